This is an optimization exercise on Yosys and OpenROAD, whose aim is small area, not a production implementation.
At most, simulation tests tie the RTL to the original design; equivalence was not proved.
Runs are listed by start time; runs that overlapped did not see each other's results, and the first one shown may already differ from the original design.
Some runs may be left out. An edit can pass the tests and still lose a function that they never use.
Only the layout flow was run in run 1; the RTL was not checked for function there.
Power figures rest on the tool's default switching activity, not on a simulated workload.

## flow/design.v

```verilog
package xdma_pkg;
  localparam int unsigned XdmaAddrWidth = 64;
  localparam logic [1:0] AxiBurstFixed = 2'b00;
  localparam logic [1:0] AxiBurstIncr  = 2'b01;
  localparam logic [1:0] AxiBurstWrap  = 2'b10;
  localparam logic [1:0] AxiRespOkay   = 2'b00;
  localparam logic [1:0] AxiRespExokay = 2'b01;
  localparam logic [1:0] AxiRespSlverr = 2'b10;
  localparam logic [1:0] AxiRespDecerr = 2'b11;
  typedef struct packed {
    logic [XdmaAddrWidth-1:0] addr;
    logic [7:0]               len;
  } ar_desc_t;
  typedef struct packed {
    logic [7:0] len;
    logic       last;
  } r_desc_t;
  function automatic logic [2:0] axi_size(input int unsigned data_width);
    axi_size = $clog2(data_width / 8);
  endfunction
endpackage
module fifo_v3 #(
  parameter int unsigned DEPTH = 4,
  parameter int unsigned WIDTH = 1
) (
  input  logic clk_i,
  input  logic rst_ni,
  output logic full_o,
  output logic empty_o,
  input  logic [WIDTH-1:0] data_i,
  input  logic push_i,
  output logic [WIDTH-1:0] data_o,
  input  logic pop_i
);
  localparam int unsigned AddrW = (DEPTH > 1) ? $clog2(DEPTH) : 1;
  localparam int unsigned CntW  = $clog2(DEPTH + 1);
  logic [WIDTH-1:0] mem_q [DEPTH];
  logic [WIDTH-1:0] mem_d [DEPTH];
  logic [AddrW-1:0] wr_ptr_q, wr_ptr_d;
  logic [AddrW-1:0] rd_ptr_q, rd_ptr_d;
  logic [CntW-1:0]  cnt_q, cnt_d;
  logic             do_push, do_pop;
  assign full_o  = (cnt_q == CntW'(DEPTH));
  assign empty_o = (cnt_q == '0);
  assign do_push = push_i && !full_o;
  assign do_pop  = pop_i && !empty_o;
  assign data_o  = mem_q[rd_ptr_q];
  always_comb begin
    for (int unsigned i = 0; i < DEPTH; i++) mem_d[i] = mem_q[i];
    wr_ptr_d = wr_ptr_q;
    rd_ptr_d = rd_ptr_q;
    cnt_d    = cnt_q;
    if (do_push) begin
      mem_d[wr_ptr_q] = data_i;
      wr_ptr_d = (wr_ptr_q == AddrW'(DEPTH - 1)) ? '0 : wr_ptr_q + AddrW'(1);
    end
    if (do_pop) begin
      rd_ptr_d = (rd_ptr_q == AddrW'(DEPTH - 1)) ? '0 : rd_ptr_q + AddrW'(1);
    end
    case ({do_push, do_pop})
      2'b10:   cnt_d = cnt_q + CntW'(1);
      2'b01:   cnt_d = cnt_q - CntW'(1);
      default: cnt_d = cnt_q;
    endcase
  end
  always_ff @(posedge clk_i or negedge rst_ni) begin
    if (!rst_ni) begin
      for (int unsigned i = 0; i < DEPTH; i++) mem_q[i] <= '0;
      wr_ptr_q <= '0;
      rd_ptr_q <= '0;
      cnt_q    <= '0;
    end else begin
      for (int unsigned i = 0; i < DEPTH; i++) mem_q[i] <= mem_d[i];
      wr_ptr_q <= wr_ptr_d;
      rd_ptr_q <= rd_ptr_d;
      cnt_q    <= cnt_d;
    end
  end
endmodule
module xdma_read_skid_buffer #(
  parameter int unsigned DataWidth = 512
) (
  input  logic                 clk_i,
  input  logic                 rst_ni,
  input  logic [DataWidth-1:0] in_data_i,
  input  logic                 in_tag_i,
  input  logic                 in_valid_i,
  output logic                 full_o,
  output logic [DataWidth-1:0] out_data_o,
  output logic                 out_tag_o,
  output logic                 out_valid_o,
  input  logic                 out_ready_i
);
  logic [DataWidth-1:0] data_q [2];
  logic [DataWidth-1:0] data_d [2];
  logic [1:0]           tag_q, tag_d;
  logic                 wr_ptr_q, wr_ptr_d;
  logic                 rd_ptr_q, rd_ptr_d;
  logic [1:0]           count_q, count_d;
  logic                 push, pop;
  assign full_o      = (count_q == 2'd2);
  assign out_valid_o = (count_q != 2'd0);
  assign out_data_o  = data_q[rd_ptr_q];
  assign out_tag_o   = tag_q[rd_ptr_q];
  assign push        = in_valid_i && !full_o;
  assign pop         = out_valid_o && out_ready_i;
  always_comb begin
    data_d[0] = data_q[0];
    data_d[1] = data_q[1];
    tag_d    = tag_q;
    wr_ptr_d = wr_ptr_q;
    rd_ptr_d = rd_ptr_q;
    count_d  = count_q;
    if (push) begin
      data_d[wr_ptr_q] = in_data_i;
      tag_d[wr_ptr_q]  = in_tag_i;
      wr_ptr_d         = !wr_ptr_q;
    end
    if (pop) begin
      rd_ptr_d = !rd_ptr_q;
    end
    case ({push, pop})
      2'b10:   count_d = count_q + 2'd1;
      2'b01:   count_d = count_q - 2'd1;
      default: count_d = count_q;
    endcase
  end
  always_ff @(posedge clk_i or negedge rst_ni) begin
    if (!rst_ni) begin
      data_q[0] <= '0;
      data_q[1] <= '0;
      tag_q    <= '0;
      wr_ptr_q <= 1'b0;
      rd_ptr_q <= 1'b0;
      count_q  <= 2'd0;
    end else begin
      data_q[0] <= data_d[0];
      data_q[1] <= data_d[1];
      tag_q    <= tag_d;
      wr_ptr_q <= wr_ptr_d;
      rd_ptr_q <= rd_ptr_d;
      count_q  <= count_d;
    end
  end
endmodule
module xdma_read_data_mover #(
  parameter int unsigned DataWidth    = 512,
  parameter int unsigned AddrWidth    = 48,
  parameter int unsigned AxiIdWidth   = 4,
  parameter int unsigned ReqFifoDepth = 4
) (
  input  logic                  clk_i,
  input  logic                  rst_ni,
  input  logic [AddrWidth-1:0]  rd_addr_i,
  input  logic [7:0]            rd_len_i,
  input  logic                  rd_last_i,
  input  logic                  rd_valid_i,
  output logic                  rd_ready_o,
  output logic [AxiIdWidth-1:0] ar_id_o,
  output logic [AddrWidth-1:0]  ar_addr_o,
  output logic [7:0]            ar_len_o,
  output logic [2:0]            ar_size_o,
  output logic [1:0]            ar_burst_o,
  output logic                  ar_valid_o,
  input  logic                  ar_ready_i,
  input  logic [DataWidth-1:0]  r_data_i,
  input  logic [1:0]            r_resp_i,
  input  logic                  r_last_i,
  input  logic                  r_valid_i,
  output logic                  r_ready_o,
  output logic [DataWidth-1:0]  data_o,
  output logic                  data_valid_o,
  input  logic                  data_ready_i,
  output logic                  trans_complete_o,
  output logic                  error_o
);
  localparam logic [2:0] ArSize = xdma_pkg::axi_size(DataWidth);
  xdma_pkg::ar_desc_t   ar_push, ar_head;
  xdma_pkg::r_desc_t    rdesc_push, rdesc_head;
  logic       ar_full, ar_empty, rdesc_full, rdesc_empty;
  logic       req_accept, ar_pop, r_hs, last_beat;
  logic       skid_full, out_tag, out_hs;
  logic [7:0] beat_cnt_q, beat_cnt_d;
  logic       error_q, error_d;
  logic       trans_complete_q, trans_complete_d;
  logic       unused_bits;
  assign rd_ready_o = !ar_full && !rdesc_full;
  assign req_accept = rd_valid_i && rd_ready_o;
  assign ar_push    = {{(xdma_pkg::XdmaAddrWidth - AddrWidth){1'b0}}, rd_addr_i, rd_len_i};
  assign rdesc_push = {rd_len_i, rd_last_i};
  fifo_v3 #(
    .DEPTH (ReqFifoDepth),
    .WIDTH ($bits(ar_push))
  ) i_ar_fifo (
    .clk_i   (clk_i),
    .rst_ni  (rst_ni),
    .full_o  (ar_full),
    .empty_o (ar_empty),
    .data_i  (ar_push),
    .push_i  (req_accept),
    .data_o  (ar_head),
    .pop_i   (ar_pop)
  );
  fifo_v3 #(
    .DEPTH (ReqFifoDepth),
    .WIDTH ($bits(rdesc_push))
  ) i_rdesc_fifo (
    .clk_i   (clk_i),
    .rst_ni  (rst_ni),
    .full_o  (rdesc_full),
    .empty_o (rdesc_empty),
    .data_i  (rdesc_push),
    .push_i  (req_accept),
    .data_o  (rdesc_head),
    .pop_i   (r_hs && last_beat)
  );
  assign ar_id_o    = '0;
  assign ar_addr_o  = ar_head.addr[AddrWidth-1:0];
  assign ar_len_o   = ar_head.len;
  assign ar_size_o  = ArSize;
  assign ar_burst_o = xdma_pkg::AxiBurstIncr;
  assign ar_valid_o = !ar_empty;
  assign ar_pop     = ar_valid_o && ar_ready_i;
  assign r_ready_o = !rdesc_empty && !skid_full;
  assign r_hs      = r_valid_i && r_ready_o;
  assign last_beat = (beat_cnt_q == rdesc_head.len);
  xdma_read_skid_buffer #(
    .DataWidth (DataWidth)
  ) i_skid (
    .clk_i       (clk_i),
    .rst_ni      (rst_ni),
    .in_data_i   (r_data_i),
    .in_tag_i    (rdesc_head.last && last_beat),
    .in_valid_i  (r_hs),
    .full_o      (skid_full),
    .out_data_o  (data_o),
    .out_tag_o   (out_tag),
    .out_valid_o (data_valid_o),
    .out_ready_i (data_ready_i)
  );
  assign out_hs = data_valid_o && data_ready_i;
  always_comb begin
    beat_cnt_d       = beat_cnt_q;
    error_d          = error_q;
    trans_complete_d = out_hs && out_tag;
    if (r_hs) begin
      beat_cnt_d = last_beat ? 8'd0 : beat_cnt_q + 8'd1;
      if (r_resp_i[1] || (r_last_i != last_beat)) begin
        error_d = 1'b1;
      end
    end
  end
  always_ff @(posedge clk_i or negedge rst_ni) begin
    if (!rst_ni) begin
      beat_cnt_q       <= 8'd0;
      error_q          <= 1'b0;
      trans_complete_q <= 1'b0;
    end else begin
      beat_cnt_q       <= beat_cnt_d;
      error_q          <= error_d;
      trans_complete_q <= trans_complete_d;
    end
  end
  assign trans_complete_o = trans_complete_q;
  assign error_o          = error_q;
  assign unused_bits = ^{r_resp_i[0], ar_head.addr};
endmodule
```

## flow/run.sh

```bash
#!/bin/bash
# synth_recipe.tcl (not shown) runs the flow's synth.tcl, then flattens the netlist and writes it again
# the make line also repeats each setting of config.mk as NAME=value (left out here)
make -C /OpenROAD-flow-scripts/flow DESIGN_CONFIG=/design/flow/config.mk WORK_HOME=/design/flow/orfs CLKGATE_MAP_FILE= SYNTH_SCRIPT=/design/flow/synth_recipe.tcl finish
```

## flow/config.mk

```make
export PLATFORM = sky130hd
export DESIGN_NAME = xdma_read_data_mover
export DESIGN_NICKNAME = xdma_read_data_mover
export VERILOG_FILES = /design/flow/design.v
export SDC_FILE = /design/flow/constraint.sdc
export NUM_CORES = 4
export LEC_CHECK = 0
export CAP_MARGIN = 20
export CORE_MARGIN = 2
export CORE_UTILIZATION = 40
export SLEW_MARGIN = 20
```

## flow/constraint.sdc

```tcl
create_clock -name core_clock -period 5.0 [get_ports {clk_i}]
set_input_delay 1.0000 -clock core_clock [delete_from_list [all_inputs] [get_ports {clk_i}]]
set_output_delay 1.0000 -clock core_clock [all_outputs]
set_load 0.01 [all_outputs]
```

==> results.py, run 1 <==
metrics = {
    "die": {
        "rows": 138,
        "die_w_um": 380.8,
        "die_h_um": 380.8,
        "die-area_mm2": 0.1450,
        "core-area_mm2": 0.1412,
        "io_pins": 1161,
        "start_util_pct": 40.22,
    },
    "min_path": {
        "min_path_type": "primary input to async pin",
    },
    "synthesis": {
        "yosysWarnings": 10,
        "synthDistinctLibCells": 37,
        "ys_seq_elements": 1314,
        "ys_top_cells_by_area": "dfrtp_1, mux2_2, buf_2, a222oi_1, mux2i_1",
        "synth-async-reset-ratio_pct": 100.0,
        "synth_common_cells": "mux2_2, dfrtp_1, buf_2, inv_1, clkbuf_1",
        "seq_area_frac_synth_pct": 57.89,
        "syn-mean-instance-area_um2": 15.33,
        "yosysTopAreaCell": "dfrtp_1",
        "synth_ff_type": "dfrtp_1",
        "synth_top_area_share_pct": 57.89,
        "synth_area_mm2": 0.05680,
        "synth_edf_count": 0,
        "synth.most_common_cell": "mux2_2",
        "syn-instance-count": 3705,
    },
    "setup_path": {
        "startpoint_type": "register",
        "endpoint_kind": "primary output",
        "r2r-start": "i_rdesc_fifo.rd_ptr_q[0]",
        "r2r.worst_path.cells": 12,
        "required_ns": 4.00,
        "r2r_setup_slack_ns": 1.36,
        "worstPathMaxFanout": 24,
        "worstPathArrival_ns": 3.27,
        "rr_endpoint": "i_rdesc_fifo.cnt_q[2]",
        "crit_type": "register to primary output",
    },
    "placement": {
        "io_buffers": 1150,
        "gp_routability_congestion": 0.8739,
        "pre_cts_ws_ns": 1.285,
        "dp.cells": 6602,
        "dp_hpwl_um": 136800,
    },
    "power": {
        "p_total_mw": 58.18,
        "p_per_area_mw_per_mm2": 768.6,
        "ir_drop_mv": 0.3633,
        "leakage_nw": 31.81,
    },
    "global_route": {
        "grt_pass1_vias": 37384,
        "grt_pass1_wl_um": 268000,
        "antenna_found_initial": 105,
        "gr-total-overflow": 0,
        "grt_max_degree": 132,
        "grt_usage_pct": 25.13,
    },
    "routing": {
        "drtPass1Iterations": 7,
        "ant_nets": 0,
        "routed_wl_um": 184200,
        "avgRoutedWirePerCell_um": 26.70,
        "drc": 0,
        "avgViaCountPerCell": 5.159,
        "drtIter0Drc": 1823,
        "vias": 35586,
    },
    "sta": {
        "fin_skew_ns": 0.02838,
        "timing_worst_slew_pin_value_ns": 0.9593,
        "rsz0062_at_grt": "false",
        "fin_ws_ns": 0.7342,
        "report.final.setup_viol": 0,
        "slew-limit-headroom_pct": 36.05,
        "period_needed_ns": 4.266,
        "final-hold-violation-count": 0,
        "timing.final.max_slew_violations": 0,
        "tns_ns": 0,
        "holdWs_ns": 0.1955,
        "period_share_pct": 85.32,
        "max_freq_mhz": 234.4,
    },
    "clock_tree": {
        "clkSlewWorstSetupHoldPaths_ns": 0.05,
        "root_buffer": "clkbuf_16",
        "ctsResizeCount": 0,
        "post_cts_buffers": 0,
        "htreeDepth": 4,
        "cts_made_buffers": 148,
        "cts_buffer_depth": 3,
        "cts.sinks": 1314,
        "tritoncts": "done",
        "clock_latency_ns": 0.74,
        "holdBufCountCts": 0,
    },
    "finish": {
        "areaGrowthSynthToFinish_pct": 33.25,
        "fin_nets": 5462,
        "finalNonFillerCells": 6898,
        "fillers": 12073,
        "drive_above_1_share_pct": 42.56,
    },
    "flow_run": {
        "maxCapViolations": 0,
    },
    "status": {
        "outcome": "timing/DRC/antenna clean",
    },
}
-- routing by layer --
| layer | part of all wire [%] | vias up | track usage (%) |
|---|---|---|---|
| met2 | 49 | 985 | 41.65 |
| li1 | - | 15731 | - |
| met3 | 8.6 | 349 | 9.749 |
| met1 | 40 | 18467 | 29.94 |
| met4 | 3.1 | 54 | 8.095 |
| met5 | 0.20 | - | 0 |
-- cells by family after synthesis --
family | Yosys count | synth area share, %
buffers and inverters | 321 | 2.507
multiplexers | 1863 | 36.79
other | 2 | 0.01322
AND/OR/NAND/NOR | 75 | 0.6123
flip-flops | 1314 | 57.89
adder cells (fa/ha/maj) | 22 | 0.5110
AO/OA/AOI/OAI | 90 | 1.403
XOR/XNOR | 18 | 0.2775
-- cell usage in the layout, fill, tap and decap left out, types with 6 or more instances in the layout --
master	instances
mux2_2	1798
dfrtp_1	1313
clkdlybuf4s50_1	1149
clkbuf_16	152
inv_1	82
a222oi_1	65
mux2i_1	65
buf_4	49
clkbuf_1	44
buf_12	38
clkbuf_8	36
diode_2	34
nand2_1	31
ha_1	16
clkinv_2	15
xnor2_1	13
o21ai_0	13
nor2_1	9
conb_1	9
nor3_1	6
bufinv_16	6
-- sequential cells by signal, summed over array words and instances (netlist names), named ones only --
register,cells
i_rdesc_fifo.mem_q,36
error_q,1
i_rdesc_fifo.wr_ptr_q,2
i_skid.data_q,1024
trans_complete_q,1
i_skid.wr_ptr_q,1
i_ar_fifo.rd_ptr_q,2
i_ar_fifo.cnt_q,3
i_skid.rd_ptr_q,1
i_skid.count_q,2
i_ar_fifo.wr_ptr_q,2
beat_cnt_q,8
i_rdesc_fifo.rd_ptr_q,2
i_ar_fifo.mem_q,224
i_rdesc_fifo.cnt_q,3
-- per-stage QoR --
| step | instance area, um^2 | util [%] |
|---|---|---|
| floorplan | 56830 | - |
| global placement | 70790 | 50.12 |
| detailed placement | 70790 | 50.12 |
| CTS | 75610 | 53.53 |
| global route | 75670 | 53.57 |
| finish | 75690 | 53.59 |
-- report_power, final --
part / leakage [nW] / switching (mW) / internal (mW)
clock network: 2.36 / 4.37 / 6.42
logic: 13.9 / 12.6 / 16.2
registers: 15.5 / 2.50 / 16.2
total: 31.8 / 19.4 / 38.7
-- final cells by class --
cell class | count | area, um^2 | area share, %
multi-input cells | 2077 | 22570 | 29.82
well taps | 1890 | 2365 | 3.124
flip-flops and latches | 1314 | 32890 | 43.45
inverters | 84 | 315.3 | 0.4166
clock buffers | 232 | 4464 | 5.898
diodes | 34 | 85.08 | 0.1124
repair buffers | 1237 | 12660 | 16.72
clock inverters | 30 | 351.6 | 0.4645
-- worst max-delay path: stages (launching register included) --
cell             delay [ns]
dfrtp_1                0.40
inv_1                  0.15
ha_2                   0.64
buf_4                  0.34
a222oi_1               0.10
mux2i_1                0.28
clkdlybuf4s50_1        0.59
-- worst max-delay path by stage --
stage,start,end,depth (start not counted)
after floorplan,r_valid_i,i_rdesc_fifo.cnt_q[2],10
after global placement,i_rdesc_fifo.rd_ptr_q[0],i_rdesc_fifo.cnt_q[2],12
after detailed placement,i_rdesc_fifo.rd_ptr_q[0],i_rdesc_fifo.cnt_q[2],12
after CTS,i_ar_fifo.rd_ptr_q[0],ar_addr_o[7],6
after global routing,i_ar_fifo.rd_ptr_q[0],ar_addr_o[42],6
final,i_ar_fifo.rd_ptr_q[0],ar_addr_o[7],6
==> run 2: changes to the inputs <==
--- a/flow/design.v
+++ b/flow/design.v
@@ -175,93 +175,93 @@
   output logic                  error_o
 );
   localparam logic [2:0] ArSize = xdma_pkg::axi_size(DataWidth);
-  xdma_pkg::ar_desc_t   ar_push, ar_head;
-  xdma_pkg::r_desc_t    rdesc_push, rdesc_head;
-  logic       ar_full, ar_empty, rdesc_full, rdesc_empty;
-  logic       req_accept, ar_pop, r_hs, last_beat;
-  logic       skid_full, out_tag, out_hs;
-  logic [7:0] beat_cnt_q, beat_cnt_d;
-  logic       error_q, error_d;
-  logic       trans_complete_q, trans_complete_d;
-  logic       unused_bits;
-  assign rd_ready_o = !ar_full && !rdesc_full;
-  assign req_accept = rd_valid_i && rd_ready_o;
-  assign ar_push    = {{(xdma_pkg::XdmaAddrWidth - AddrWidth){1'b0}}, rd_addr_i, rd_len_i};
-  assign rdesc_push = {rd_len_i, rd_last_i};
-  fifo_v3 #(
-    .DEPTH (ReqFifoDepth),
-    .WIDTH ($bits(ar_push))
-  ) i_ar_fifo (
-    .clk_i   (clk_i),
-    .rst_ni  (rst_ni),
-    .full_o  (ar_full),
-    .empty_o (ar_empty),
-    .data_i  (ar_push),
-    .push_i  (req_accept),
-    .data_o  (ar_head),
-    .pop_i   (ar_pop)
-  );
-  fifo_v3 #(
-    .DEPTH (ReqFifoDepth),
-    .WIDTH ($bits(rdesc_push))
-  ) i_rdesc_fifo (
-    .clk_i   (clk_i),
-    .rst_ni  (rst_ni),
-    .full_o  (rdesc_full),
-    .empty_o (rdesc_empty),
-    .data_i  (rdesc_push),
-    .push_i  (req_accept),
-    .data_o  (rdesc_head),
-    .pop_i   (r_hs && last_beat)
-  );
+  logic [AddrWidth-1:0] slot_addr_q [4];
+  logic [7:0]           slot_len_q  [4];
+  logic                 slot_last_q [4];
+  logic [2:0]           wp_q, ap_q, rp_q;
+  logic                 full, ar_empty, r_empty;
+  logic                 req_accept, ar_pop, r_hs, last_beat, r_done;
+  logic [7:0]           r_len;
+  logic                 r_last_desc;
+  logic [7:0]           beat_cnt_q;
+  assign full       = (wp_q[1:0] == rp_q[1:0]) && (wp_q[2] != rp_q[2]);
+  assign r_empty    = (wp_q == rp_q);
+  assign ar_empty   = (wp_q == ap_q);
+  assign rd_ready_o = !full;
+  assign req_accept = rd_valid_i && !full;
+  always_ff @(posedge clk_i) begin
+    for (int i = 0; i < 4; i++) begin
+      if (!full && (wp_q[1:0] == 2'(i))) begin
+        slot_addr_q[i] <= rd_addr_i;
+        slot_len_q[i]  <= rd_len_i;
+        slot_last_q[i] <= rd_last_i;
+      end
+    end
+  end
   assign ar_id_o    = '0;
-  assign ar_addr_o  = ar_head.addr[AddrWidth-1:0];
-  assign ar_len_o   = ar_head.len;
+  assign ar_addr_o  = slot_addr_q[ap_q[1:0]];
+  assign ar_len_o   = slot_len_q[ap_q[1:0]];
   assign ar_size_o  = ArSize;
   assign ar_burst_o = xdma_pkg::AxiBurstIncr;
   assign ar_valid_o = !ar_empty;
-  assign ar_pop     = ar_valid_o && ar_ready_i;
-  assign r_ready_o = !rdesc_empty && !skid_full;
+  assign ar_pop     = !ar_empty && ar_ready_i;
+  logic [DataWidth-1:0] head_q, tail_q;
+  logic                 head_tag_q, tail_tag_q;
+  logic                 valid_q, two_q;
+  logic                 pop, in_tag, ld_in, ld_tail;
+  assign r_len       = slot_len_q[rp_q[1:0]];
+  assign r_last_desc = slot_last_q[rp_q[1:0]];
+  assign last_beat   = (beat_cnt_q == r_len);
+  assign in_tag      = r_last_desc && last_beat;
+  assign r_ready_o = !r_empty && !two_q;
   assign r_hs      = r_valid_i && r_ready_o;
-  assign last_beat = (beat_cnt_q == rdesc_head.len);
-  xdma_read_skid_buffer #(
-    .DataWidth (DataWidth)
-  ) i_skid (
-    .clk_i       (clk_i),
-    .rst_ni      (rst_ni),
-    .in_data_i   (r_data_i),
-    .in_tag_i    (rdesc_head.last && last_beat),
-    .in_valid_i  (r_hs),
-    .full_o      (skid_full),
-    .out_data_o  (data_o),
-    .out_tag_o   (out_tag),
-    .out_valid_o (data_valid_o),
-    .out_ready_i (data_ready_i)
-  );
-  assign out_hs = data_valid_o && data_ready_i;
-  always_comb begin
-    beat_cnt_d       = beat_cnt_q;
-    error_d          = error_q;
-    trans_complete_d = out_hs && out_tag;
-    if (r_hs) begin
-      beat_cnt_d = last_beat ? 8'd0 : beat_cnt_q + 8'd1;
-      if (r_resp_i[1] || (r_last_i != last_beat)) begin
-        error_d = 1'b1;
-      end
-    end
+  assign r_done    = r_hs && last_beat;
+  assign data_valid_o = valid_q;
+  assign data_o       = head_q;
+  assign pop          = valid_q && data_ready_i;
+  assign ld_tail = two_q && pop;
+  assign ld_in   = !two_q && (!valid_q || pop);
+  logic                 hold;
+  logic [DataWidth-1:0] head_d;
+  logic                 head_tag_d;
+  assign hold       = !(ld_in || ld_tail);
+  assign head_d     = ({DataWidth{ld_in}} & r_data_i) | ({DataWidth{ld_tail}} & tail_q) |
+                      ({DataWidth{hold}} & head_q);
+  assign head_tag_d = (ld_in & in_tag) | (ld_tail & tail_tag_q) | (hold & head_tag_q);
+  always_ff @(posedge clk_i) begin
+    if (!two_q) begin
+      tail_q     <= r_data_i;
+      tail_tag_q <= in_tag;
+    end
+    head_q     <= head_d;
+    head_tag_q <= head_tag_d;
   end
   always_ff @(posedge clk_i or negedge rst_ni) begin
     if (!rst_ni) begin
+      wp_q             <= 3'd0;
+      ap_q             <= 3'd0;
+      rp_q             <= 3'd0;
       beat_cnt_q       <= 8'd0;
-      error_q          <= 1'b0;
-      trans_complete_q <= 1'b0;
+      valid_q          <= 1'b0;
+      two_q            <= 1'b0;
+      error_o          <= 1'b0;
+      trans_complete_o <= 1'b0;
     end else begin
-      beat_cnt_q       <= beat_cnt_d;
-      error_q          <= error_d;
-      trans_complete_q <= trans_complete_d;
-    end
-  end
-  assign trans_complete_o = trans_complete_q;
-  assign error_o          = error_q;
-  assign unused_bits = ^{r_resp_i[0], ar_head.addr};
+      if (req_accept) wp_q <= wp_q + 3'd1;
+      if (ar_pop)     ap_q <= ap_q + 3'd1;
+      if (r_done)     rp_q <= rp_q + 3'd1;
+      if (r_hs) begin
+        beat_cnt_q <= last_beat ? 8'd0 : beat_cnt_q + 8'd1;
+        if (r_resp_i[1] || (r_last_i != last_beat)) error_o <= 1'b1;
+      end
+      if (r_hs && !pop) begin
+        valid_q <= 1'b1;
+        two_q   <= valid_q;
+      end else if (pop && !r_hs) begin
+        valid_q <= two_q;
+        two_q   <= 1'b0;
+      end
+      trans_complete_o <= pop && head_tag_q;
+    end
+  end
 endmodule
--- a/flow/config.mk
+++ b/flow/config.mk
@@ -5,7 +5,9 @@
 export SDC_FILE = /design/flow/constraint.sdc
 export NUM_CORES = 4
 export LEC_CHECK = 0
+export ABC_AREA = 1
 export CAP_MARGIN = 20
 export CORE_MARGIN = 2
 export CORE_UTILIZATION = 40
+export CTS_BUF_LIST = sky130_fd_sc_hd__clkbuf_4 sky130_fd_sc_hd__clkbuf_8
 export SLEW_MARGIN = 20
==> results.py, run 2 <==
metrics = {
    "synthesis": {
        "yosysWarnings": 4,
        "synth_area_mm2": 0.04629,
        "ys_top_cells_by_area": "edfxtp_1, dfxtp_1, nand2_1, o211ai_1, inv_1",
        "synth-async-reset-ratio_pct": 1.647,
        "synth.most_common_cell": "nand2_1",
        "synth_common_cells": "nand2_1, edfxtp_1, inv_1, dfxtp_1, o211ai_1",
        "syn-instance-count": 4010,
        "synth_top_area_share_pct": 48.07,
        "synthDistinctLibCells": 36,
        "seq_area_frac_synth_pct": 71.40,
        "yosysTopAreaCell": "edfxtp_1",
        "synth_ff_type": "edfxtp_1",
        "ys_seq_elements": 1275,
        "syn-mean-instance-area_um2": 11.54,
        "synth_edf_count": 741,
    },
    "setup_path": {
        "crit_type": "register to primary output",
        "worstPathArrival_ns": 3.54,
        "endpoint_kind": "primary output",
        "required_ns": 4.00,
        "startpoint_type": "register",
        "worstPathMaxFanout": 80,
    },
    "clock_tree": {
        "cts_made_buffers": 208,
        "clkSlewWorstSetupHoldPaths_ns": 0.06,
        "ctsResizeCount": 0,
        "root_buffer": "clkbuf_8",
        "post_cts_buffers": 0,
        "cts.sinks": 1275,
        "cts_buffer_depth": 3,
        "tritoncts": "done",
        "holdBufCountCts": 0,
        "htreeDepth": 4,
        "clock_latency_ns": 0.90,
    },
    "die": {
        "die-area_mm2": 0.1185,
        "die_w_um": 344.2,
        "rows": 124,
        "io_pins": 1161,
        "start_util_pct": 40.42,
        "die_h_um": 344.2,
        "core-area_mm2": 0.1145,
    },
    "status": {
        "outcome": "timing/DRC/antenna clean",
    },
    "finish": {
        "fin_nets": 5799,
        "reg.largest.list": "head_q (512), tail_q (512), slot_addr_q (192)",
        "mostFrequentLayoutCells": "nand2_1, clkdlybuf4s50_1, edfxtp_1",
        "fillers": 9802,
        "drive_above_1_share_pct": 8.551,
        "final_common_cell": "nand2_1",
        "final_area_mm2": 0.06378,
        "areaGrowthSynthToFinish_pct": 37.81,
    },
    "power": {
        "switching_share_pct": 34.66,
        "seq_power_share_pct": 41.0,
        "internal-power_mw": 27.78,
        "switchingPower_mw": 14.74,
        "ir_drop_mv": 0.4805,
        "p_per_area_mw_per_mm2": 666.6,
        "p_clk_share_pct": 22.7,
        "comb_power_share_pct": 36.2,
        "leakage_nw": 25.52,
        "p_total_mw": 42.52,
    },
    "global_route": {
        "antenna_found_initial": 80,
        "gr-total-overflow": 0,
        "grt_pass1_vias": 32610,
        "grt_max_degree": 166,
        "grt_usage_pct": 26.74,
        "grt_pass1_wl_um": 229700,
    },
    "routing": {
        "drc": 0,
        "drtIter0Drc": 2523,
        "avgViaCountPerCell": 4.891,
        "routed_wl_um": 165200,
        "drtPass1Iterations": 5,
        "avgRoutedWirePerCell_um": 23.81,
        "ant_nets": 0,
        "vias": 33942,
    },
    "min_path": {
        "min_path_type": "primary input to async pin",
    },
    "placement": {
        "io_buffers": 1150,
        "dp_hpwl_um": 117400,
        "placed_area_mm2": 0.05918,
        "gp_routability_congestion": 0.8797,
    },
    "sta": {
        "period_share_pct": 90.85,
        "period_needed_ns": 4.543,
        "fin_skew_ns": 0.06321,
        "report.final.setup_viol": 0,
        "rsz0062_at_grt": "false",
        "slew-limit-headroom_pct": 26.82,
        "max_freq_mhz": 220.1,
        "timing.final.max_slew_violations": 0,
        "final-hold-violation-count": 0,
        "tns_ns": 0,
        "timing_worst_slew_pin_value_ns": 1.098,
    },
    "flow_run": {
        "maxCapViolations": 0,
    },
}
run 2: layer usage:
metal	share of wire, %	up-vias	GRT usage (%)
li1	-	16078	-
met1	39	16279	32.09
met2	48	1180	43.22
met3	9.6	347	10.52
met4	3.6	58	10.34
met5	0.23	-	0
run 2: final cells by class:
class | count | area (um^2) | share of cell area [%]
timing repair buffer | 1193 | 12000 | 18.82
inverter | 560 | 2116 | 3.317
clock buffer | 363 | 4270 | 6.695
antenna | 36 | 90.09 | 0.1412
tap | 1512 | 1892 | 2.966
sequential | 1275 | 33050 | 51.81
clock inverter | 31 | 245.2 | 0.3845
multi-input combinational | 1969 | 10120 | 15.87
run 2: cell families after synthesis:
| kind of cell | count (synthesis) | synth area share, % |
|---|---|---|
| AND/OR/NAND/NOR | 1237 | 10.29 |
| flip-flops | 1275 | 71.40 |
| AO/OA/AOI/OAI | 695 | 10.78 |
| XOR/XNOR | 14 | 0.2649 |
| other | 2 | 0.01623 |
| adder cells (fa/ha/maj) | 14 | 0.3785 |
| buffers and inverters | 773 | 6.880 |
run 2: path summary, 6_finish.rpt:
kind                            cells past startpoint  startpoint  slack, ns          endpoint
worst max-delay path                                6     ap_q[0]       0.46     ar_addr_o[39]
worst min-delay path                                1      rst_ni       0.09  trans_complete_o
worst max register to register                      3       two_q       1.97       tail_q[148]
worst min register to register                      2  tail_q[93]       0.43        head_q[93]
max in group asynchronous                           1      rst_ni       4.50     beat_cnt_q[6]
min in group core_clock                             2  tail_q[93]       0.43        head_q[93]
run 2: critical path, cell delays in order (launching register included):
cell and delay, ns:
dfrtp_1 0.43, inv_1 0.17, ha_4 0.73, buf_4 0.45
nand2_1 0.08, o21ai_0 0.16, clkdlybuf4s50_1 0.62
run 2: power by group through the flow:
stage | Clock [mW] | Sequential [mW] | Combinational [mW]
global placement | 0 | 17.5 | 15.4
floorplan | 0 | 18.7 | 6.29
global route | 10.3 | 17.9 | 16.4
detailed placement | 0 | 17.6 | 15.4
finish | 9.66 | 17.5 | 15.4
CTS | 9.86 | 17.4 | 15.6
run 2: metrics by stage:
stage               worst slack (ns)  utilization, %  hold slack [ns]  cells
floorplan                     -3.558               -           0.4044   4017
global placement               1.376           51.69           0.4506   6509
detailed placement             1.346           51.69           0.4553   6509
CTS                           0.3534           55.63         0.003580   6903
global route                  0.1386           55.69          0.04428   6929
finish                        0.4575           55.71          0.09326   6939
==> run 3: changes to the inputs <==
--- a/flow/config.mk
+++ b/flow/config.mk
@@ -9,5 +9,4 @@
 export CAP_MARGIN = 20
 export CORE_MARGIN = 2
 export CORE_UTILIZATION = 40
-export CTS_BUF_LIST = sky130_fd_sc_hd__clkbuf_4 sky130_fd_sc_hd__clkbuf_8
 export SLEW_MARGIN = 20
==> results.py, run 3 <==
metrics = {
    "status": {
        "outcome": "timing/DRC/antenna clean",
    },
    "routing": {
        "drtPass1Iterations": 5,
        "vias": 33612,
        "drtIter0Drc": 2752,
        "avgRoutedWirePerCell_um": 24.22,
        "avgViaCountPerCell": 4.945,
        "ant_nets": 0,
        "routed_wl_um": 164600,
        "drc": 0,
    },
    "die": {
        "core-area_mm2": 0.1145,
        "die-area_mm2": 0.1185,
        "start_util_pct": 40.42,
        "die_h_um": 344.2,
        "die_w_um": 344.2,
        "io_pins": 1161,
        "rows": 124,
    },
    "clock_tree": {
        "root_buffer": "clkbuf_16",
        "cts.sinks": 1275,
        "tritoncts": "done",
        "post_cts_buffers": 0,
        "htreeDepth": 4,
        "clkSlewWorstSetupHoldPaths_ns": 0.06,
        "cts_buffer_depth": 3,
        "cts_made_buffers": 138,
        "holdBufCountCts": 0,
        "clock_latency_ns": 0.74,
        "ctsResizeCount": 0,
    },
    "placement": {
        "io_buffers": 1150,
        "dp_hpwl_um": 117400,
        "dp.cells": 6509,
        "gp_routability_congestion": 0.8797,
    },
    "synthesis": {
        "synth.most_common_cell": "nand2_1",
        "synth_area_mm2": 0.04629,
        "synth_ff_type": "edfxtp_1",
        "synth_edf_count": 741,
        "synth_common_cells": "nand2_1, edfxtp_1, inv_1, dfxtp_1, o211ai_1",
        "yosysWarnings": 4,
        "synthDistinctLibCells": 36,
        "ys_top_cells_by_area": "edfxtp_1, dfxtp_1, nand2_1, o211ai_1, inv_1",
        "ys_seq_elements": 1275,
        "yosysTopAreaCell": "edfxtp_1",
        "synth_top_area_share_pct": 48.07,
        "seq_area_frac_synth_pct": 71.40,
        "synth-async-reset-ratio_pct": 1.647,
        "syn-instance-count": 4010,
        "syn-mean-instance-area_um2": 11.54,
    },
    "sta": {
        "timing.final.max_slew_violations": 0,
        "timing_worst_slew_pin_value_ns": 1.084,
        "max_freq_mhz": 227.1,
        "rsz0062_at_grt": "false",
        "tns_ns": 0,
        "period_share_pct": 88.08,
        "period_needed_ns": 4.404,
        "report.final.setup_viol": 0,
        "fin_skew_ns": 0.03357,
        "final-hold-violation-count": 0,
        "slew-limit-headroom_pct": 27.75,
    },
    "setup_path": {
        "r2r.worst_path.cells": 3,
        "r2r_setup_slack_ns": 2.03,
        "worstPathArrival_ns": 3.40,
        "required_ns": 4.00,
        "worstPathMaxFanout": 80,
        "endpoint_kind": "primary output",
        "startpoint_type": "register",
        "crit_type": "register to primary output",
        "rr_endpoint": "tail_q[258]",
        "r2r-start": "two_q",
    },
    "power": {
        "p_per_area_mw_per_mm2": 673.5,
        "p_total_mw": 42.94,
        "leakage_nw": 25.28,
        "ir_drop_mv": 0.4839,
    },
    "finish": {
        "areaGrowthSynthToFinish_pct": 37.73,
        "reg.largest.list": "head_q (512), tail_q (512), slot_addr_q (192)",
        "drive_above_1_share_pct": 5.199,
        "final_common_cell": "nand2_1",
        "fin_nets": 5729,
        "finalNonFillerCells": 6797,
        "mostFrequentLayoutCells": "nand2_1, clkdlybuf4s50_1, edfxtp_1",
        "final_util_pct": 55.68,
    },
    "global_route": {
        "grt_usage_pct": 26.71,
        "grt_pass1_wl_um": 229200,
        "grt_pass1_vias": 32178,
        "grt_max_degree": 166,
        "antenna_found_initial": 74,
        "gr-total-overflow": 0,
    },
    "min_path": {
        "min_path_type": "primary input to async pin",
    },
    "flow_run": {
        "maxCapViolations": 0,
    },
}
## run 3: cell type report
| cell class | count | area [um^2] |
|---|---|---|
| inverter | 560 | 2116 |
| antenna | 34 | 85.08 |
| timing repair buffer | 1193 | 12000 |
| fill | 9674 | 50750 |
| tap | 1512 | 1892 |
| multi-input combinational | 1969 | 10120 |
| clock buffer | 216 | 4070 |
| clock inverter | 38 | 414.1 |
| sequential | 1275 | 33050 |
## run 3: power by group
| group | switching (mW) | internal (mW) | leakage, nW |
|---|---|---|---|
| Sequential | 1.81 | 15.6 | 12.0 |
| Clock | 4.26 | 5.84 | 2.19 |
| Combinational | 8.62 | 6.77 | 11.0 |
| Total | 14.7 | 28.2 | 25.3 |
## run 3: critical path, stage by stage, from the launching register on
cell	delay, ns
dfrtp_1	0.44
inv_1	0.16
ha_4	0.72
buf_4	0.44
nand2_1	0.07
o21ai_0	0.17
clkdlybuf4s50_1	0.63
## run 3: metrics by stage
step | hold WS [ns] | instance area (um^2) | setup WS, ns
floorplan | 0.4044 | 46330 | -3.558
global placement | 0.4506 | 59180 | 1.376
detailed placement | 0.4553 | 59180 | 1.346
CTS | 0.2069 | 63660 | 0.5236
global route | 0.2486 | 63710 | 0.3296
finish | 0.2431 | 63750 | 0.5962
## run 3: cells by family after synthesis
logic type | count (synthesis) | synth area share, %
buf+inv | 773 | 6.880
xor+xnor | 14 | 0.2649
flops | 1275 | 71.40
fa+ha+maj | 14 | 0.3785
simple gates | 1237 | 10.29
other cells | 2 | 0.01623
compound gates | 695 | 10.78
## run 3: layer usage
| metal | track usage, % | wire [um] |
|---|---|---|
| met1 | 32.30 | 63710 |
| met2 | 43.13 | 77830 |
| met3 | 9.948 | 15820 |
| met4 | 10.72 | 6856 |
| met5 | 0 | 385 |
## run 3: worst max-delay path by stage
stage / start / endpoint / slack [ns]
after global placement: ap_q[0] / ar_addr_o[46] / 1.38
after floorplan: two_q / tail_q[0] / -3.56
after detailed placement: ap_q[0] / ar_addr_o[27] / 1.35
after CTS: ap_q[1] / ar_addr_o[27] / 0.52
final: ap_q[1] / ar_addr_o[39] / 0.60
after global routing: ap_q[1] / ar_addr_o[27] / 0.33
==> run 4: changes to the inputs <==
==> flow/flow/run.sh (new file) <==
#!/bin/bash
# Standard layout with two changes:
#  - the port buffers buffer_ports inserts are the smallest buffer
#    (sky130_fd_sc_hd__buf_1) rather than the cell it picks by default;
#    repair_design still resizes any that need more drive;
#  - after floorplanning, OpenROAD's restructure re-maps the combinational
#    logic for area (flow/restructure.tcl).
set -euo pipefail
bash standard.sh "BUFFER_PORTS_ARGS=-buffer_cell sky130_fd_sc_hd__buf_1" \
  "POST_FLOORPLAN_TCL=$PWD/flow/restructure.tcl" finish > standard_flow.log 2>&1
==> flow/flow/restructure.tcl (new file) <==
# POST_FLOORPLAN hook: area-oriented re-mapping of the combinational logic
# (registers are left as synthesis made them).
report_design_area
restructure -target area \
  -liberty_file [lindex $::env(LIB_FILES) 0] \
  -tielo_port sky130_fd_sc_hd__conb_1/LO \
  -tiehi_port sky130_fd_sc_hd__conb_1/HI \
  -work_dir $::env(OBJECTS_DIR) \
  -abc_logfile $::env(LOG_DIR)/2_1_restructure_abc.log
report_design_area
==> flow/standard.sh (new file) <==
#!/bin/bash
# synth_recipe.tcl (not shown) runs the flow's synth.tcl, then flattens the netlist and writes it again
# the make line also repeats each setting of config.mk as NAME=value (left out here)
make -C /OpenROAD-flow-scripts/flow DESIGN_CONFIG=/design/flow/config.mk WORK_HOME=/design/flow/orfs CLKGATE_MAP_FILE= SYNTH_SCRIPT=/design/flow/synth_recipe.tcl "${@:-finish}"
--- a/flow/config.mk
+++ b/flow/config.mk
@@ -9,4 +9,6 @@
 export CAP_MARGIN = 20
 export CORE_MARGIN = 2
 export CORE_UTILIZATION = 40
+export CTS_CLUSTER_DIAMETER = 100
+export CTS_CLUSTER_SIZE = 30
 export SLEW_MARGIN = 20
removed: flow/run.sh
==> results.py, run 4 <==
metrics = {
    "routing": {
        "drtPass1Iterations": 10,
        "drtIter0Drc": 5465,
        "avgRoutedWirePerCell_um": 30.13,
        "vias": 30813,
        "ant_nets": 0,
        "avgViaCountPerCell": 5.574,
        "drc": 0,
        "routed_wl_um": 166600,
    },
    "sta": {
        "final-hold-violation-count": 0,
        "report.final.setup_viol": 0,
        "timing_worst_slew_pin_value_ns": 1.101,
        "max_freq_mhz": 247.7,
        "slew-limit-headroom_pct": 26.59,
        "period_share_pct": 80.73,
        "holdWs_ns": 0.2600,
        "rsz0062_at_grt": "false",
        "fin_skew_ns": 0.04743,
        "timing.final.max_slew_violations": 0,
        "period_needed_ns": 4.037,
    },
    "clock_tree": {
        "clock_latency_ns": 0.69,
        "cts_buffer_depth": 3,
        "tritoncts": "done",
        "htreeDepth": 2,
        "root_buffer": "clkbuf_16",
        "holdBufCountCts": 0,
        "cts.sinks": 1275,
        "clkSlewWorstSetupHoldPaths_ns": 0.12,
        "post_cts_buffers": 0,
        "cts_made_buffers": 49,
        "ctsResizeCount": 0,
    },
    "finish": {
        "register_area_mm2": 0.03305,
        "areaGrowthSynthToFinish_pct": 9.185,
        "fin_nets": 4507,
        "fillers": 10670,
        "reg.largest.list": "head_q (512), tail_q (512), slot_addr_q (192)",
        "mostFrequentLayoutCells": "buf_1, edfxtp_1, clkinv_1",
        "drive_above_1_share_pct": 2.898,
        "final_common_cell": "buf_1",
        "multiInputGateArea_mm2": 0.007017,
    },
    "power": {
        "p_per_area_mw_per_mm2": 716.9,
        "p_total_mw": 36.23,
        "ir_drop_mv": 0.4116,
        "leakage_nw": 17.31,
    },
    "synthesis": {
        "synth_ff_type": "edfxtp_1",
        "yosysTopAreaCell": "edfxtp_1",
        "synth_edf_count": 741,
        "synth_top_area_share_pct": 48.07,
        "synth_area_mm2": 0.04629,
        "synth.most_common_cell": "nand2_1",
        "ys_top_cells_by_area": "edfxtp_1, dfxtp_1, nand2_1, o211ai_1, inv_1",
        "syn-instance-count": 4010,
        "ys_seq_elements": 1275,
        "synth-async-reset-ratio_pct": 1.647,
        "syn-mean-instance-area_um2": 11.54,
        "synthDistinctLibCells": 36,
        "yosysWarnings": 4,
        "seq_area_frac_synth_pct": 71.40,
        "synth_common_cells": "nand2_1, edfxtp_1, inv_1, dfxtp_1, o211ai_1",
    },
    "die": {
        "io_pins": 1161,
        "start_util_pct": 40.42,
        "core-area_mm2": 0.1145,
        "die-area_mm2": 0.1185,
        "die_w_um": 344.2,
        "die_h_um": 344.2,
        "rows": 124,
    },
    "setup_path": {
        "startpoint_type": "register",
        "cp_slowest_cell": "nor2_1",
        "required_ns": 4.00,
        "cp_cell_sequence": "nor2_1 -> inv_2 -> buf_4 -> a32oi_1 -> buf_1",
        "worstPathArrival_ns": 3.04,
        "worstPathMaxFanout": 37,
        "slowest_delay_ns": 0.52,
        "crit_type": "register to primary output",
        "endpoint_kind": "primary output",
    },
    "placement": {
        "dp_hpwl_um": 125900,
        "io_buffers": 1150,
        "gp_routability_congestion": 0.9661,
    },
    "flow_run": {
        "maxCapViolations": 0,
    },
    "global_route": {
        "grt_pass1_wl_um": 219700,
        "grt_max_degree": 164,
        "grt_pass1_vias": 27900,
        "antenna_found_initial": 102,
        "gr-total-overflow": 0,
        "grt_usage_pct": 26.33,
    },
    "min_path": {
        "min_path_type": "primary input to async pin",
    },
    "status": {
        "outcome": "timing/DRC/antenna clean",
    },
}
## run 4: cell type report
cell class | instances | share of cell area [%]
clock buffer | 85 | 2.738
inverter | 551 | 4.107
sequential | 1275 | 65.39
clock inverter | 5 | 0.1609
tap | 1512 | 3.743
antenna | 48 | 0.2377
multi-input combinational | 855 | 13.88
timing repair buffer | 1197 | 9.735
## run 4: final timing paths
path,start,endpoint,slack (ns),depth (start not counted)
hold reg to reg,tail_q[438],head_q[438],0.46,2
max in group asynchronous,rst_ni,ap_q[1],4.49,2
hold / removal,rst_ni,two_q,0.26,2
min in group core_clock,tail_q[438],head_q[438],0.46,2
setup reg to reg,rp_q[0],rp_q[2],1.86,12
setup / recovery,ap_q[0],ar_len_o[3],0.96,5
## run 4: through the flow
step	instances	cell area [um^2]	TNS (ns)	worst slack, ns	util (%)
finish	5528	50540	0	0.9634	44.14
global route	5501	50470	0	0.8373	44.08
CTS	5480	50420	0	0.9301	44.03
detailed placement	5390	48950	0	1.736	42.75
global placement	5390	48950	0	1.742	42.75
floorplan	4017	46330	-3688.69	-3.558	-
## run 4: kinds of logic after synthesis
kind of cell / synth area share (%)
flops: 71.40
other cells: 0.01623
compound gates: 10.78
fa+ha+maj: 0.3785
buf+inv: 6.880
xor+xnor: 0.2649
simple gates: 10.29
## run 4: report_power, final
group          switching [mW]  internal (mW)  leakage (nW)
clock                    3.25           1.96         0.701
combinational            9.66           3.83          4.75
sequential               1.81           15.7          11.9
total                    14.7           21.5          17.3
## run 4: per-layer routing
metal  vias to the layer above  track usage [%]  share of wire, %
met2                      1762            36.89                42
met5                         -                0              0.26
met4                        66            7.944               3.0
li1                      13306                -                 -
met1                     15380            35.17                40
met3                       299            13.75                15
## run 4: critical path, delay by kind of cell (launching register included)
family                 cells  cell delay (ns)
AOI/OAI and AO/OA          1             0.22
buffers and inverters      3             1.17
DFF                        1             0.44
and+or+nand+nor            1             0.52
==> run 5: changes to the inputs <==
--- a/flow/config.mk
+++ b/flow/config.mk
@@ -10,5 +10,5 @@
 export CORE_MARGIN = 2
 export CORE_UTILIZATION = 40
 export CTS_CLUSTER_DIAMETER = 100
-export CTS_CLUSTER_SIZE = 30
+export CTS_CLUSTER_SIZE = 20
 export SLEW_MARGIN = 20
==> results.py, run 5 <==
metrics = {
    "clock_tree": {
        "cts_buffer_depth": 3,
        "clock_latency_ns": 0.67,
        "root_buffer": "clkbuf_16",
        "htreeDepth": 3,
        "cts_made_buffers": 74,
        "cts.sinks": 1275,
        "tritoncts": "done",
        "ctsResizeCount": 0,
        "holdBufCountCts": 0,
        "post_cts_buffers": 0,
        "clkSlewWorstSetupHoldPaths_ns": 0.09,
    },
    "min_path": {
        "min_path_type": "primary input to async pin",
    },
    "sta": {
        "holdWs_ns": 0.2820,
        "timing.final.max_slew_violations": 0,
        "period_share_pct": 79.82,
        "fin_skew_ns": 0.02718,
        "report.final.setup_viol": 0,
        "final-hold-violation-count": 0,
        "max_freq_mhz": 250.6,
        "period_needed_ns": 3.991,
        "timing_worst_slew_pin_value_ns": 1.054,
        "rsz0062_at_grt": "false",
        "slew-limit-headroom_pct": 29.75,
    },
    "setup_path": {
        "crit_type": "register to primary output",
        "startpoint_type": "register",
        "cp_slowest_cell": "inv_2",
        "crit_start": "ap_q[0]",
        "worstPathMaxFanout": 37,
        "endpoint_kind": "primary output",
        "r2r-start": "rp_q[0]",
        "cp_cell_sequence": "nor2_1 -> inv_2 -> buf_4 -> a32oi_1 -> buf_1",
        "required_ns": 4.00,
        "crit_family": "buffers and inverters",
        "crit_buf_inv": 3,
        "worstPathArrival_ns": 2.99,
        "slowest_delay_ns": 0.52,
    },
    "synthesis": {
        "synthDistinctLibCells": 36,
        "ys_seq_elements": 1275,
        "yosysTopAreaCell": "edfxtp_1",
        "synth_common_cells": "nand2_1, edfxtp_1, inv_1, dfxtp_1, o211ai_1",
        "synth_area_mm2": 0.04629,
        "syn-instance-count": 4010,
        "syn-mean-instance-area_um2": 11.54,
        "seq_area_frac_synth_pct": 71.40,
        "synth-async-reset-ratio_pct": 1.647,
        "synth_edf_count": 741,
        "synth_ff_type": "edfxtp_1",
        "ys_top_cells_by_area": "edfxtp_1, dfxtp_1, nand2_1, o211ai_1, inv_1",
        "synth.most_common_cell": "nand2_1",
        "synth_top_area_share_pct": 48.07,
        "yosysWarnings": 4,
    },
    "finish": {
        "drive_above_1_share_pct": 3.587,
        "fillers": 10585,
        "final_common_cell": "buf_1",
        "areaGrowthSynthToFinish_pct": 10.85,
        "finalNonFillerCells": 5576,
        "fin_nets": 4532,
        "reg.largest.list": "head_q (512), tail_q (512), slot_addr_q (192)",
        "mostFrequentLayoutCells": "buf_1, edfxtp_1, clkinv_1",
        "final_area_mm2": 0.05131,
        "final_util_pct": 44.81,
    },
    "routing": {
        "drtIter0Drc": 5340,
        "routed_wl_um": 167400,
        "ant_nets": 0,
        "drc": 0,
        "avgRoutedWirePerCell_um": 30.01,
        "drtPass1Iterations": 12,
        "vias": 31049,
        "avgViaCountPerCell": 5.568,
    },
    "placement": {
        "placed_area_mm2": 0.04895,
        "io_buffers": 1150,
        "gp_routability_congestion": 0.9661,
        "dp_hpwl_um": 125900,
        "dp.cells": 5390,
    },
    "global_route": {
        "grt_usage_pct": 26.49,
        "grt_pass1_wl_um": 220900,
        "gr-total-overflow": 0,
        "grt_max_degree": 164,
        "grt_pass1_vias": 28185,
        "antenna_found_initial": 98,
    },
    "power": {
        "p_per_area_mw_per_mm2": 730.4,
        "ir_drop_mv": 0.4168,
        "p_total_mw": 37.47,
        "leakage_nw": 17.67,
    },
    "status": {
        "outcome": "timing/DRC/antenna clean",
    },
    "die": {
        "io_pins": 1161,
        "die_h_um": 344.2,
        "die-area_mm2": 0.1185,
        "start_util_pct": 40.42,
        "core-area_mm2": 0.1145,
        "die_w_um": 344.2,
        "rows": 124,
    },
    "flow_run": {
        "maxCapViolations": 0,
    },
}
==> run 5: area by class of cell <==
type	count	area, um^2	share of cell area [%]
flip-flops and latches	1275	33050	64.41
multi-input cells	855	7017	13.68
repair buffers	1197	4920	9.589
clock buffers	128	2086	4.065
inverters	551	2076	4.046
well taps	1512	1892	3.687
clock inverters	9	147.6	0.2878
diodes	49	122.6	0.2390
==> run 5: final timing paths <==
kind	endpoint	slack, ns	cells after the start
worst min register to register	head_q[32]	0.45	2
worst max register to register	rp_q[2]	1.83	12
worst min-delay path	beat_cnt_q[5]	0.28	2
worst max-delay path	ar_len_o[3]	1.01	5
min in group core_clock	head_q[32]	0.45	2
max in group asynchronous	wp_q[1]	4.47	2
==> run 5: metal layers <==
| layer | track usage (%) | share of wire (%) | vias to the layer above |
|---|---|---|---|
| li1 | - | - | 13399 |
| met1 | 35.71 | 40 | 15478 |
| met2 | 36.99 | 42 | 1787 |
| met3 | 13.16 | 15 | 325 |
| met4 | 8.560 | 3.3 | 60 |
| met5 | 0 | 0.23 | - |
==> run 5: metrics by stage <==
| step | setup slack [ns] | setup TNS (ns) |
|---|---|---|
| 5_1_grt | 0.8669 | 0 |
| 2_1_floorplan | -3.558 | -3688.69 |
| 3_3_place_gp | 1.742 | 0 |
| 4_1_cts | 0.9492 | 0 |
| 6_report | 1.009 | 0 |
| 3_5_place_dp | 1.736 | 0 |
==> run 5: logic make-up (layout without fill, tap and decap cells) <==
group	after synthesis	in the layout	share of synthesized area, %
AO/OA/AOI/OAI	695	734	10.78
XOR/XNOR	14	1	0.2649
adder cells (fa/ha/maj)	14	0	0.3785
buffers and inverters	773	1885	6.880
flip-flops	1275	1275	71.40
other	2	67	0.01623
AND/OR/NAND/NOR	1237	102	10.29
==> run 5: power by group <==
group | total (mW) | switching (mW) | internal (mW)
Clock | 6.44 | 3.53 | 2.91
Combinational | 13.5 | 9.66 | 3.83
Sequential | 17.5 | 1.81 | 15.7
Total | 37.5 | 15.0 | 22.5
==> run 6: changes to the inputs <==
--- a/flow/config.mk
+++ b/flow/config.mk
@@ -8,7 +8,7 @@
 export ABC_AREA = 1
 export CAP_MARGIN = 20
 export CORE_MARGIN = 2
-export CORE_UTILIZATION = 40
+export CORE_UTILIZATION = 60
 export CTS_CLUSTER_DIAMETER = 100
 export CTS_CLUSTER_SIZE = 20
 export SLEW_MARGIN = 20
==> results.py, run 6 <==
metrics = {
    "status": {
        "outcome": "aborted with a tool error",
        "haltStage": "I/O pin placement",
        "stop_error": "[ERROR PPL-0024] Number of IO pins (1161) exceeds maximum number of available positions (1014). Increase the die perimeter from 1126.98um to 1578.96um.",
    },
    "synthesis": {
        "synth_edf_count": 741,
        "synth_top_area_share_pct": 48.07,
        "syn-mean-instance-area_um2": 11.54,
        "synthDistinctLibCells": 36,
        "ys_top_cells_by_area": "edfxtp_1, dfxtp_1, nand2_1, o211ai_1, inv_1",
        "synth_ff_type": "edfxtp_1",
        "synth_area_mm2": 0.04629,
        "ys_seq_elements": 1275,
        "yosysTopAreaCell": "edfxtp_1",
        "synth.most_common_cell": "nand2_1",
        "yosysWarnings": 4,
        "synth-async-reset-ratio_pct": 1.647,
        "syn-instance-count": 4010,
        "synth_common_cells": "nand2_1, edfxtp_1, inv_1, dfxtp_1, o211ai_1",
        "seq_area_frac_synth_pct": 71.40,
    },
    "die": {
        "die_w_um": 281.7,
        "start_util_pct": 60.74,
        "rows": 101,
        "die_h_um": 281.7,
    },
}
## run 6: kinds of logic after synthesis
family	after synthesis	share of synthesized area (%)
DFF	1275	71.40
and+or+nand+nor	1237	10.29
buffers and inverters	773	6.880
AOI/OAI and AO/OA	695	10.78
xor gates and xnor gates	14	0.2649
adders and majority gates	14	0.3785
other	2	0.01623
==> run 7: changes to the inputs <==
--- a/flow/config.mk
+++ b/flow/config.mk
@@ -8,7 +8,7 @@
 export ABC_AREA = 1
 export CAP_MARGIN = 20
 export CORE_MARGIN = 2
-export CORE_UTILIZATION = 60
+export CORE_UTILIZATION = 40
 export CTS_CLUSTER_DIAMETER = 100
-export CTS_CLUSTER_SIZE = 20
+export CTS_CLUSTER_SIZE = 25
 export SLEW_MARGIN = 20
==> results.py, run 7 <==
metrics = {
    "routing": {
        "avgViaCountPerCell": 5.575,
        "drc": 0,
        "avgRoutedWirePerCell_um": 30.12,
        "drtPass1Iterations": 10,
        "vias": 30854,
        "drtIter0Drc": 5401,
        "routed_wl_um": 166700,
        "ant_nets": 0,
    },
    "finish": {
        "areaGrowthSynthToFinish_pct": 9.542,
        "reg.largest.list": "head_q (512), tail_q (512), slot_addr_q (192)",
        "final_common_cell": "buf_1",
        "multiInputGateArea_mm2": 0.007017,
        "mostFrequentLayoutCells": "buf_1, edfxtp_1, clkinv_1",
        "register_area_mm2": 0.03305,
        "fin_nets": 4515,
        "drive_above_1_share_pct": 3.015,
        "final_area_mm2": 0.05070,
        "fillers": 10640,
    },
    "synthesis": {
        "synth_ff_type": "edfxtp_1",
        "syn-mean-instance-area_um2": 11.54,
        "ys_top_cells_by_area": "edfxtp_1, dfxtp_1, nand2_1, o211ai_1, inv_1",
        "ys_seq_elements": 1275,
        "syn-instance-count": 4010,
        "synth.most_common_cell": "nand2_1",
        "yosysWarnings": 4,
        "synth_common_cells": "nand2_1, edfxtp_1, inv_1, dfxtp_1, o211ai_1",
        "synth-async-reset-ratio_pct": 1.647,
        "seq_area_frac_synth_pct": 71.40,
        "synth_top_area_share_pct": 48.07,
        "synth_area_mm2": 0.04629,
        "synthDistinctLibCells": 36,
        "yosysTopAreaCell": "edfxtp_1",
        "synth_edf_count": 741,
    },
    "global_route": {
        "grt_usage_pct": 26.34,
        "grt_pass1_vias": 27977,
        "gr-total-overflow": 0,
        "antenna_found_initial": 97,
        "grt.met2_usage_pct": 37.22,
        "grt_pass1_wl_um": 220000,
        "use_met3_pct": 13.27,
        "grt_max_degree": 164,
        "globalRouteMet1Util_pct": 35.33,
        "busiest_layer": "met2",
    },
    "placement": {
        "gp_routability_congestion": 0.9661,
        "io_buffers": 1150,
        "placed_area_mm2": 0.04895,
        "dp_hpwl_um": 125900,
    },
    "sta": {
        "slew-limit-headroom_pct": 25.13,
        "report.final.setup_viol": 0,
        "holdWs_ns": 0.2299,
        "rsz0062_at_grt": "false",
        "period_needed_ns": 4.021,
        "final-hold-violation-count": 0,
        "fin_skew_ns": 0.04453,
        "timing_worst_slew_pin_value_ns": 1.123,
        "tns_ns": 0,
        "timing.final.max_slew_violations": 0,
        "max_freq_mhz": 248.7,
        "period_share_pct": 80.42,
    },
    "clock_tree": {
        "clock_latency_ns": 0.72,
        "cts_buffer_depth": 3,
        "holdBufCountCts": 0,
        "cts.sinks": 1275,
        "post_cts_buffers": 0,
        "htreeDepth": 2,
        "clkSlewWorstSetupHoldPaths_ns": 0.11,
        "ctsResizeCount": 0,
        "tritoncts": "done",
        "cts_made_buffers": 57,
        "root_buffer": "clkbuf_16",
    },
    "die": {
        "core-area_mm2": 0.1145,
        "rows": 124,
        "io_pins": 1161,
        "die-area_mm2": 0.1185,
        "die_w_um": 344.2,
        "start_util_pct": 40.42,
        "die_h_um": 344.2,
    },
    "power": {
        "ir_drop_mv": 0.4138,
        "p_total_mw": 36.53,
        "leakage_nw": 17.39,
        "p_per_area_mw_per_mm2": 720.6,
    },
    "setup_path": {
        "worstPathArrival_ns": 3.02,
        "cp_cell_sequence": "nor2_1 -> inv_2 -> buf_4 -> a32oi_1 -> buf_1",
        "worstPathMaxFanout": 37,
        "startpoint_type": "register",
        "crit_type": "register to primary output",
        "crit_family": "buffers and inverters",
        "required_ns": 4.00,
        "slowest_delay_ns": 0.52,
        "crit_buf_inv": 3,
        "endpoint_kind": "primary output",
        "cp_slowest_cell": "inv_2",
    },
    "min_path": {
        "min_path_type": "primary input to async pin",
    },
    "flow_run": {
        "maxCapViolations": 0,
    },
    "status": {
        "outcome": "timing/DRC/antenna clean",
    },
}
## run 7: layer usage
layer,up-vias,routed length [um]
li1,13322,-
met1,15413,66650
met2,1749,70210
met3,308,24660
met4,62,4758
met5,-,392
## run 7: path summary, 6_finish.rpt
| path | from | endpoint | slack, ns | depth (start not counted) |
|---|---|---|---|---|
| max in group asynchronous | rst_ni | ap_q[1] | 4.52 | 2 |
| worst min register to register | tail_q[89] | head_q[89] | 0.45 | 2 |
| worst min-delay path | rst_ni | error_o | 0.23 | 2 |
| min in group core_clock | tail_q[89] | head_q[89] | 0.45 | 2 |
| worst max register to register | rp_q[0] | rp_q[2] | 1.86 | 12 |
| worst max-delay path | ap_q[0] | ar_len_o[3] | 0.98 | 5 |
## run 7: logic make-up after synthesis
group                    synth area share (%)
AO/OA/AOI/OAI                           10.78
buffers and inverters                   6.880
adder cells (fa/ha/maj)                0.3785
AND/OR/NAND/NOR                         10.29
XOR/XNOR                               0.2649
flip-flops                              71.40
other                                 0.01623
## run 7: cell type report
class / instances / area share, %
clock buffers: 98 / 3.117
diodes: 42 / 0.2073
well taps: 1512 / 3.731
repair buffers: 1197 / 9.703
clock inverters: 4 / 0.1283
inverters: 551 / 4.094
multi-input cells: 855 / 13.84
flip-flops and latches: 1275 / 65.18
## run 7: power breakdown
| group | total, mW | switching [mW] | leakage, nW | internal (mW) |
|---|---|---|---|---|
| registers | 17.5 | 1.81 | 11.9 | 15.7 |
| logic | 13.5 | 9.65 | 4.75 | 3.83 |
| clock network | 5.52 | 3.32 | 0.783 | 2.20 |
| total | 36.5 | 14.8 | 17.4 | 21.8 |
## run 7: through the flow
stage	worst slack, ns	utilization, %	instances
6_report	0.9791	44.28	5534
5_1_grt	0.8288	44.23	5509
4_1_cts	0.9147	44.19	5492
3_5_place_dp	1.736	42.75	5390
3_3_place_gp	1.742	42.75	5390
2_1_floorplan	-3.558	-	4017
==> run 8: changes to the inputs <==
--- a/flow/config.mk
+++ b/flow/config.mk
@@ -8,7 +8,7 @@
 export ABC_AREA = 1
 export CAP_MARGIN = 20
 export CORE_MARGIN = 2
-export CORE_UTILIZATION = 40
+export CORE_UTILIZATION = 45
 export CTS_CLUSTER_DIAMETER = 100
-export CTS_CLUSTER_SIZE = 25
+export CTS_CLUSTER_SIZE = 20
 export SLEW_MARGIN = 20
==> results.py, run 8 <==
metrics = {
    "sta": {
        "period_share_pct": 94.86,
        "period_needed_ns": 4.743,
        "slew-limit-headroom_pct": 28.87,
        "timing.final.max_slew_violations": 0,
        "max_freq_mhz": 210.8,
        "fin_ws_ns": 0.2570,
        "fin_skew_ns": 0.01757,
        "report.final.setup_viol": 0,
        "rsz0062_at_grt": "false",
        "timing_worst_slew_pin_value_ns": 1.067,
        "final-hold-violation-count": 0,
        "tns_ns": 0,
    },
    "die": {
        "die-area_mm2": 0.1054,
        "rows": 117,
        "start_util_pct": 45.43,
        "core-area_mm2": 0.1019,
        "die_h_um": 324.7,
        "io_pins": 1161,
        "die_w_um": 324.7,
    },
    "routing": {
        "top_layer": "met5",
        "met3_length_um": 26230,
        "avgRoutedWirePerCell_um": 31.52,
        "vias": 31470,
        "routed_wl_um": 171500,
        "drtPass1Iterations": 10,
        "drtIter0Drc": 6394,
        "met1_length_um": 69560,
        "wl_met2_um": 70360,
        "avgViaCountPerCell": 5.783,
        "drc": 0,
        "ant_nets": 0,
    },
    "placement": {
        "dp.cells": 5241,
        "io_buffers": 1150,
        "gp_routability_congestion": 0.9935,
        "dp_hpwl_um": 130000,
        "pre_cts_ws_ns": 0.8421,
    },
    "clock_tree": {
        "cts_made_buffers": 76,
        "clock_latency_ns": 0.69,
        "htreeDepth": 3,
        "root_buffer": "clkbuf_16",
        "cts_buffer_depth": 3,
        "clkSlewWorstSetupHoldPaths_ns": 0.08,
        "cts.sinks": 1275,
        "tritoncts": "done",
    },
    "setup_path": {
        "worstPathMaxFanout": 51,
        "r2r-start": "rp_q[0]",
        "r2r.worst_path.cells": 12,
        "r2r_setup_slack_ns": 1.62,
        "required_ns": 4.00,
        "crit_type": "register to primary output",
        "rr_endpoint": "rp_q[2]",
        "worstPathArrival_ns": 3.74,
        "endpoint_kind": "primary output",
        "startpoint_type": "register",
    },
    "power": {
        "p_clk_share_pct": 17.4,
        "switchingPower_mw": 15.17,
        "leakage_nw": 17.65,
        "ir_drop_mv": 0.4391,
        "switching_share_pct": 40.28,
        "seq_power_share_pct": 46.6,
        "p_per_area_mw_per_mm2": 736.8,
        "internal-power_mw": 22.49,
        "comb_power_share_pct": 36.0,
    },
    "global_route": {
        "gr-total-overflow": 0,
        "grt_usage_pct": 31.08,
        "grt_pass1_vias": 28383,
        "grt_max_degree": 170,
        "antenna_found_initial": 112,
        "grt_pass1_wl_um": 231700,
    },
    "status": {
        "outcome": "timing/DRC/antenna clean",
    },
    "synthesis": {
        "synth.most_common_cell": "nand2_1",
        "ys_seq_elements": 1275,
        "synth_top_area_share_pct": 48.07,
        "ys_top_cells_by_area": "edfxtp_1, dfxtp_1, nand2_1, o211ai_1, inv_1",
        "seq_area_frac_synth_pct": 71.40,
        "synth_edf_count": 741,
        "yosysTopAreaCell": "edfxtp_1",
        "synthDistinctLibCells": 36,
        "yosysWarnings": 4,
        "syn-instance-count": 4010,
        "synth-async-reset-ratio_pct": 1.647,
        "synth_common_cells": "nand2_1, edfxtp_1, inv_1, dfxtp_1, o211ai_1",
        "synth_ff_type": "edfxtp_1",
        "syn-mean-instance-area_um2": 11.54,
        "synth_area_mm2": 0.04629,
    },
    "finish": {
        "reg.largest.list": "head_q (512), tail_q (512), slot_addr_q (192)",
        "mostFrequentLayoutCells": "buf_1, edfxtp_1, clkinv_1",
        "drive_above_1_share_pct": 3.563,
        "finalNonFillerCells": 5442,
        "final_util_pct": 50.18,
        "fin_nets": 4529,
        "final_common_cell": "buf_1",
        "areaGrowthSynthToFinish_pct": 10.45,
    },
    "flow_run": {
        "maxCapViolations": 0,
    },
    "min_path": {
        "min_path_type": "primary input to async pin",
    },
}
run 8: cell types whose count changed in the layout (fill, tap and decap cells not counted), sizes merged:
cell | before | now
diode | 42 | 61
clkbuf | 98 | 128
buf | 1197 | 1191
clkinvlp | 0 | 1
clkinv | 547 | 555
run 8: layer usage:
metal / global-route usage [%] / vias up
met2: 42.22 / 1884
met3: 14.44 / 343
met1: 44.34 / 15734
met5: 0 / -
met4: 8.434 / 96
li1: - / 13413
run 8: critical path: stages (launching register included):
cell	delay [ns]
dfrtp_1	0.35
buf_4	0.55
clkinv_1	0.20
nor2_1	0.53
clkinvlp_4	0.49
buf_4	0.35
o22ai_1	0.19
a21oi_1	0.20
buf_1	0.19
run 8: cells by family after synthesis:
family	count (synthesis)	synth area share, %
flip-flops	1275	71.40
AND/OR/NAND/NOR	1237	10.29
buffers and inverters	773	6.880
AO/OA/AOI/OAI	695	10.78
XOR/XNOR	14	0.2649
adder cells (fa/ha/maj)	14	0.3785
other	2	0.01623
run 8: worst max path at each step:
| stage | start | end |
|---|---|---|
| finish | ap_q[1] | ar_addr_o[3] |
| global route | ap_q[1] | ar_addr_o[3] |
| CTS | ap_q[1] | ar_addr_o[3] |
| detailed placement | ap_q[1] | ar_addr_o[3] |
| global placement | ap_q[1] | ar_addr_o[3] |
| floorplan | two_q | tail_q[0] |
run 8: power groups by stage:
stage	Clock, mW	Sequential, mW	Combinational (mW)
after floorplan	0	18.7	6.29
final	6.55	17.6	13.6
after global routing	7.00	17.9	14.4
after global placement	0	17.5	13.4
after CTS	6.65	17.5	13.5
after detailed placement	0	17.7	13.5
run 8: final cells by class:
class / count / area, um^2
clock inverter: 13 / 188.9
sequential: 1275 / 33050
multi-input combinational: 855 / 7019
clock buffer: 127 / 2103
fill: 9089 / 50760
inverter: 551 / 2079
timing repair buffer: 1192 / 4821
antenna: 61 / 152.6
tap: 1368 / 1712
run 8: stage by stage:
stage / hold WS (ns) / area, um^2 / power [mW]
floorplan: 0.4044 / 46330 / 24.99
global placement: 0.4414 / 48670 / 30.93
detailed placement: 0.4511 / 48670 / 31.21
CTS: 0.3240 / 50960 / 37.68
global route: 0.3545 / 51010 / 39.36
finish: 0.3478 / 51120 / 37.67
run 8: repair_timing:
action                                  in CTS  in global routing
setup buffers                                0                  0
hold buffers                                 0                  0
resized for setup                            0                  2
endpoints found under the setup margin       0                  3
endpoints found under the hold margin        0                  0
==> run 9: changes to the inputs <==
--- a/flow/design.v
+++ b/flow/design.v
@@ -179,12 +179,14 @@
   logic [7:0]           slot_len_q  [4];
   logic                 slot_last_q [4];
   logic [2:0]           wp_q, ap_q, rp_q;
-  logic                 full, ar_empty, r_empty;
+  logic                 full, ar_full, r_full, ar_empty, r_empty;
   logic                 req_accept, ar_pop, r_hs, last_beat, r_done;
   logic [7:0]           r_len;
   logic                 r_last_desc;
   logic [7:0]           beat_cnt_q;
-  assign full       = (wp_q[1:0] == rp_q[1:0]) && (wp_q[2] != rp_q[2]);
+  assign r_full     = (wp_q[1:0] == rp_q[1:0]) && (wp_q[2] != rp_q[2]);
+  assign ar_full    = (wp_q[1:0] == ap_q[1:0]) && (wp_q[2] != ap_q[2]);
+  assign full       = r_full || ar_full;
   assign r_empty    = (wp_q == rp_q);
   assign ar_empty   = (wp_q == ap_q);
   assign rd_ready_o = !full;
--- a/flow/config.mk
+++ b/flow/config.mk
@@ -8,7 +8,7 @@
 export ABC_AREA = 1
 export CAP_MARGIN = 20
 export CORE_MARGIN = 2
-export CORE_UTILIZATION = 45
+export CORE_UTILIZATION = 40
 export CTS_CLUSTER_DIAMETER = 100
-export CTS_CLUSTER_SIZE = 20
+export CTS_CLUSTER_SIZE = 25
 export SLEW_MARGIN = 20
==> results.py, run 9 <==
metrics = {
    "status": {
        "outcome": "timing/DRC/antenna clean",
    },
    "synthesis": {
        "synth_ff_type": "edfxtp_1",
        "synth.most_common_cell": "nand2_1",
        "syn-mean-instance-area_um2": 11.55,
        "synth-async-reset-ratio_pct": 1.647,
        "seq_area_frac_synth_pct": 71.47,
        "syn-instance-count": 4005,
        "yosys.area_share.simple_pct": 10.34,
        "ys_seq_elements": 1275,
        "synth_comb_area_leader": "compound AO/OA/AOI/OAI gates",
        "yosys.area_share.xor_xnor_pct": 0.2273,
        "synth_top_area_share_pct": 48.12,
        "yosysTopAreaCell": "edfxtp_1",
        "synth_adder_area_share_pct": 0.3788,
        "ys_top_cells_by_area": "edfxtp_1, dfxtp_1, nand2_1, o211ai_1, inv_1",
        "yosysWarnings": 4,
        "synthDistinctLibCells": 36,
        "muxShareOfSynthArea_pct": 0,
        "synth_area_mm2": 0.04624,
        "synth_compound_area_share_pct": 10.79,
        "synth_edf_count": 741,
        "synth_common_cells": "nand2_1, edfxtp_1, inv_1, dfxtp_1, o211ai_1",
    },
    "global_route": {
        "grt_pass1_vias": 28174,
        "grt_pass1_wl_um": 223600,
        "grt_usage_pct": 26.90,
        "antenna_found_initial": 126,
        "grt_max_degree": 154,
        "globalRouteMet1Util_pct": 35.69,
        "busiest_layer": "met2",
        "use_met3_pct": 15.06,
        "gr-total-overflow": 0,
        "grt.met2_usage_pct": 36.32,
    },
    "power": {
        "ir_drop_mv": 0.4843,
        "p_total_mw": 36.67,
        "leakage_nw": 17.10,
        "p_clk_share_pct": 15.6,
        "seq_power_share_pct": 48.4,
        "switching_share_pct": 40.32,
        "comb_power_share_pct": 36.1,
        "switchingPower_mw": 14.79,
        "internal-power_mw": 21.89,
        "p_per_area_mw_per_mm2": 723.0,
    },
    "sta": {
        "period_needed_ns": 4.017,
        "tns_ns": 0,
        "slew-limit-headroom_pct": 31.52,
        "fin_ws_ns": 0.9834,
        "period_share_pct": 80.33,
        "timing.final.max_slew_violations": 0,
        "holdWs_ns": 0.2727,
        "report.final.setup_viol": 0,
        "final-hold-violation-count": 0,
        "rsz0062_at_grt": "false",
        "fin_skew_ns": 0.01833,
        "max_freq_mhz": 249.0,
        "timing_worst_slew_pin_value_ns": 1.027,
    },
    "routing": {
        "avgViaCountPerCell": 5.646,
        "drtIter0Drc": 6596,
        "vias": 31335,
        "routed_wl_um": 170300,
        "drtPass1Iterations": 10,
        "drc": 0,
        "ant_nets": 0,
        "avgRoutedWirePerCell_um": 30.68,
    },
    "finish": {
        "final_area_mm2": 0.05073,
        "multiInputGateArea_mm2": 0.007005,
        "drive_above_1_share_pct": 2.945,
        "fin_nets": 4503,
        "reg.largest.list": "head_q (512), tail_q (512), slot_addr_q (192)",
        "finalNonFillerCells": 5550,
        "final_common_cell": "buf_1",
        "fillers": 10632,
        "areaGrowthSynthToFinish_pct": 9.704,
        "mostFrequentLayoutCells": "buf_1, edfxtp_1, clkinv_1",
        "final_util_pct": 44.30,
        "register_area_mm2": 0.03305,
    },
    "setup_path": {
        "startpoint_type": "register",
        "required_ns": 4.00,
        "crit_type": "register to primary output",
        "worstPathMaxFanout": 43,
        "endpoint_kind": "primary output",
        "worstPathArrival_ns": 3.02,
    },
    "placement": {
        "dp_hpwl_um": 125300,
        "pre_cts_ws_ns": 1.451,
        "io_buffers": 1150,
        "dp.cells": 5376,
        "placed_area_mm2": 0.04879,
        "gp_routability_congestion": 0.9379,
    },
    "flow_run": {
        "maxCapViolations": 0,
    },
    "clock_tree": {
        "cts.sinks": 1275,
        "clkSlewWorstSetupHoldPaths_ns": 0.10,
        "cts_made_buffers": 59,
        "ctsResizeCount": 0,
        "holdBufCountCts": 0,
        "htreeDepth": 2,
        "cts_buffer_depth": 3,
        "tritoncts": "done",
        "root_buffer": "clkbuf_16",
        "clock_latency_ns": 0.69,
        "post_cts_buffers": 0,
    },
    "die": {
        "io_pins": 1161,
        "die_h_um": 344.0,
        "core-area_mm2": 0.1145,
        "die_w_um": 344.0,
        "die-area_mm2": 0.1183,
        "rows": 124,
        "start_util_pct": 40.38,
    },
    "min_path": {
        "min_path_type": "primary input to async pin",
    },
}
-- run 9: cell count changes after synthesis, moves of 3 or more --
cell	delta
nand3_1	-4
nand2_1	-6
buf_2	-47
buf_4	+11
xnor2_1	-3
nand2_2	+4
buf_1	+4
clkbuf_1	+33
nor2_1	+3
-- run 9: layout make-up --
| class | count | share of cell area, % |
|---|---|---|
| Clock buffer | 102 | 3.332 |
| Multi-Input combinational cell | 855 | 13.81 |
| Clock inverter | 7 | 0.1677 |
| Tap cell | 1512 | 3.729 |
| Timing Repair Buffer | 1187 | 9.427 |
| Antenna cell | 65 | 0.3207 |
| Sequential cell | 1275 | 65.15 |
| Inverter | 547 | 4.062 |
-- run 9: layer usage --
layer | up-vias | part of all wire (%)
li1 | 13359 | -
met1 | 15613 | 38
met2 | 1927 | 41
met3 | 362 | 17
met4 | 74 | 3.7
met5 | - | 0.28
-- run 9: logic make-up after synthesis --
kind of cell,after synthesis
buffers and inverters,772
DFF,1275
AOI/OAI and AO/OA,696
xor gates and xnor gates,12
other,2
and+or+nand+nor,1234
adders and majority gates,14
-- run 9: path summary, 6_finish.rpt --
path,startpoint,endpoint,slack [ns],depth (start not counted)
max in group asynchronous,rst_ni,ap_q[1],4.47,2
min reg2reg,tail_q[79],head_q[79],0.46,2
max,ap_q[0],ar_addr_o[46],0.98,6
max reg2reg,rp_q[0],rp_q[2],1.41,11
min in group core_clock,tail_q[79],head_q[79],0.46,2
min,rst_ni,error_o,0.27,2
-- run 9: power by group through the flow --
stage                     Combinational, mW  Clock [mW]  Sequential (mW)
after floorplan                        6.33           0             18.9
after global placement                 13.1           0             17.7
after detailed placement               13.2           0             17.8
after CTS                              13.2        5.84             17.7
after global routing                   14.2        6.17             18.1
final                                  13.2        5.71             17.7
-- run 9: worst max-delay path, cell delays in order, from the launching register on --
cell     delay (ns)
dfrtp_1        0.43
nor2_1         0.51
inv_2          0.55
buf_4          0.40
o22ai_1        0.18
a21oi_1        0.07
buf_1          0.15

==> what the ideal ports hide <==
The results above use ideal ports. As a check the final layouts listed here were re-extracted and re-timed, cells and wires unchanged. Step 1 sets driving cells, clkbuf_16 on the clock port and buf_2 on the other inputs (assumed; they add their load-dependent delay and slew). Step 2 also shifts input and output timing later by t, the mid clock arrival at the registers, as if the neighbouring blocks saw the same clock. a / b / c = ideal / step 1 / step 2; a / b = the first two.
run | t (ns) | slack for setup (ns) | hold slack, ns | worst setup path at the end | worst slew at a driven data input, ns
run 1 | 0.809 | 0.734 / 0.657 / 1.364 | 0.196 / 0.204 / 0.489 | register to register | 0.21
run 2 | 0.950 | 0.457 / 0.383 / 1.333 | 0.093 / 0.083 / 0.427 | register to output | 0.26
run 3 | 0.806 | 0.596 / 0.518 / 1.325 | 0.243 / 0.231 / 0.455 | register to output | 0.27
run 4 | 0.758 | 0.963 / 0.878 / 1.636 | 0.260 / 0.242 / 0.461 | register to output | 0.28
run 5 | 0.745 | 1.009 / 0.924 / 1.669 | 0.282 / 0.268 / 0.450 | register to output | 0.27
run 7 | 0.772 | 0.979 / 0.903 / 1.675 | 0.230 / 0.222 / 0.449 | register to output | 0.27
run 8 | 0.744 | 0.257 / 0.182 / 0.926 | 0.348 / 0.366 / 0.463 | register to output | 0.38
run 9 | 0.756 | 0.983 / 0.907 / 1.412 | 0.273 / 0.284 / 0.457 | register to register | 0.31
After both steps every run listed still meets setup and hold.
